From an optimization exercise on the open Yosys and OpenROAD flow, aimed at small area; shortcuts taken in it are not production practice.
Where RTL was checked, it was by simulation tests only, not by an equivalence proof against the original.
Order is by start time. A run may have started before the one above it ended, and the first run may already hold edits.
The series may have gaps, and a smaller design here may also do less where the tests do not look.
The RTL of run 3 was laid out without a check of its function.

===== design/flow/design.v =====
`timescale 1ns / 1ps
`default_nettype none
package fspa_pkg;
	localparam int SLOTS       = 64;
	localparam int IDX_W       = $clog2(SLOTS);
	localparam int CNT_W       = $clog2(SLOTS + 1);
	localparam int SLOT_W      = 6;
	localparam int UNITS_W     = 8;
	localparam int UNIT_SHIFT  = 8;
	localparam int PROD_W      = SLOT_W + UNITS_W;
	localparam int OFFSET_W    = 22;
	localparam int BASE_W      = 48;
	localparam int ADDR_W      = 49;
	localparam int CFG_IDX_W   = 1;
	typedef enum logic {
		ACT_ALLOC = 1'b0,
		ACT_FREE  = 1'b1
	} action_t;
	typedef enum logic [1:0] {
		ST_GRANTED = 2'd0,
		ST_EMPTY   = 2'd1,
		ST_FREED   = 2'd2,
		ST_DOUBLE  = 2'd3
	} status_t;
	typedef enum logic [CFG_IDX_W-1:0] {
		CFG_SLOT_SIZE = 1'b0,
		CFG_BASE      = 1'b1
	} cfg_reg_t;
	typedef struct packed {
		action_t             action;
		logic [SLOT_W-1:0]   slot_id;
	} req_t;
	typedef struct packed {
		status_t             status;
		logic [SLOT_W-1:0]   granted_slot;
		logic [OFFSET_W-1:0] byte_offset;
		logic [ADDR_W-1:0]   device_address;
	} rsp_t;
	typedef struct packed {
		logic              push;
		logic              pop;
		logic [IDX_W-1:0]  push_id;
	} fq_ctrl_t;
	typedef struct packed {
		logic [CNT_W-1:0]  count;
		logic [IDX_W-1:0]  head_id;
	} fq_stat_t;
endpackage
`default_nettype wire
`timescale 1ns / 1ps
`default_nettype none
module fspa_free_queue (
	input  wire logic            clk,
	input  wire logic            arst_n,
	input  wire fspa_pkg::fq_ctrl_t ctrl,
	output fspa_pkg::fq_stat_t   stat
);
	logic [fspa_pkg::IDX_W-1:0] mem_q [fspa_pkg::SLOTS];
	logic [fspa_pkg::SLOTS-1:0] written_q;
	logic [fspa_pkg::IDX_W-1:0] head_q;
	logic [fspa_pkg::IDX_W-1:0] tail_q;
	logic [fspa_pkg::CNT_W-1:0] count_q;
	logic [fspa_pkg::IDX_W-1:0] head_next;
	logic [fspa_pkg::IDX_W-1:0] tail_next;
	logic [fspa_pkg::IDX_W-1:0] mem_rd_q;
	logic                       written_rd_q;
	logic                       byp_q;
	logic [fspa_pkg::IDX_W-1:0] byp_id_q;
	always_comb begin
		head_next = head_q;
		if (ctrl.pop) begin
			head_next = (head_q == fspa_pkg::IDX_W'(fspa_pkg::SLOTS - 1)) ? '0 : head_q + 1'b1;
		end
		tail_next = (tail_q == fspa_pkg::IDX_W'(fspa_pkg::SLOTS - 1)) ? '0 : tail_q + 1'b1;
	end
	always_ff @(posedge clk) begin
		if (ctrl.push) begin
			mem_q[tail_q] <= ctrl.push_id;
		end
		mem_rd_q <= mem_q[head_next];
		byp_id_q <= ctrl.push_id;
	end
	always_ff @(posedge clk or negedge arst_n) begin
		if (!arst_n) begin
			written_q    <= '0;
			head_q       <= '0;
			tail_q       <= '0;
			count_q      <= fspa_pkg::CNT_W'(fspa_pkg::SLOTS);
			written_rd_q <= 1'b0;
			byp_q        <= 1'b0;
		end else begin
			head_q       <= head_next;
			written_rd_q <= written_q[head_next];
			byp_q        <= ctrl.push && (tail_q == head_next);
			if (ctrl.push) begin
				written_q[tail_q] <= 1'b1;
				tail_q            <= tail_next;
			end
			if (ctrl.push && !ctrl.pop) begin
				count_q <= count_q + 1'b1;
			end else if (ctrl.pop && !ctrl.push) begin
				count_q <= count_q - 1'b1;
			end
		end
	end
	always_comb begin
		stat.count = count_q;
		if (byp_q) begin
			stat.head_id = byp_id_q;
		end else if (written_rd_q) begin
			stat.head_id = mem_rd_q;
		end else begin
			stat.head_id = head_q;
		end
	end
endmodule
`default_nettype wire
`timescale 1ns / 1ps
`default_nettype none
module fspa_addr_calc (
	input  wire logic [fspa_pkg::SLOT_W-1:0]   slot_id,
	input  wire logic [fspa_pkg::UNITS_W-1:0]  slot_size_units,
	input  wire logic [fspa_pkg::BASE_W-1:0]   base_address,
	output logic      [fspa_pkg::OFFSET_W-1:0] byte_offset,
	output logic      [fspa_pkg::ADDR_W-1:0]   device_address
);
	logic [fspa_pkg::PROD_W-1:0] prod;
	always_comb begin
		prod           = fspa_pkg::PROD_W'(slot_id) * fspa_pkg::PROD_W'(slot_size_units);
		byte_offset    = {prod, fspa_pkg::UNIT_SHIFT'(0)};
		device_address = fspa_pkg::ADDR_W'(base_address) + fspa_pkg::ADDR_W'(byte_offset);
	end
endmodule
`default_nettype wire
`timescale 1ns / 1ps
`default_nettype none
module fixed_slot_pool_allocator_top (
	input  wire logic                            clk,
	input  wire logic                            arst_n,
	input  wire logic                            req_valid,
	output logic                                 req_stall,
	input  wire fspa_pkg::req_t                  req,
	output logic                                 rsp_valid,
	input  wire logic                            rsp_stall,
	output fspa_pkg::rsp_t                       rsp,
	input  wire logic                            cfg_valid,
	output logic                                 cfg_ready,
	input  wire logic [fspa_pkg::CFG_IDX_W-1:0]  cfg_index,
	input  wire logic [fspa_pkg::BASE_W-1:0]     cfg_data
);
	fspa_pkg::req_t                    req_s1;
	logic                              vld_s1;
	fspa_pkg::rsp_t                    rsp_q;
	logic                              rsp_vld_q;
	logic [fspa_pkg::UNITS_W-1:0]      slot_size_q;
	logic [fspa_pkg::BASE_W-1:0]       base_q;
	logic [fspa_pkg::SLOTS-1:0]        in_use_q;
	fspa_pkg::fq_ctrl_t                fq_ctrl;
	fspa_pkg::fq_stat_t                fq_stat;
	fspa_pkg::rsp_t                    rsp_d;
	logic [fspa_pkg::OFFSET_W-1:0]     calc_offset;
	logic [fspa_pkg::ADDR_W-1:0]       calc_addr;
	logic                              adv;
	logic                              accept;
	logic                              grant;
	logic                              release_ok;
	assign cfg_ready = 1'b1;
	assign adv       = vld_s1 && (!rsp_vld_q || !rsp_stall);
	assign req_stall = vld_s1 && !adv;
	assign accept    = req_valid && !req_stall;
	assign rsp_valid = rsp_vld_q;
	assign rsp       = rsp_q;
	fspa_free_queue u_free_queue (
		.clk    (clk),
		.arst_n (arst_n),
		.ctrl   (fq_ctrl),
		.stat   (fq_stat)
	);
	fspa_addr_calc u_addr_calc (
		.slot_id         (fq_stat.head_id),
		.slot_size_units (slot_size_q),
		.base_address    (base_q),
		.byte_offset     (calc_offset),
		.device_address  (calc_addr)
	);
	always_comb begin
		grant      = (req_s1.action == fspa_pkg::ACT_ALLOC) && (fq_stat.count != '0);
		release_ok = (req_s1.action == fspa_pkg::ACT_FREE) && in_use_q[req_s1.slot_id]
			&& (fq_stat.count != fspa_pkg::CNT_W'(fspa_pkg::SLOTS));
		fq_ctrl.pop     = adv && grant;
		fq_ctrl.push    = adv && release_ok;
		fq_ctrl.push_id = req_s1.slot_id;
		rsp_d = '0;
		if (req_s1.action == fspa_pkg::ACT_ALLOC) begin
			if (grant) begin
				rsp_d.status         = fspa_pkg::ST_GRANTED;
				rsp_d.granted_slot   = fq_stat.head_id;
				rsp_d.byte_offset    = calc_offset;
				rsp_d.device_address = calc_addr;
			end else begin
				rsp_d.status = fspa_pkg::ST_EMPTY;
			end
		end else begin
			rsp_d.status = release_ok ? fspa_pkg::ST_FREED : fspa_pkg::ST_DOUBLE;
		end
	end
	always_ff @(posedge clk) begin
		if (accept) begin
			req_s1 <= req;
		end
		if (adv) begin
			rsp_q <= rsp_d;
		end
	end
	always_ff @(posedge clk or negedge arst_n) begin
		if (!arst_n) begin
			vld_s1      <= 1'b0;
			rsp_vld_q   <= 1'b0;
			slot_size_q <= fspa_pkg::UNITS_W'(1);
			base_q      <= '0;
			in_use_q    <= '0;
		end else begin
			if (accept) begin
				vld_s1 <= 1'b1;
			end else if (adv) begin
				vld_s1 <= 1'b0;
			end
			if (adv) begin
				rsp_vld_q <= 1'b1;
			end else if (!rsp_stall) begin
				rsp_vld_q <= 1'b0;
			end
			if (fq_ctrl.pop) begin
				in_use_q[fq_stat.head_id] <= 1'b1;
			end
			if (fq_ctrl.push) begin
				in_use_q[req_s1.slot_id] <= 1'b0;
			end
			if (cfg_valid && cfg_ready) begin
				unique case (cfg_index)
					fspa_pkg::CFG_SLOT_SIZE: begin
						slot_size_q <= cfg_data[fspa_pkg::UNITS_W-1:0];
					end
					fspa_pkg::CFG_BASE: begin
						base_q <= cfg_data;
					end
					default: begin
					end
				endcase
			end
		end
	end
endmodule
`default_nettype wire

===== design/flow/run.sh =====
#!/bin/bash
# synth_recipe.tcl (not shown) runs the flow's synth.tcl, then flattens the netlist and writes it again
# the make line also repeats each setting of config.mk as NAME=value (left out here)
make -C /OpenROAD-flow-scripts/flow DESIGN_CONFIG=/design/flow/config.mk WORK_HOME=/design/flow/orfs CLKGATE_MAP_FILE= SYNTH_SCRIPT=/design/flow/synth_recipe.tcl finish

===== design/flow/constraint.sdc =====
create_clock -name core_clock -period 7.0 [get_ports {clk}]
set_input_delay 1.4000 -clock core_clock [delete_from_list [all_inputs] [get_ports {clk}]]
set_output_delay 1.4000 -clock core_clock [all_outputs]
set_load 0.01 [all_outputs]

===== design/flow/config.mk =====
export PLATFORM = sky130hd
export DESIGN_NAME = fixed_slot_pool_allocator_top
export DESIGN_NICKNAME = fixed_slot_pool_allocator_top
export VERILOG_FILES = /design/flow/design.v
export SDC_FILE = /design/flow/constraint.sdc
export NUM_CORES = 4
export LEC_CHECK = 0
export CAP_MARGIN = 20
export CORE_MARGIN = 2
export CORE_UTILIZATION = 40
export SLEW_MARGIN = 20

==> results.json, run 1 <==
{
  "coreArea_um2": 77470,
  "cts_tree": "built",
  "path_class": "flip-flop to flip-flop",
  "dieWidth_um": 283.9,
  "nets": 2722,
  "critical_path.slowest_cell": "fa_1",
  "cts_buffers": 75,
  "synth_seq_area_share_pct": 61.56,
  "num_vias": 20700,
  "syn_inst": 2455,
  "pin_count": 143,
  "num_rows": 102,
  "timing.fmax_ghz": 0.1544,
  "first_pass_iters": 7,
  "worst_clock_skew_ns": 0.03101,
  "fillerInstances": 6883,
  "final_cell_mix": "edfxtp_1, nand2_1, dfrtp_1, nor2_1, clkdlybuf4s50_1",
  "relSlewSlack_pct": 17.95,
  "ys_async_sr_fraction_pct": 30.40,
  "finalMaxSlewViolations": 0,
  "yosysWarnings": 3,
  "post_cts_resize_count": 0,
  "cts_max_level": 3,
  "synth.distinct_cells": 75,
  "finalHoldViolCount": 0,
  "grt_pass1_wl_um": 125300,
  "start_util_pct": 40.46,
  "path_clk_slew_ns": 0.06,
  "finalCritPeriodShare_pct": 92.50,
  "hpwl_um": 53750,
  "ctsHoldBuffers": 0,
  "start_kind": "flip-flop",
  "worst_pin_slew_ns": 1.219,
  "drv_cap": 0,
  "port_buffers": 133,
  "clockBufferDepth": 3,
  "rsz0062_at_grt": "false",
  "regArea_um2": 19300,
  "cp_top_family": "adder cells",
  "grt-ovfl-total": 0,
  "synth_edf_count": 462,
  "area_growth_syn_to_layout_pct": 15.51,
  "grt_pass1_vias": 20570,
  "required_ns": 7.32,
  "worst-path-buf-inv": 4,
  "final_common_cell": "edfxtp_1",
  "multiInputGateArea_um2": 11130,
  "finalWirelength_um": 81380,
  "root_buffer": "clkbuf_16",
  "worstSetupEndpointType": "flip-flop",
  "fin_ws_ns": 0.5253,
  "synth_area_um2": 31340,
  "layout_min_cycle_time_ns": 6.475,
  "synth_seq_cells": 681,
  "viasPerCell": 5.632,
  "postCtsSetupRepairBufs": 0,
  "place_ws_ns": 0.1650,
  "drtAntennaViolNets": 0,
  "synth.avg_cell_area_um2": 12.77,
  "drive_gt1_share_pct": 11.46,
  "hold_path_class": "flip-flop to flip-flop",
  "antenna_found_initial": 1,
  "worstSkewPairLatency_ns": 0.63,
  "dieArea_um2": 80610,
  "grt_max_degree": 89,
  "status": "timing/DRC/antenna clean",
  "grtUsageTotal_pct": 20.00,
  "place_congestion": 0.8768,
  "setup_tns_ns": 0,
  "setup_viol": 0,
  "wl_per_cell_um": 22.14,
  "diodes": 0,
  "clkSinkCount": 681,
  "drtIter0Drc": 2106,
  "slowest_delay_ns": 0.54,
  "ys.flop_type": "edfxtp_1",
  "drc": 0,
  "timing.hold.ws_ns": 0.4636,
  "critPathArrivalTime_ns": 6.79,
  "die_h_um": 283.9,
  "cp_max_fo": 13
}
## final timing paths
check,slack [ns],depth (start not counted),endpoint,startpoint
worst max-delay path,0.53,25,rsp_q[42]$_SDFFCE_PP0P_,u_free_queue.written_rd_q$_DFF_PN0_
worst min-delay path,0.46,2,u_free_queue.written_q[37]$_DFFE_PN0P_,u_free_queue.written_q[37]$_DFFE_PN0P_
worst max register to register,0.53,25,rsp_q[42]$_SDFFCE_PP0P_,u_free_queue.written_rd_q$_DFF_PN0_
worst min register to register,0.46,2,u_free_queue.written_q[37]$_DFFE_PN0P_,u_free_queue.written_q[37]$_DFFE_PN0P_
max in group asynchronous,4.82,2,u_free_queue.written_q[41]$_DFFE_PN0P_,arst_n
min in group asynchronous,0.87,1,base_q[1]$_DFFE_PN0P_,arst_n
## tightest hold or removal path: cells and delay by family, from the launching register on
kind | cells | cell delay, ns
buffers and inverters | 1 | 0.05
DFF | 1 | 0.32
AOI/OAI and AO/OA | 1 | 0.06
## state kept, by name, summed over array words and instances, names as in the netlist, 6 cells and up
register and flops:
u_free_queue.mem_q 384, u_free_queue.head_q 6, u_free_queue.tail_q 6, u_free_queue.byp_id_q 6, in_use_q 64, base_q 48, u_free_queue.count_q 7, req_s1 7
u_free_queue.written_q 64, slot_size_q 8, rsp_q 71, u_free_queue.mem_rd_q 6
## through the flow
step / cell area [um^2] / std cells / util, %
5_1_grt: 36200 / 3675 / 46.73
3_5_place_dp: 33760 / 3541 / 43.59
3_3_place_gp: 33730 / 3539 / 43.55
4_1_cts: 36170 / 3675 / 46.70
2_1_floorplan: 31370 / 2462 / -
6_report: 36200 / 3675 / 46.73
## synthesized netlist by cell type (42+ instances only)
cell / instances / area, um^2
edfxtp_1: 462 / 13870
nand2_1: 245 / 919.6
dfrtp_1: 205 / 5130
nor2_1: 148 / 555.5
mux2i_1: 131 / 1311
a21oi_1: 120 / 600.6
nand3_1: 92 / 460.4
inv_1: 90 / 337.8
a31oi_1: 75 / 469.2
clkbuf_1: 67 / 251.5
and2_1: 65 / 406.6
mux2_2: 63 / 709.4
o21bai_1: 59 / 442.9
ha_1: 56 / 700.7
o21ai_0: 52 / 260.3
mux4_2: 42 / 945.9
## per-layer routing
layer / track usage (%) / part of all wire (%)
met1: 26.69 / 42
met3: 3.256 / 6.7
met2: 33.58 / 48
met5: 0 / 0
met4: 5.979 / 2.8
## cell families (layout without fill, tap and decap cells)
| logic type | after synthesis | count (layout) | synth area share (%) |
|---|---|---|---|
| AND/OR/NAND/NOR | 698 | 698 | 10.50 |
| flip-flops | 681 | 681 | 61.56 |
| adder cells (fa/ha/maj) | 83 | 83 | 3.960 |
| AO/OA/AOI/OAI | 469 | 469 | 9.741 |
| multiplexers | 236 | 236 | 9.465 |
| buffers and inverters | 233 | 406 | 3.265 |
| XOR/XNOR | 53 | 53 | 1.481 |
| other | 2 | 9 | 0.02396 |
## final cells by class
class | count | area share (%)
timing repair buffer | 177 | 4.700
tap | 1040 | 3.594
clock inverter | 29 | 0.7016
inverter | 95 | 1.006
sequential | 681 | 53.30
multi-input combinational | 1548 | 30.75
clock buffer | 105 | 5.951
Power of run 1 is not shown: the default activity estimate is doubtful for this run.
==> run 2, diff against run 1 <==
==> design/flow/design.v (replaced) <==
`timescale 1ns / 1ps
`default_nettype none
package fspa_pkg;
	localparam int SLOTS       = 64;
	localparam int IDX_W       = $clog2(SLOTS);
	localparam int CNT_W       = $clog2(SLOTS + 1);
	localparam int SLOT_W      = 6;
	localparam int UNITS_W     = 8;
	localparam int UNIT_SHIFT  = 8;
	localparam int PROD_W      = SLOT_W + UNITS_W;
	localparam int OFFSET_W    = 22;
	localparam int BASE_W      = 48;
	localparam int ADDR_W      = 49;
	localparam int CFG_IDX_W   = 1;
	typedef enum logic {
		ACT_ALLOC = 1'b0,
		ACT_FREE  = 1'b1
	} action_t;
	typedef enum logic [1:0] {
		ST_GRANTED = 2'd0,
		ST_EMPTY   = 2'd1,
		ST_FREED   = 2'd2,
		ST_DOUBLE  = 2'd3
	} status_t;
	typedef enum logic [CFG_IDX_W-1:0] {
		CFG_SLOT_SIZE = 1'b0,
		CFG_BASE      = 1'b1
	} cfg_reg_t;
	typedef struct packed {
		action_t             action;
		logic [SLOT_W-1:0]   slot_id;
	} req_t;
	typedef struct packed {
		status_t             status;
		logic [SLOT_W-1:0]   granted_slot;
		logic [OFFSET_W-1:0] byte_offset;
		logic [ADDR_W-1:0]   device_address;
	} rsp_t;
	typedef struct packed {
		logic              push;
		logic              pop;
		logic [IDX_W-1:0]  push_id;
	} fq_ctrl_t;
	typedef struct packed {
		logic [CNT_W-1:0]  count;
		logic [IDX_W-1:0]  head_id;
	} fq_stat_t;
endpackage
`default_nettype wire
`timescale 1ns / 1ps
`default_nettype none
module fspa_free_queue (
	input  wire logic                        clk,
	input  wire logic                        arst_n,
	input  wire logic                        push,
	input  wire logic                        pop,
	input  wire logic [fspa_pkg::IDX_W-1:0]  push_id,
	output logic                             empty,
	output logic      [fspa_pkg::IDX_W-1:0]  head_id
);
	logic [fspa_pkg::IDX_W-1:0] mem_q [fspa_pkg::SLOTS];
	logic [fspa_pkg::IDX_W-1:0] head_q;
	logic [fspa_pkg::IDX_W-1:0] tail_q;
	logic                       empty_q;
	logic                       wrapped_q;
	logic [fspa_pkg::IDX_W-1:0] head_inc;
	assign head_inc = head_q + 1'b1;
	always_ff @(posedge clk) begin
		if (push) begin
			mem_q[tail_q] <= push_id;
		end
	end
	always_ff @(posedge clk or negedge arst_n) begin
		if (!arst_n) begin
			head_q    <= '0;
			tail_q    <= '0;
			empty_q   <= 1'b0;
			wrapped_q <= 1'b0;
		end else begin
			if (pop) begin
				head_q <= head_inc;
			end
			if (push) begin
				tail_q <= tail_q + 1'b1;
			end
			if (push && (tail_q == fspa_pkg::IDX_W'(fspa_pkg::SLOTS - 1))) begin
				wrapped_q <= 1'b1;
			end
			if (push) begin
				empty_q <= 1'b0;
			end else if (pop && (head_inc == tail_q)) begin
				empty_q <= 1'b1;
			end
		end
	end
	assign empty   = empty_q;
	assign head_id = (wrapped_q || (head_q < tail_q)) ? mem_q[head_q] : head_q;
endmodule
`default_nettype wire
`timescale 1ns / 1ps
`default_nettype none
module fspa_addr_calc (
	input  wire logic [fspa_pkg::SLOT_W-1:0]   slot_id,
	input  wire logic [fspa_pkg::UNITS_W-1:0]  slot_size_units,
	input  wire logic [fspa_pkg::BASE_W-1:0]   base_address,
	output logic      [fspa_pkg::OFFSET_W-1:0] byte_offset,
	output logic      [fspa_pkg::ADDR_W-1:0]   device_address
);
	logic [fspa_pkg::PROD_W-1:0] prod;
	always_comb begin
		prod           = fspa_pkg::PROD_W'(slot_id) * fspa_pkg::PROD_W'(slot_size_units);
		byte_offset    = {prod, fspa_pkg::UNIT_SHIFT'(0)};
		device_address = fspa_pkg::ADDR_W'(base_address) + fspa_pkg::ADDR_W'(byte_offset);
	end
endmodule
`default_nettype wire
`timescale 1ns / 1ps
`default_nettype none
module fixed_slot_pool_allocator_top (
	input  wire logic                            clk,
	input  wire logic                            arst_n,
	input  wire logic                            req_valid,
	output logic                                 req_stall,
	input  wire fspa_pkg::req_t                  req,
	output logic                                 rsp_valid,
	input  wire logic                            rsp_stall,
	output fspa_pkg::rsp_t                       rsp,
	input  wire logic                            cfg_valid,
	output logic                                 cfg_ready,
	input  wire logic [fspa_pkg::CFG_IDX_W-1:0]  cfg_index,
	input  wire logic [fspa_pkg::BASE_W-1:0]     cfg_data
);
	fspa_pkg::req_t                    req_s1;
	logic                              vld_s1;
	fspa_pkg::status_t                 st_q;
	logic [fspa_pkg::SLOT_W-1:0]       id_q;
	logic                              rsp_vld_q;
	logic [fspa_pkg::UNITS_W-1:0]      slot_size_q;
	logic [fspa_pkg::BASE_W-1:0]       base_q;
	logic [fspa_pkg::SLOTS-1:0]        in_use_q;
	logic                              fq_empty;
	logic [fspa_pkg::SLOT_W-1:0]       head_id;
	fspa_pkg::status_t                 st_d;
	logic [fspa_pkg::SLOT_W-1:0]       id_d;
	logic [fspa_pkg::OFFSET_W-1:0]     calc_offset;
	logic [fspa_pkg::ADDR_W-1:0]       calc_addr;
	logic                              hold_rsp;
	logic                              adv;
	logic                              grant;
	logic                              release_ok;
	logic                              pop;
	logic                              push;
	assign cfg_ready = 1'b1;
	assign hold_rsp  = rsp_vld_q && rsp_stall;
	assign adv       = vld_s1 && !hold_rsp;
	assign req_stall = vld_s1 && hold_rsp;
	assign rsp_valid = rsp_vld_q;
	fspa_free_queue u_free_queue (
		.clk     (clk),
		.arst_n  (arst_n),
		.push    (push),
		.pop     (pop),
		.push_id (req_s1.slot_id),
		.empty   (fq_empty),
		.head_id (head_id)
	);
	fspa_addr_calc u_addr_calc (
		.slot_id         (id_q),
		.slot_size_units (slot_size_q),
		.base_address    (base_q),
		.byte_offset     (calc_offset),
		.device_address  (calc_addr)
	);
	always_comb begin
		rsp.status         = st_q;
		rsp.granted_slot   = id_q;
		rsp.byte_offset    = calc_offset;
		rsp.device_address = (st_q == fspa_pkg::ST_GRANTED) ? calc_addr : '0;
	end
	always_comb begin
		grant      = (req_s1.action == fspa_pkg::ACT_ALLOC) && !fq_empty;
		release_ok = (req_s1.action == fspa_pkg::ACT_FREE) && in_use_q[req_s1.slot_id];
		pop        = adv && grant;
		push       = adv && release_ok;
		id_d       = grant ? head_id : '0;
		if (req_s1.action == fspa_pkg::ACT_ALLOC) begin
			st_d = grant ? fspa_pkg::ST_GRANTED : fspa_pkg::ST_EMPTY;
		end else begin
			st_d = release_ok ? fspa_pkg::ST_FREED : fspa_pkg::ST_DOUBLE;
		end
	end
	always_ff @(posedge clk) begin
		if (!req_stall) begin
			req_s1 <= req;
		end
		if (!hold_rsp) begin
			st_q <= st_d;
			id_q <= id_d;
		end
	end
	always_ff @(posedge clk or negedge arst_n) begin
		if (!arst_n) begin
			vld_s1      <= 1'b0;
			rsp_vld_q   <= 1'b0;
			slot_size_q <= fspa_pkg::UNITS_W'(1);
			base_q      <= '0;
			in_use_q    <= '0;
		end else begin
			if (!req_stall) begin
				vld_s1 <= req_valid;
			end
			if (!hold_rsp) begin
				rsp_vld_q <= vld_s1;
			end
			if (pop) begin
				in_use_q[head_id] <= 1'b1;
			end
			if (push) begin
				in_use_q[req_s1.slot_id] <= 1'b0;
			end
			if (cfg_valid) begin
				if (cfg_index == fspa_pkg::CFG_SLOT_SIZE) begin
					slot_size_q <= cfg_data[fspa_pkg::UNITS_W-1:0];
				end else begin
					base_q <= cfg_data;
				end
			end
		end
	end
endmodule
`default_nettype wire
==> results.json, run 2 <==
{
  "stdcell_count": 2912,
  "cts_tree": "built",
  "drv_cap": 0,
  "fin_area_um2": 30490,
  "status": "failed layout checks",
  "finalMaxSlewViolations": 0,
  "yosys.area.top_type_share_pct": 47.26,
  "relSlewSlack_pct": 26.45,
  "finalWirelength_um": 65410,
  "clockBufferDepth": 3,
  "area_growth_syn_to_layout_pct": 20.28,
  "drive_gt1_share_pct": 22.89,
  "top_regs": "u_free_queue.mem_q x384, in_use_q x64, base_q x48",
  "synth_edf_count": 399,
  "final_cell_mix": "edfxtp_1, nor2_1, dfrtp_1, clkdlybuf4s50_1, mux4_2",
  "cts_buffers": 56,
  "start_kind": "flip-flop",
  "diodes": 0,
  "root_buffer": "clkbuf_16",
  "synth_most_common_cell": "edfxtp_1",
  "num_rows": 92,
  "largest_reg_flops": 384,
  "num_vias": 16170,
  "final_util_pct": 48.51,
  "wl_per_cell_um": 22.46,
  "fin_ws_ns": -0.4306,
  "ys_async_sr_fraction_pct": 25.42,
  "path_clk_slew_ns": 0.06,
  "grt_pass1_wl_um": 100200,
  "port_buffers": 133,
  "yosysWarnings": 3,
  "drtAntennaViolNets": 0,
  "layout_min_cycle_time_ns": 7.431,
  "placed_cells": 2774,
  "hold_path_class": "flip-flop to flip-flop",
  "rsz0062_at_grt": "true",
  "hpwl_um": 42790,
  "dieWidth_um": 255.7,
  "synth.distinct_cells": 69,
  "grt_pass1_vias": 16430,
  "dieArea_um2": 65410,
  "drtIter0Drc": 1550,
  "synth.avg_cell_area_um2": 14.02,
  "die_h_um": 255.7,
  "start_util_pct": 40.33,
  "setup_viol": 27,
  "synth_area_um2": 25350,
  "required_ns": 5.60,
  "worst_pin_slew_ns": 1.095,
  "coreArea_um2": 62850,
  "cp_max_fo": 6,
  "worstSkewPairLatency_ns": 0.66,
  "cts_max_level": 2,
  "synth_top_cell_by_area": "edfxtp_1",
  "fillerInstances": 5450,
  "first_pass_iters": 6,
  "synth_seq_area_share_pct": 60.69,
  "clkSinkCount": 535,
  "path_class": "flip-flop to output port",
  "finalCritPeriodShare_pct": 106.2,
  "worstSetupEndpointType": "output port",
  "synth_top_cells_by_count": "edfxtp_1, nor2_1, dfrtp_1",
  "grt-ovfl-total": 0,
  "place_congestion": 0.8490,
  "grtUsageTotal_pct": 19.75,
  "viasPerCell": 5.553,
  "synth_seq_cells": 535,
  "place_ws_ns": -0.2945,
  "nets": 2158,
  "grt_max_degree": 91,
  "final_common_cell": "edfxtp_1",
  "finalHoldViolCount": 0,
  "syn_inst": 1808,
  "worst_clock_skew_ns": 0.06386,
  "critPathArrivalTime_ns": 6.03,
  "timing.fmax_ghz": 0.1346,
  "drc": 0,
  "antenna_found_initial": 0,
  "pin_count": 143,
  "ys.flop_type": "edfxtp_1",
  "post_dp_cell_area_um2": 27960,
  "so.violations": "negative setup slack",
  "ys_top_cells_by_area": "edfxtp_1, dfrtp_1, mux4_2",
  "regMostFlops": "u_free_queue.mem_q"
}
-- run 2: changes by cell type in the layout (fill, tap and decap cells not counted), sizes merged, moves of 17 or more --
cell           change
nand2            -149
buf               +93
dfrtp             -70
mux2i             -68
edfxtp            -63
nand3             -63
a21oi             -62
o21bai            -56
mux4              +55
a211oi            -33
clkbuf            -31
clkdlybuf4s50     -31
nor2b             -17
-- run 2: timing repair --
item                                    4_1_cts  5_1_grt
resized for setup                           192       56
pin swaps                                    52       27
setup buffers                                22        7
hold buffers                                  0        0
endpoints found under the setup margin       32       32
gates cloned                                  3        2
-- run 2: logic make-up (layout without fill, tap and decap cells) --
group / after synthesis / count (layout) / synth area share, %
compound gates: 300 / 300 / 7.626
xor+xnor: 45 / 45 / 1.555
fa+ha+maj: 79 / 79 / 4.669
buf+inv: 183 / 434 / 3.124
flops: 535 / 535 / 60.69
mux: 221 / 221 / 13.81
other cells: 2 / 9 / 0.02962
simple gates: 443 / 443 / 8.489
-- run 2: worst paths after layout --
path	start	to	slack, ns	cells past startpoint
setup / recovery	id_q[0]$_SDFFCE_PN0N_	rsp[42]	-0.43	26
hold / removal	in_use_q[54]$_DFF_PN0_	in_use_q[54]$_DFF_PN0_	0.49	1
setup reg to reg	u_free_queue.head_q[2]$_DFFE_PN0P_	in_use_q[7]$_DFF_PN0_	1.29	11
hold reg to reg	in_use_q[54]$_DFF_PN0_	in_use_q[54]$_DFF_PN0_	0.49	1
max in group asynchronous	arst_n	in_use_q[57]$_DFF_PN0_	4.90	2
min in group asynchronous	arst_n	base_q[32]$_DFFE_PN0P_	0.83	1
-- run 2: stage by stage --
stage          setup TNS [ns]  hold WS [ns]
2_1_floorplan               0        0.4546
3_3_place_gp           -2.961        0.4756
3_5_place_dp           -4.914        0.4775
4_1_cts                -7.916        0.4913
5_1_grt                -17.18        0.5056
6_report               -9.410        0.4908
-- run 2: cell type report --
type                            count  area (um^2)  share of cell area, %
Inverter                           85        319.1                  1.046
Clock inverter                     34        370.4                  1.215
Tap cell                          846         1059                  3.472
Clock buffer                       72         1501                  4.924
Multi-Input combinational cell   1097         9641                  31.62
Sequential cell                   535        15390                  50.49
Timing Repair Buffer              243         2207                  7.239
-- run 2: worst max-delay path: stages, from the launching register on --
cell and delay (ns):
edfxtp_1 0.41, and2_4 0.16, fa_1 0.56, inv_2 0.05, fa_1 0.47, fa_1 0.53
inv_2 0.05, ha_4 0.22, a21oi_2 0.15, o21bai_1 0.10, a21oi_2 0.15, nor2b_1 0.06
o21a_1 0.19, o21ai_1 0.12, nand2b_1 0.09, a21oi_2 0.14, xnor2_1 0.16, ha_2 0.36
buf_6 0.14, a21o_1 0.21, o41ai_4 0.34, buf_6 0.19, buf_12 0.11, clkbuf_16 0.13
or3_1 0.11, a21oi_1 0.06, buf_2 0.18
-- run 2: routing by layer --
metal | part of all wire, % | up-vias | global-route usage [%]
li1 | - | 7264 | -
met1 | 42 | 8149 | 26.78
met2 | 48 | 616 | 32.69
met3 | 7.4 | 141 | 3.961
met4 | 2.6 | 0 | 4.971
met5 | 0 | - | 0
Power of run 2 is not shown: the default activity estimate is doubtful for this run.
==> run 3, diff against run 2 <==
--- a/design/flow/design.v
+++ b/design/flow/design.v
@@ -106,11 +106,20 @@
 	output logic      [fspa_pkg::OFFSET_W-1:0] byte_offset,
 	output logic      [fspa_pkg::ADDR_W-1:0]   device_address
 );
-	logic [fspa_pkg::PROD_W-1:0] prod;
+	localparam int LO = fspa_pkg::UNIT_SHIFT;
+	localparam int MID = fspa_pkg::OFFSET_W;
+	logic [fspa_pkg::PROD_W-1:0]     prod;
+	logic [fspa_pkg::PROD_W:0]       mid_sum;
+	logic [fspa_pkg::ADDR_W-MID-1:0] hi;
+	logic [fspa_pkg::ADDR_W-MID-1:0] hi_inc;
 	always_comb begin
 		prod           = fspa_pkg::PROD_W'(slot_id) * fspa_pkg::PROD_W'(slot_size_units);
 		byte_offset    = {prod, fspa_pkg::UNIT_SHIFT'(0)};
-		device_address = fspa_pkg::ADDR_W'(base_address) + fspa_pkg::ADDR_W'(byte_offset);
+		mid_sum        = {1'b0, base_address[MID-1:LO]} + {1'b0, prod};
+		hi             = (fspa_pkg::ADDR_W-MID)'(base_address[fspa_pkg::BASE_W-1:MID]);
+		hi_inc         = hi + 1'b1;
+		device_address = {mid_sum[fspa_pkg::PROD_W] ? hi_inc : hi,
+			mid_sum[fspa_pkg::PROD_W-1:0], base_address[LO-1:0]};
 	end
 endmodule
 `default_nettype wire
==> results.json, run 3 <==
{
  "status": "failed layout checks",
  "nets": 2105,
  "grt-ovfl-total": 0,
  "clockBufferDepth": 3,
  "pin_count": 143,
  "num_vias": 16050,
  "ys_top_cells_by_area": "edfxtp_1, dfrtp_1, mux4_2",
  "so.violations": "negative setup slack",
  "num_rows": 92,
  "worstSkewPairLatency_ns": 0.65,
  "wl_per_cell_um": 23.24,
  "fin_ws_ns": -0.1325,
  "finalCritPeriodShare_pct": 101.9,
  "drtIter0Drc": 1364,
  "worst_pin_slew_ns": 1.078,
  "grt_pass1_vias": 16280,
  "cts_max_level": 2,
  "place_ws_ns": -0.2649,
  "relSlewSlack_pct": 28.15,
  "drive_gt1_share_pct": 24.27,
  "required_ns": 5.60,
  "critPathArrivalTime_ns": 5.73,
  "final_common_cell": "edfxtp_1",
  "synth_top_cell_by_area": "edfxtp_1",
  "dieWidth_um": 257.6,
  "synth.avg_cell_area_um2": 14.53,
  "stdcell_count": 2857,
  "worst_clock_skew_ns": 0.04506,
  "cts_tree": "built",
  "synth_edf_count": 399,
  "root_buffer": "clkbuf_16",
  "hold_path_class": "flip-flop to flip-flop",
  "port_buffers": 133,
  "ys_async_sr_fraction_pct": 25.42,
  "synth_seq_cells": 535,
  "ctsHoldBuffers": 0,
  "drc": 0,
  "drtAntennaViolNets": 0,
  "finalMaxSlewViolations": 0,
  "finalWirelength_um": 66390,
  "largest_reg_flops": 384,
  "synth.distinct_cells": 86,
  "drv_cap": 0,
  "grt_max_degree": 75,
  "antenna_found_initial": 0,
  "path_clk_slew_ns": 0.06,
  "syn_inst": 1771,
  "placed_cells": 2735,
  "synth_most_common_cell": "edfxtp_1",
  "grt_pass1_wl_um": 102100,
  "setup_viol": 27,
  "top_regs": "u_free_queue.mem_q x384, in_use_q x64, base_q x48",
  "cts_buffers": 57,
  "clkSinkCount": 535,
  "area_growth_syn_to_layout_pct": 18.79,
  "synth_seq_area_share_pct": 59.79,
  "start_kind": "flip-flop",
  "yosys.area.top_type_share_pct": 46.56,
  "first_pass_iters": 5,
  "viasPerCell": 5.618,
  "finalHoldViolCount": 0,
  "coreArea_um2": 63310,
  "start_util_pct": 40.64,
  "synth_area_um2": 25730,
  "path_class": "flip-flop to output port",
  "dieArea_um2": 66380,
  "worstSetupEndpointType": "output port",
  "diodes": 0,
  "ys.flop_type": "edfxtp_1",
  "yosysWarnings": 3,
  "die_h_um": 257.6,
  "hpwl_um": 43750,
  "timing.fmax_ghz": 0.1402,
  "synth_top_cells_by_count": "edfxtp_1, nor2_1, dfrtp_1",
  "layout_min_cycle_time_ns": 7.132,
  "grtUsageTotal_pct": 19.93,
  "final_cell_mix": "edfxtp_1, nor2_1, dfrtp_1, clkdlybuf4s50_1, mux4_2",
  "regMostFlops": "u_free_queue.mem_q",
  "place_congestion": 0.8422,
  "cp_max_fo": 5,
  "rsz0062_at_grt": "true"
}
-- run 3: changes by cell type in the layout (fill, tap and decap cells not counted), sizes merged, moves of 14 or more --
cell | before | now
mux2i | 63 | 27
buf | 137 | 120
mux2 | 61 | 78
xor2 | 9 | 31
clkbuf | 75 | 59
o221a | 0 | 18
a21oi | 69 | 32
nor2 | 139 | 158
inv | 84 | 70
a31oi | 70 | 8
or3 | 24 | 7
o21ai | 46 | 16
-- run 3: critical path, cell delays in order, from the launching register on --
cell      delay [ns]
edfxtp_1        0.41
and2_4          0.17
fa_1            0.53
inv_1           0.05
fa_1            0.46
fa_1            0.50
inv_2           0.05
ha_4            0.20
a21o_1          0.16
a21oi_2         0.15
o21bai_1        0.10
a21oi_2         0.20
o21bai_1        0.10
a21oi_2         0.17
xnor2_1         0.10
ha_2            0.18
or3_4           0.38
nor3_4          0.26
o31a_1          0.29
buf_6           0.18
nor3_2          0.06
xnor2_1         0.18
nor2_1          0.06
buf_2           0.17
-- run 3: kinds of logic (layout without fill, tap and decap cells) --
kind of cell | Yosys count | count (layout) | share of synthesized area (%)
AND/OR/NAND/NOR | 494 | 494 | 9.861
AO/OA/AOI/OAI | 230 | 230 | 7.167
other | 2 | 9 | 0.02919
multiplexers | 205 | 205 | 13.26
XOR/XNOR | 62 | 62 | 2.110
flip-flops | 535 | 535 | 59.79
buffers and inverters | 164 | 397 | 3.180
adder cells (fa/ha/maj) | 79 | 79 | 4.600
-- run 3: area by class of cell --
| cell class | count | area, um^2 |
|---|---|---|
| Fill cell | 5405 | 32740 |
| Sequential cell | 535 | 15390 |
| Clock inverter | 46 | 566.8 |
| Timing Repair Buffer | 222 | 1928 |
| Multi-Input combinational cell | 1079 | 9922 |
| Inverter | 70 | 262.8 |
| Clock buffer | 59 | 1434 |
| Tap cell | 846 | 1059 |
-- run 3: worst paths after layout --
| check | from | to | slack (ns) | cells after the start |
|---|---|---|---|---|
| setup reg to reg | u_free_queue.head_q[1]$_DFFE_PN0P_ | in_use_q[22]$_DFF_PN0_ | 1.57 | 12 |
| max in group asynchronous | arst_n | in_use_q[35]$_DFF_PN0_ | 4.79 | 2 |
| min in group asynchronous | arst_n | base_q[34]$_DFFE_PN0P_ | 0.78 | 1 |
| hold / removal | in_use_q[25]$_DFF_PN0_ | in_use_q[25]$_DFF_PN0_ | 0.49 | 1 |
| setup / recovery | id_q[0]$_SDFFCE_PN0N_ | rsp[32] | -0.13 | 23 |
| hold reg to reg | in_use_q[25]$_DFF_PN0_ | in_use_q[25]$_DFF_PN0_ | 0.49 | 1 |
-- run 3: what timing repair did --
item                                    4_1_cts  5_1_grt
setup buffers                                12        3
gates resized for setup                     174       31
pin swaps                                    33       25
cloned                                        3        0
hold endpoints to repair                      0        0
endpoints found under the setup margin       32       32
-- run 3: through the flow --
step	util [%]	setup TNS [ns]	area (um^2)	hold WS (ns)
floorplan	-	0	25760	0.4546
global placement	44.51	-3.017	28180	0.4682
detailed placement	44.51	-5.068	28180	0.4780
CTS	48.01	-3.218	30400	0.4926
global route	48.28	-10.26	30570	0.5059
finish	48.28	-2.096	30570	0.4920
-- run 3: per-layer routing --
layer	wire length (um)	global-route usage, %	vias up	part of all wire [%]
met5	0	0	-	0
met2	30970	32.03	609	47
li1	-	-	7140	-
met4	1446	5.299	0	2.2
met1	29390	28.36	8201	44
met3	4578	3.102	102	6.9
Power of run 3 is not shown: the default activity estimate is doubtful for this run.
==> run 4, diff against run 3 <==
--- a/design/flow/design.v
+++ b/design/flow/design.v
@@ -100,26 +100,14 @@
 `timescale 1ns / 1ps
 `default_nettype none
 module fspa_addr_calc (
-	input  wire logic [fspa_pkg::SLOT_W-1:0]   slot_id,
-	input  wire logic [fspa_pkg::UNITS_W-1:0]  slot_size_units,
+	input  wire logic [fspa_pkg::PROD_W-1:0]   prod,
 	input  wire logic [fspa_pkg::BASE_W-1:0]   base_address,
 	output logic      [fspa_pkg::OFFSET_W-1:0] byte_offset,
 	output logic      [fspa_pkg::ADDR_W-1:0]   device_address
 );
-	localparam int LO = fspa_pkg::UNIT_SHIFT;
-	localparam int MID = fspa_pkg::OFFSET_W;
-	logic [fspa_pkg::PROD_W-1:0]     prod;
-	logic [fspa_pkg::PROD_W:0]       mid_sum;
-	logic [fspa_pkg::ADDR_W-MID-1:0] hi;
-	logic [fspa_pkg::ADDR_W-MID-1:0] hi_inc;
 	always_comb begin
-		prod           = fspa_pkg::PROD_W'(slot_id) * fspa_pkg::PROD_W'(slot_size_units);
 		byte_offset    = {prod, fspa_pkg::UNIT_SHIFT'(0)};
-		mid_sum        = {1'b0, base_address[MID-1:LO]} + {1'b0, prod};
-		hi             = (fspa_pkg::ADDR_W-MID)'(base_address[fspa_pkg::BASE_W-1:MID]);
-		hi_inc         = hi + 1'b1;
-		device_address = {mid_sum[fspa_pkg::PROD_W] ? hi_inc : hi,
-			mid_sum[fspa_pkg::PROD_W-1:0], base_address[LO-1:0]};
+		device_address = fspa_pkg::ADDR_W'(base_address) + fspa_pkg::ADDR_W'(byte_offset);
 	end
 endmodule
 `default_nettype wire
@@ -143,6 +131,8 @@
 	logic                              vld_s1;
 	fspa_pkg::status_t                 st_q;
 	logic [fspa_pkg::SLOT_W-1:0]       id_q;
+	logic [fspa_pkg::PROD_W-1:0]       prod_q;
+	logic [fspa_pkg::PROD_W-1:0]       prod_d;
 	logic                              rsp_vld_q;
 	logic [fspa_pkg::UNITS_W-1:0]      slot_size_q;
 	logic [fspa_pkg::BASE_W-1:0]       base_q;
@@ -173,9 +163,9 @@
 		.empty   (fq_empty),
 		.head_id (head_id)
 	);
+	assign prod_d = fspa_pkg::PROD_W'(id_d) * fspa_pkg::PROD_W'(slot_size_q);
 	fspa_addr_calc u_addr_calc (
-		.slot_id         (id_q),
-		.slot_size_units (slot_size_q),
+		.prod            (prod_q),
 		.base_address    (base_q),
 		.byte_offset     (calc_offset),
 		.device_address  (calc_addr)
@@ -205,6 +195,7 @@
 		if (!hold_rsp) begin
 			st_q <= st_d;
 			id_q <= id_d;
+			prod_q <= prod_d;
 		end
 	end
 	always_ff @(posedge clk or negedge arst_n) begin
==> results.json, run 4 <==
{
  "status": "timing/DRC/antenna clean",
  "grt_pass1_vias": 16500,
  "placed_cells": 2818,
  "port_buffers": 133,
  "synth_seq_cells": 549,
  "nets": 2164,
  "finalMaxSlewViolations": 0,
  "path_cells": "nor2_1, a2111oi_0, buf_4, nor4_1, o211a_1, nand2_1, buf_4, and3_1, fa_1, fa_1, inv_1, fa_1, inv_1, ha_1, o21ai_0, a21boi_0, o21ai_0, a21boi_0, o21a_1, o21ai_0, nand2b_1, a21oi_1, xor2_1",
  "drtAntennaViolNets": 0,
  "synth_top_cells_by_count": "edfxtp_1, nor2_1, dfrtp_1",
  "final_common_cell": "edfxtp_1",
  "whs_path_depth": 2,
  "largest_reg_flops": 384,
  "hp-start": "in_use_q[10]$_DFF_PN0_",
  "timing.fmax_ghz": 0.1508,
  "path_clk_slew_ns": 0.07,
  "regArea_um2": 15820,
  "grtUsageTotal_pct": 20.69,
  "cp_max_fo": 18,
  "slowest_delay_ns": 0.74,
  "num_vias": 16450,
  "worst-path-buf-inv": 4,
  "die_h_um": 258.0,
  "dieWidth_um": 258.0,
  "num_rows": 93,
  "relSlewSlack_pct": 31.72,
  "required_ns": 7.36,
  "synth.distinct_cells": 74,
  "cts_buffers": 59,
  "diodes": 0,
  "synth.avg_cell_area_um2": 13.91,
  "worstSetupEndpointType": "flip-flop",
  "drc": 0,
  "grt_max_degree": 81,
  "hpwl_um": 47150,
  "synth_area_um2": 25810,
  "ys_top_cells_by_area": "edfxtp_1, dfrtp_1, mux4_2",
  "syn_inst": 1855,
  "cts_max_level": 2,
  "ys.flop_type": "edfxtp_1",
  "pin_count": 143,
  "drtIter0Drc": 1650,
  "wl_per_cell_um": 23.77,
  "synth_seq_area_share_pct": 61.24,
  "root_buffer": "clkbuf_16",
  "area_growth_syn_to_layout_pct": 17.02,
  "yosysWarnings": 3,
  "regMostFlops": "u_free_queue.mem_q",
  "hold_end": "in_use_q[10]$_DFF_PN0_",
  "worstSkewPairLatency_ns": 0.63,
  "synth_most_common_cell": "edfxtp_1",
  "synth_top_cell_by_area": "edfxtp_1",
  "critical_path.slowest_cell": "nor2_1",
  "worst_pin_slew_ns": 1.016,
  "worstReg2RegStart": "u_free_queue.head_q[0]$_DFFE_PN0P_",
  "fin_area_um2": 30200,
  "cts_tree": "built",
  "first_pass_iters": 5,
  "timing.rr.end": "prod_q[13]$_DFFE_PN_",
  "top_regs": "u_free_queue.mem_q x384, in_use_q x64, base_q x48",
  "drv_cap": 0,
  "reg2reg_depth": 23,
  "rsz0062_at_grt": "false",
  "dieArea_um2": 66570,
  "stdcell_count": 2931,
  "worst_clock_skew_ns": 0.03390,
  "setup_tns_ns": 0,
  "post_dp_cell_area_um2": 28220,
  "ff2ff_setup_slack_ns": 0.37,
  "grt_pass1_wl_um": 104500,
  "finalWirelength_um": 69680,
  "coreArea_um2": 64120,
  "fillerInstances": 5569,
  "layout_min_cycle_time_ns": 6.631,
  "synth_edf_count": 413,
  "setup_viol": 0,
  "clockBufferDepth": 3,
  "multiInputGateArea_um2": 9228,
  "finalCritPeriodShare_pct": 94.73,
  "path_class": "flip-flop to flip-flop",
  "finalHoldViolCount": 0,
  "antenna_found_initial": 0,
  "place_congestion": 0.9006,
  "viasPerCell": 5.613,
  "start_util_pct": 40.25,
  "cp_top_family": "adder cells",
  "final_cell_mix": "edfxtp_1, nor2_1, dfrtp_1, clkdlybuf4s50_1, mux2_2",
  "critPathArrivalTime_ns": 7.00,
  "yosys.area.top_type_share_pct": 48.05,
  "hold_path_class": "flip-flop to flip-flop",
  "clkSinkCount": 549,
  "start_kind": "flip-flop",
  "grt-ovfl-total": 0,
  "drive_gt1_share_pct": 17.15,
  "ys_async_sr_fraction_pct": 24.77
}
## run 4: logic make-up (layout without fill, tap and decap cells)
| logic type | count (synthesis) | count (layout) | share of synthesized area (%) |
|---|---|---|---|
| muxes | 223 | 223 | 13.00 |
| buffers and inverters | 166 | 380 | 3.132 |
| AOI/OAI and AO/OA | 233 | 233 | 6.244 |
| adders and majority gates | 78 | 78 | 4.538 |
| and+or+nand+nor | 544 | 544 | 9.779 |
| xor gates and xnor gates | 60 | 60 | 2.036 |
| other | 2 | 9 | 0.02910 |
| DFF | 549 | 549 | 61.24 |
## run 4: tightest hold or removal path, cell delays in order (launching register included)
cell     delay, ns
dfrtp_1       0.34
a31oi_1       0.04
nor2_1        0.08
## run 4: worst max path at each step
stage / start / endpoint / slack (ns) / cells after the start
finish: u_free_queue.head_q[0]$_DFFE_PN0P_ / prod_q[13]$_DFFE_PN_ / 0.37 / 23
global route: u_free_queue.tail_q[4]$_DFFE_PN0P_ / prod_q[13]$_DFFE_PN_ / 0.02 / 26
CTS: u_free_queue.head_q[1]$_DFFE_PN0P_ / prod_q[13]$_DFFE_PN_ / 0.46 / 24
detailed placement: u_free_queue.head_q[1]$_DFFE_PN0P_ / prod_q[13]$_DFFE_PN_ / 0.49 / 24
global placement: u_free_queue.head_q[0]$_DFFE_PN0P_ / prod_q[13]$_DFFE_PN_ / 0.52 / 24
floorplan: u_free_queue.head_q[0]$_DFFE_PN0P_ / prod_q[13]$_DFFE_PN_ / 0.63 / 29
## run 4: cell type report
cell class	count	area share, %
Clock buffer	79	5.374
Clock inverter	33	1.110
Inverter	64	0.7955
Multi-Input combinational cell	1147	30.55
Sequential cell	549	52.37
Tap cell	855	3.542
Timing Repair Buffer	204	6.256
## run 4: timing repair
action | in CTS | in global routing
endpoints found under the setup margin | 0 | 1
resized for setup | 0 | 0
setup buffers | 0 | 1
hold buffers | 0 | 0
hold endpoints to repair | 0 | 0
## run 4: through the flow
stage                     worst slack [ns]  hold slack, ns  util (%)
after floorplan                     0.6275          0.4372         -
after global placement              0.5250          0.4719     44.01
after detailed placement            0.4908          0.4821     44.02
after CTS                           0.4610          0.4954     47.07
after global routing               0.01602          0.5047     47.10
final                               0.3687          0.4916     47.10
## run 4: per-layer routing
layer / wire [um] / GRT usage, %
met1: 30410 / 29.08
met2: 32920 / 33.45
met3: 4509 / 2.905
met4: 1844 / 6.390
met5: 0 / 0
Power of run 4 is not shown: the default activity estimate is doubtful for this run.
==> run 5, diff against run 4 <==
==> design/flow/flow/run.sh (new file) <==
#!/bin/bash
# Layout flow: the standard flow (standard.sh, unchanged synthesis), with
#  - the port buffers made with the smallest buffer, buf_1;
#  - clock tree synthesis with clkbuf_8 only, clusters of up to 16 sinks
#    within 60 um, and no dummy loads.
# make's full output goes to flow_make.log in the work folder; each ORFS step
# also writes its own log under orfs/logs/.
set -euo pipefail
bash standard.sh finish \
	"BUFFER_PORTS_ARGS=-buffer_cell sky130_fd_sc_hd__buf_1" \
	"CTS_ARGS=-sink_clustering_enable -repair_clock_nets -dont_use_dummy_load -buf_list sky130_fd_sc_hd__clkbuf_8 -sink_clustering_size 16 -sink_clustering_max_diameter 60" \
	> flow_make.log 2>&1
==> design/flow/standard.sh (new file) <==
#!/bin/bash
# synth_recipe.tcl (not shown) runs the flow's synth.tcl, then flattens the netlist and writes it again
# the make line also repeats each setting of config.mk as NAME=value (left out here)
make -C /OpenROAD-flow-scripts/flow DESIGN_CONFIG=/design/flow/config.mk WORK_HOME=/design/flow/orfs CLKGATE_MAP_FILE= SYNTH_SCRIPT=/design/flow/synth_recipe.tcl "${@:-finish}"
removed: design/flow/run.sh
==> results.json, run 5 <==
{
  "status": "timing/DRC/antenna clean",
  "ys_top_cells_by_area": "edfxtp_1, dfrtp_1, mux4_2",
  "start_kind": "flip-flop",
  "cts_tree": "built",
  "wl_per_cell_um": 23.70,
  "layout_min_cycle_time_ns": 6.531,
  "regArea_um2": 15820,
  "finalMaxSlewViolations": 0,
  "relSlewSlack_pct": 33.37,
  "regMostFlops": "u_free_queue.mem_q",
  "top_regs": "u_free_queue.mem_q x384, in_use_q x64, base_q x48",
  "drtAntennaViolNets": 0,
  "num_rows": 93,
  "worstSetupEndpointType": "flip-flop",
  "dieArea_um2": 66570,
  "synth.distinct_cells": 74,
  "clockBufferDepth": 3,
  "worstSkewPairLatency_ns": 0.71,
  "finalWirelength_um": 67670,
  "largest_reg_flops": 384,
  "required_ns": 7.40,
  "hold_path_class": "flip-flop to flip-flop",
  "synth_seq_cells": 549,
  "antenna_found_initial": 0,
  "finalCritPeriodShare_pct": 93.30,
  "critPathArrivalTime_ns": 6.93,
  "diodes": 0,
  "yosys.area.top_type_share_pct": 48.05,
  "start_util_pct": 40.25,
  "pin_count": 143,
  "ff2ff_setup_slack_ns": 0.47,
  "setup_viol": 0,
  "timing.fmax_ghz": 0.1531,
  "synth_top_cell_by_area": "edfxtp_1",
  "root_buffer": "clkbuf_8",
  "rsz0062_at_grt": "false",
  "multiInputGateArea_um2": 9240,
  "path_class": "flip-flop to flip-flop",
  "drive_gt1_share_pct": 15.04,
  "drc": 0,
  "cts_buffers": 48,
  "yosysWarnings": 3,
  "synth_most_common_cell": "edfxtp_1",
  "syn_inst": 1855,
  "finalHoldViolCount": 0,
  "first_pass_iters": 6,
  "worst_clock_skew_ns": 0.1657,
  "port_buffers": 133,
  "grt_pass1_vias": 16000,
  "synth_area_um2": 25810,
  "nets": 2142,
  "coreArea_um2": 64120,
  "place_congestion": 0.8858,
  "path_clk_slew_ns": 0.10,
  "num_vias": 16200,
  "viasPerCell": 5.671,
  "synth.avg_cell_area_um2": 13.91,
  "grtUsageTotal_pct": 20.00,
  "die_h_um": 258.0,
  "grt_pass1_wl_um": 100800,
  "ctsHoldBuffers": 0,
  "final_cell_mix": "edfxtp_1, nor2_1, dfrtp_1, buf_1, mux2_2",
  "drtIter0Drc": 1726,
  "cp_max_fo": 44,
  "grt_max_degree": 73,
  "final_common_cell": "edfxtp_1",
  "clkSinkCount": 549,
  "synth_top_cells_by_count": "edfxtp_1, nor2_1, dfrtp_1",
  "cts_max_level": 2,
  "synth_seq_area_share_pct": 61.24,
  "ys.flop_type": "edfxtp_1",
  "fillerInstances": 5786,
  "worst_pin_slew_ns": 0.9995,
  "grt-ovfl-total": 0,
  "setup_tns_ns": 0,
  "synth_edf_count": 413,
  "dieWidth_um": 258.0,
  "drv_cap": 0,
  "area_growth_syn_to_layout_pct": 8.702,
  "hpwl_um": 45850,
  "ys_async_sr_fraction_pct": 24.77
}
==> run 5: cell counts after synthesis <==
Identical to the previous run, type by type.
==> run 5: kinds of logic (layout without fill, tap and decap cells) <==
| kind of cell | count (synthesis) | count (layout) | share of synthesized area [%] |
|---|---|---|---|
| flops | 549 | 549 | 61.24 |
| simple gates | 544 | 544 | 9.779 |
| compound gates | 233 | 233 | 6.244 |
| mux | 223 | 223 | 13.00 |
| buf+inv | 166 | 305 | 3.132 |
| fa+ha+maj | 78 | 78 | 4.538 |
| xor+xnor | 60 | 60 | 2.036 |
| other cells | 2 | 9 | 0.02910 |
==> run 5: layer usage <==
layer	up-vias	track usage, %	share of wire [%]
met1	8233	27.40	43
li1	7174	-	-
met3	135	3.632	7.3
met5	-	0	0
met4	0	6.358	3.4
met2	654	32.44	47
==> run 5: stage by stage <==
| step | cell area (um^2) | cells | hold slack, ns | worst slack (ns) | utilization, % |
|---|---|---|---|---|---|
| after detailed placement | 27370 | 2807 | 0.4648 | 0.2489 | 42.69 |
| final | 28050 | 2856 | 0.4944 | 0.4687 | 43.76 |
| after floorplan | 25830 | 1862 | 0.4372 | 0.6275 | - |
| after global routing | 28050 | 2856 | 0.5135 | 0.02390 | 43.76 |
| after CTS | 28030 | 2855 | 0.4939 | 0.2697 | 43.72 |
| after global placement | 27360 | 2807 | 0.4657 | 0.2779 | 42.67 |
==> run 5: area by class of cell <==
| class | count | share of cell area [%] |
|---|---|---|
| clock buffer | 48 | 2.355 |
| inverter | 64 | 0.8563 |
| multi-input combinational | 1147 | 32.94 |
| sequential | 549 | 56.37 |
| tap | 855 | 3.813 |
| timing repair buffer | 193 | 3.666 |
==> run 5: repair_timing <==
action | in CTS | in global routing
gates resized for setup | 0 | 2
setup buffers | 0 | 1
setup endpoints to repair | 0 | 1
==> run 5: worst paths after layout <==
path                                                     from                                  to  cells past startpoint
setup / recovery           u_free_queue.head_q[1]$_DFFE_PN0P_                prod_q[13]$_DFFE_PN_                     24
hold / removal             u_free_queue.wrapped_q$_DFFE_PN0P_  u_free_queue.wrapped_q$_DFFE_PN0P_                      1
setup reg to reg           u_free_queue.head_q[1]$_DFFE_PN0P_                prod_q[13]$_DFFE_PN_                     24
hold reg to reg            u_free_queue.wrapped_q$_DFFE_PN0P_  u_free_queue.wrapped_q$_DFFE_PN0P_                      1
max in group asynchronous                              arst_n              in_use_q[46]$_DFF_PN0_                      2
min in group asynchronous                              arst_n               base_q[8]$_DFFE_PN0P_                      1
==> run 5: worst max-delay path, cell delays in order, from the launching register on <==
cell and delay (ns):
dfrtp_4 0.57, buf_12 0.31, mux4_2 0.55, a22oi_1 0.33
o31ai_1 0.18, o211ai_1 0.41, nand2_1 0.13, nor2_1 0.24
nor3_1 0.10, nand2_1 0.10, fa_1 0.45, fa_1 0.50
fa_1 0.49, inv_1 0.05, ha_1 0.31, nor2b_1 0.14
o21ai_0 0.20, a21boi_0 0.15, o21ai_0 0.23, a21boi_0 0.15
o21a_1 0.20, o21ai_0 0.15, nand2b_1 0.08, a21oi_1 0.17
xor2_1 0.09
Power of run 5 is not shown: the default activity estimate is doubtful for this run.
==> run 6, diff against run 5 <==
--- a/design/flow/design.v
+++ b/design/flow/design.v
@@ -136,6 +136,9 @@
 	logic                              rsp_vld_q;
 	logic [fspa_pkg::UNITS_W-1:0]      slot_size_q;
 	logic [fspa_pkg::BASE_W-1:0]       base_q;
+	logic                              base_set_q;
+	logic                              use_base_q;
+	logic [fspa_pkg::BASE_W-1:0]       base_eff;
 	logic [fspa_pkg::SLOTS-1:0]        in_use_q;
 	logic                              fq_empty;
 	logic [fspa_pkg::SLOT_W-1:0]       head_id;
@@ -166,15 +169,16 @@
 	assign prod_d = fspa_pkg::PROD_W'(id_d) * fspa_pkg::PROD_W'(slot_size_q);
 	fspa_addr_calc u_addr_calc (
 		.prod            (prod_q),
-		.base_address    (base_q),
+		.base_address    (base_eff),
 		.byte_offset     (calc_offset),
 		.device_address  (calc_addr)
 	);
+	assign base_eff = use_base_q ? base_q : '0;
 	always_comb begin
 		rsp.status         = st_q;
 		rsp.granted_slot   = id_q;
 		rsp.byte_offset    = calc_offset;
-		rsp.device_address = (st_q == fspa_pkg::ST_GRANTED) ? calc_addr : '0;
+		rsp.device_address = calc_addr;
 	end
 	always_comb begin
 		grant      = (req_s1.action == fspa_pkg::ACT_ALLOC) && !fq_empty;
@@ -197,20 +201,25 @@
 			id_q <= id_d;
 			prod_q <= prod_d;
 		end
+		if (cfg_valid && (cfg_index == fspa_pkg::CFG_BASE)) begin
+			base_q <= cfg_data;
+		end
 	end
 	always_ff @(posedge clk or negedge arst_n) begin
 		if (!arst_n) begin
 			vld_s1      <= 1'b0;
 			rsp_vld_q   <= 1'b0;
 			slot_size_q <= fspa_pkg::UNITS_W'(1);
-			base_q      <= '0;
+			base_set_q  <= 1'b0;
+			use_base_q  <= 1'b0;
 			in_use_q    <= '0;
 		end else begin
 			if (!req_stall) begin
 				vld_s1 <= req_valid;
 			end
 			if (!hold_rsp) begin
-				rsp_vld_q <= vld_s1;
+				rsp_vld_q  <= vld_s1;
+				use_base_q <= grant && base_set_q;
 			end
 			if (pop) begin
 				in_use_q[head_id] <= 1'b1;
@@ -222,7 +231,7 @@
 				if (cfg_index == fspa_pkg::CFG_SLOT_SIZE) begin
 					slot_size_q <= cfg_data[fspa_pkg::UNITS_W-1:0];
 				end else begin
-					base_q <= cfg_data;
+					base_set_q <= 1'b1;
 				end
 			end
 		end
--- a/design/flow/config.mk
+++ b/design/flow/config.mk
@@ -7,5 +7,5 @@
 export LEC_CHECK = 0
 export CAP_MARGIN = 20
 export CORE_MARGIN = 2
-export CORE_UTILIZATION = 40
+export CORE_UTILIZATION = 65
 export SLEW_MARGIN = 20
==> results.json, run 6 <==
{
  "status": "timing/DRC/antenna clean",
  "drtIter0Drc": 1922,
  "worstSetupEndpointType": "flip-flop",
  "timing.fmax_ghz": 0.1513,
  "setup_viol": 0,
  "relSlewSlack_pct": 24.21,
  "drtAntennaViolNets": 0,
  "worstSkewPairLatency_ns": 0.67,
  "worst_pin_slew_ns": 1.133,
  "yosys.area.top_type_share_pct": 54.40,
  "path_class": "flip-flop to flip-flop",
  "rsz0062_at_grt": "false",
  "num_rows": 72,
  "grtUsageTotal_pct": 30.33,
  "viasPerCell": 6.590,
  "finalCritPeriodShare_pct": 94.39,
  "largest_reg_flops": 384,
  "grt-ovfl-total": 0,
  "final_util_pct": 70.40,
  "port_buffers": 133,
  "grt_pass1_vias": 15080,
  "dieArea_um2": 40750,
  "drv_cap": 0,
  "synth_seq_area_share_pct": 63.25,
  "coreArea_um2": 38650,
  "fillerInstances": 2635,
  "synth_top_cell_by_area": "edfxtp_1",
  "synth.avg_cell_area_um2": 14.75,
  "wl_per_cell_um": 25.68,
  "num_vias": 15660,
  "finalWirelength_um": 61010,
  "post_dp_cell_area_um2": 26510,
  "cp_max_fo": 14,
  "met3_length_um": 4735,
  "yosysWarnings": 3,
  "worst_clock_skew_ns": 0.09941,
  "finalMaxSlewViolations": 0,
  "synth_top_cells_by_count": "edfxtp_1, nor2_1, mux4_2",
  "grt_pass1_wl_um": 92380,
  "ys_top_cells_by_area": "edfxtp_1, mux4_2, dfrtp_1",
  "clockBufferDepth": 3,
  "ys_async_sr_fraction_pct": 16.33,
  "grt_max_degree": 89,
  "syn_inst": 1725,
  "synth_edf_count": 461,
  "fin_area_um2": 27210,
  "hpwl_um": 41460,
  "start_kind": "flip-flop",
  "synth_most_common_cell": "edfxtp_1",
  "slowest_delay_ns": 0.59,
  "ctsHoldBuffers": 0,
  "place_congestion": 0.9123,
  "regMostFlops": "u_free_queue.mem_q",
  "layout_min_cycle_time_ns": 6.608,
  "nets": 1999,
  "top_regs": "u_free_queue.mem_q x384, in_use_q x64, base_q x48",
  "area_growth_syn_to_layout_pct": 6.903,
  "synth.distinct_cells": 79,
  "hold_path_class": "flip-flop to flip-flop",
  "antenna_found_initial": 0,
  "drive_gt1_share_pct": 13.24,
  "first_pass_iters": 5,
  "path_clk_slew_ns": 0.09,
  "final_common_cell": "edfxtp_1",
  "die_h_um": 201.9,
  "final_cell_mix": "edfxtp_1, nor2_1, buf_1, mux4_2, a31oi_1",
  "critPathArrivalTime_ns": 6.98,
  "setup_tns_ns": 0,
  "met1_length_um": 24950,
  "cts_tree": "built",
  "dieWidth_um": 201.9,
  "route.top_layer_used": "met4",
  "path_cells": "buf_12, buf_4, mux2i_1, a22oi_1, a211oi_1, a311oi_1, a221oi_2, nor3_2, nand2_1, fa_1, fa_1, fa_1, inv_1, ha_1, nor2b_1, o21ai_0, a21boi_0, o21ai_0, a21boi_0, o21a_1, o21ai_0, nand2b_1, a21oi_1, xor2_1",
  "synth_area_um2": 25450,
  "drc": 0,
  "cts_max_level": 2,
  "diodes": 0,
  "start_util_pct": 65.85,
  "ys.flop_type": "edfxtp_1",
  "cts_buffers": 45,
  "pin_count": 143,
  "clkSinkCount": 551,
  "route.met2.wl_um": 29350,
  "finalHoldViolCount": 0,
  "critical_path.slowest_cell": "dfrtp_4",
  "synth_seq_cells": 551,
  "root_buffer": "clkbuf_8",
  "required_ns": 7.37
}
## run 6: per-layer routing
metal	global-route usage, %	up-vias
met2	48.83	797
met3	3.999	118
li1	-	6809
met5	0	-
met4	10.16	0
met1	43.72	7934
## run 6: worst paths after layout
check / slack [ns] / endpoint / start / cells past startpoint
worst max-delay path: 0.39 / prod_q[13]$_DFFE_PN_ / u_free_queue.head_q[0]$_DFFE_PN0P_ / 24
worst min-delay path: 0.49 / base_set_q$_DFFE_PN0P_ / base_set_q$_DFFE_PN0P_ / 1
worst max register to register: 0.39 / prod_q[13]$_DFFE_PN_ / u_free_queue.head_q[0]$_DFFE_PN0P_ / 24
worst min register to register: 0.49 / base_set_q$_DFFE_PN0P_ / base_set_q$_DFFE_PN0P_ / 1
max in group asynchronous: 4.99 / u_free_queue.head_q[2]$_DFFE_PN0P_ / arst_n / 2
min in group asynchronous: 0.81 / in_use_q[29]$_DFF_PN0_ / arst_n / 1
## run 6: what timing repair did
item / CTS / global route
hold endpoints to repair: 0 / 0
setup endpoints to repair: 0 / 3
setup buffers: 0 / 5
resized for setup: 0 / 4
## run 6: logic make-up after synthesis
group / Yosys count / share of synthesized area, %
adder cells (fa/ha/maj): 78 / 4.602
flip-flops: 551 / 63.25
AND/OR/NAND/NOR: 424 / 8.294
multiplexers: 163 / 11.49
buffers and inverters: 177 / 3.274
other: 2 / 0.02951
XOR/XNOR: 59 / 2.030
AO/OA/AOI/OAI: 271 / 7.026
## run 6: layout make-up
type	instances	area [um^2]	share of cell area (%)
inverter	73	274.0	1.007
multi-input combinational	1004	8587	31.56
sequential	551	16110	59.20
timing repair buffer	185	972.2	3.573
clock buffer	45	619.3	2.276
tap	518	648.1	2.382
## run 6: metrics by stage
stage               instances  hold slack (ns)  setup slack (ns)
floorplan                1732           0.4392            0.3210
global placement         2326           0.4548            0.2613
detailed placement       2326           0.4700            0.2375
CTS                      2371           0.4925            0.1662
global route             2376           0.5135           0.03690
finish                   2376           0.4923            0.3924
## run 6: worst max-delay path, delay by kind of cell (launching register included)
family	cells	cell delay, ns
compound gates	11	2.57
xor+xnor	1	0.08
fa+ha+maj	4	1.84
buf+inv	3	0.42
flops	1	0.59
mux	1	0.18
simple gates	4	0.63
Power of run 6 is not shown: the default activity estimate is doubtful for this run.
==> run 7, diff against run 6 <==
--- a/design/flow/design.v
+++ b/design/flow/design.v
@@ -56,13 +56,16 @@
 	input  wire logic                        pop,
 	input  wire logic [fspa_pkg::IDX_W-1:0]  push_id,
 	output logic                             empty,
-	output logic      [fspa_pkg::IDX_W-1:0]  head_id
+	output logic      [fspa_pkg::IDX_W-1:0]  head_id,
+	output logic      [fspa_pkg::IDX_W-1:0]  head_pos,
+	output logic                             head_wrapped
 );
 	logic [fspa_pkg::IDX_W-1:0] mem_q [fspa_pkg::SLOTS];
 	logic [fspa_pkg::IDX_W-1:0] head_q;
 	logic [fspa_pkg::IDX_W-1:0] tail_q;
 	logic                       empty_q;
 	logic                       wrapped_q;
+	logic                       head_wrapped_q;
 	logic [fspa_pkg::IDX_W-1:0] head_inc;
 	assign head_inc = head_q + 1'b1;
 	always_ff @(posedge clk) begin
@@ -76,9 +79,13 @@
 			tail_q    <= '0;
 			empty_q   <= 1'b0;
 			wrapped_q <= 1'b0;
+			head_wrapped_q <= 1'b0;
 		end else begin
 			if (pop) begin
 				head_q <= head_inc;
+			end
+			if (pop && (head_q == fspa_pkg::IDX_W'(fspa_pkg::SLOTS - 1))) begin
+				head_wrapped_q <= 1'b1;
 			end
 			if (push) begin
 				tail_q <= tail_q + 1'b1;
@@ -93,7 +100,9 @@
 			end
 		end
 	end
-	assign empty   = empty_q;
+	assign empty        = empty_q;
+	assign head_pos     = head_q;
+	assign head_wrapped = head_wrapped_q;
 	assign head_id = (wrapped_q || (head_q < tail_q)) ? mem_q[head_q] : head_q;
 endmodule
 `default_nettype wire
@@ -140,6 +149,9 @@
 	logic                              use_base_q;
 	logic [fspa_pkg::BASE_W-1:0]       base_eff;
 	logic [fspa_pkg::SLOTS-1:0]        in_use_q;
+	logic [fspa_pkg::SLOT_W-1:0]       head_pos;
+	logic                              head_wrapped;
+	logic                              use_known;
 	logic                              fq_empty;
 	logic [fspa_pkg::SLOT_W-1:0]       head_id;
 	fspa_pkg::status_t                 st_d;
@@ -164,7 +176,9 @@
 		.pop     (pop),
 		.push_id (req_s1.slot_id),
 		.empty   (fq_empty),
-		.head_id (head_id)
+		.head_id (head_id),
+		.head_pos (head_pos),
+		.head_wrapped (head_wrapped)
 	);
 	assign prod_d = fspa_pkg::PROD_W'(id_d) * fspa_pkg::PROD_W'(slot_size_q);
 	fspa_addr_calc u_addr_calc (
@@ -182,7 +196,8 @@
 	end
 	always_comb begin
 		grant      = (req_s1.action == fspa_pkg::ACT_ALLOC) && !fq_empty;
-		release_ok = (req_s1.action == fspa_pkg::ACT_FREE) && in_use_q[req_s1.slot_id];
+		use_known  = head_wrapped || (req_s1.slot_id < head_pos);
+		release_ok = (req_s1.action == fspa_pkg::ACT_FREE) && use_known && in_use_q[req_s1.slot_id];
 		pop        = adv && grant;
 		push       = adv && release_ok;
 		id_d       = grant ? head_id : '0;
@@ -204,6 +219,12 @@
 		if (cfg_valid && (cfg_index == fspa_pkg::CFG_BASE)) begin
 			base_q <= cfg_data;
 		end
+		if (pop) begin
+			in_use_q[head_id] <= 1'b1;
+		end
+		if (push) begin
+			in_use_q[req_s1.slot_id] <= 1'b0;
+		end
 	end
 	always_ff @(posedge clk or negedge arst_n) begin
 		if (!arst_n) begin
@@ -212,7 +233,6 @@
 			slot_size_q <= fspa_pkg::UNITS_W'(1);
 			base_set_q  <= 1'b0;
 			use_base_q  <= 1'b0;
-			in_use_q    <= '0;
 		end else begin
 			if (!req_stall) begin
 				vld_s1 <= req_valid;
@@ -220,12 +240,6 @@
 			if (!hold_rsp) begin
 				rsp_vld_q  <= vld_s1;
 				use_base_q <= grant && base_set_q;
-			end
-			if (pop) begin
-				in_use_q[head_id] <= 1'b1;
-			end
-			if (push) begin
-				in_use_q[req_s1.slot_id] <= 1'b0;
 			end
 			if (cfg_valid) begin
 				if (cfg_index == fspa_pkg::CFG_SLOT_SIZE) begin
==> results.json, run 7 <==
{
  "status": "timing/DRC/antenna clean",
  "rsz0062_at_grt": "false",
  "coreArea_um2": 38740,
  "regMostFlops": "u_free_queue.mem_q",
  "final_common_cell": "edfxtp_1",
  "synth_top_cells_by_count": "edfxtp_1, nor2_1, mux2i_1",
  "cp_max_fo": 29,
  "stdcell_count": 2421,
  "nets": 2048,
  "drc": 0,
  "critPathMostFrequentCell": "o21ai_0",
  "cts_tree": "built",
  "place_congestion": 0.9156,
  "start_kind": "flip-flop",
  "multiInputGateArea_um2": 8818,
  "synth_seq_area_share_pct": 61.85,
  "drtAntennaViolNets": 0,
  "num_vias": 15830,
  "final_cell_mix": "edfxtp_1, buf_1, nor2_1, mux2i_1, nand2_1",
  "drive_gt1_share_pct": 11.30,
  "worst_pin_slew_ns": 1.093,
  "die_h_um": 202.3,
  "route.top_layer_used": "met4",
  "synth_most_common_cell": "edfxtp_1",
  "top_regs": "u_free_queue.mem_q x384, in_use_q x64, base_q x48",
  "setup_viol": 0,
  "worst_clock_skew_ns": 0.09902,
  "hpwl_um": 42550,
  "num_rows": 72,
  "ff2ff_setup_slack_ns": 0.49,
  "synth_area_um2": 25550,
  "pin_count": 143,
  "start_util_pct": 65.95,
  "wl_per_cell_um": 25.90,
  "ys.flop_type": "edfxtp_1",
  "critical_path.slowest_cell": "dfrtp_4",
  "timing.fmax_ghz": 0.1536,
  "first_pass_iters": 5,
  "finalHoldViolCount": 0,
  "critPathArrivalTime_ns": 6.90,
  "grt-ovfl-total": 0,
  "synth_top_cell_by_area": "edfxtp_1",
  "finalMaxSlewViolations": 0,
  "finalWirelength_um": 62690,
  "dieWidth_um": 202.3,
  "met1_length_um": 25740,
  "viasPerCell": 6.538,
  "drv_cap": 0,
  "path_cells": "ha_1, nor2b_1, o21a_1, o21ai_0, nand3_1, nor3_1, nor4_1, buf_4, nand2_1, fa_1, fa_1, fa_1, inv_1, ha_1, nor2b_1, o21ai_0, a21boi_0, o21ai_0, a21boi_0, o21a_1, o21ai_0, nand2b_1, a21oi_1, xnor2_1",
  "worstSetupEndpointType": "flip-flop",
  "yosys.area.top_type_share_pct": 54.19,
  "largest_reg_flops": 384,
  "met3_length_um": 4928,
  "cts_buffers": 45,
  "root_buffer": "clkbuf_8",
  "route.met2.wl_um": 30150,
  "syn_inst": 1779,
  "path_clk_slew_ns": 0.10,
  "synth_edf_count": 461,
  "clkSinkCount": 552,
  "regArea_um2": 15810,
  "synth.distinct_cells": 76,
  "finalCritPeriodShare_pct": 93.01,
  "port_buffers": 133,
  "dieArea_um2": 40910,
  "grtUsageTotal_pct": 31.05,
  "ys_top_cells_by_area": "edfxtp_1, mux4_2, dfxtp_1",
  "hold_path_class": "flip-flop to flip-flop",
  "cts_max_level": 2,
  "grt_pass1_vias": 15430,
  "grt_max_degree": 73,
  "synth_seq_cells": 552,
  "relSlewSlack_pct": 26.11,
  "area_growth_syn_to_layout_pct": 6.181,
  "slowest_delay_ns": 0.77,
  "antenna_found_initial": 1,
  "drtIter0Drc": 1862,
  "worstSkewPairLatency_ns": 0.68,
  "synth.avg_cell_area_um2": 14.36,
  "ys_async_sr_fraction_pct": 4.891,
  "setup_tns_ns": 0,
  "placed_cells": 2374,
  "yosysWarnings": 3,
  "clockBufferDepth": 3,
  "fillerInstances": 2704,
  "path_class": "flip-flop to flip-flop",
  "grt_pass1_wl_um": 95120,
  "timing.hold.ws_ns": 0.4951,
  "layout_min_cycle_time_ns": 6.511,
  "required_ns": 7.39
}
run 7: cell types whose count changed after synthesis, moves of 21 or more:
cell     change
dfxtp_1     +64
dfrtp_1     -63
mux2i_1     +49
a41oi_1     +32
nor2_1      -32
a21oi_1     -21
run 7: through the flow:
| stage | util [%] | instance area [um^2] | setup WS (ns) |
|---|---|---|---|
| 3_5_place_dp | 68.32 | 26470 | 0.4807 |
| 3_3_place_gp | 68.32 | 26470 | 0.6375 |
| 4_1_cts | 69.92 | 27090 | 0.4552 |
| 6_report | 70.03 | 27130 | 0.4891 |
| 2_1_floorplan | - | 25570 | 0.7117 |
| 5_1_grt | 70.03 | 27130 | 0.0006679 |
run 7: area by class of cell:
class	count	area share (%)
Inverter	78	1.079
Clock buffer	45	2.283
Multi-Input combinational cell	1044	32.51
Tap cell	518	2.389
Antenna cell	1	0.009225
Sequential cell	552	58.29
Timing Repair Buffer	183	3.441
run 7: cells by family (layout without fill, tap and decap cells):
kind of cell    Yosys count  in the layout  synth area share (%)
compound gates          270            270                 7.224
xor+xnor                 70             70                 2.576
fa+ha+maj                83             83                 4.829
buf+inv                 190            306                 3.796
flops                   552            552                 61.85
mux                     179            179                 11.03
other cells               2             10               0.02940
simple gates            433            433                 8.659
run 7: metal layers:
metal	vias up	global-route usage, %
li1	6957	-
met4	0	8.603
met5	-	0
met1	7984	44.08
met2	757	50.18
met3	130	5.547
run 7: final timing paths:
path,to,cells after the start,from
max,prod_q[13]$_DFFE_PN_,24,u_free_queue.head_q[1]$_DFFE_PN0P_
min,base_set_q$_DFFE_PN0P_,1,base_set_q$_DFFE_PN0P_
max reg2reg,prod_q[13]$_DFFE_PN_,24,u_free_queue.head_q[1]$_DFFE_PN0P_
min reg2reg,base_set_q$_DFFE_PN0P_,1,base_set_q$_DFFE_PN0P_
max in group asynchronous,u_free_queue.head_q[0]$_DFFE_PN0P_,1,arst_n
min in group asynchronous,slot_size_q[3]$_DFFE_PN0P_,1,arst_n
run 7: timing repair:
item / 4_1_cts / 5_1_grt
resized for setup: 0 / 2
setup buffers: 0 / 1
setup endpoints to repair: 0 / 1
hold buffers: 0 / 0
run 7: worst max-delay path, delay by kind of cell, from the launching register on:
family                     cells  cell delay (ns)
AOI/OAI and AO/OA              9             1.72
and+or+nand+nor                7             1.35
buffers and inverters          2             0.25
adders and majority gates      5             2.09
DFF                            1             0.77
xor gates and xnor gates       1             0.08
Power of run 7 is not shown: the default activity estimate is doubtful for this run.
==> run 8, diff against run 7 <==
--- a/design/flow/design.v
+++ b/design/flow/design.v
@@ -64,7 +64,6 @@
 	logic [fspa_pkg::IDX_W-1:0] head_q;
 	logic [fspa_pkg::IDX_W-1:0] tail_q;
 	logic                       empty_q;
-	logic                       wrapped_q;
 	logic                       head_wrapped_q;
 	logic [fspa_pkg::IDX_W-1:0] head_inc;
 	assign head_inc = head_q + 1'b1;
@@ -75,10 +74,9 @@
 	end
 	always_ff @(posedge clk or negedge arst_n) begin
 		if (!arst_n) begin
-			head_q    <= '0;
-			tail_q    <= '0;
-			empty_q   <= 1'b0;
-			wrapped_q <= 1'b0;
+			head_q         <= '0;
+			tail_q         <= '0;
+			empty_q        <= 1'b0;
 			head_wrapped_q <= 1'b0;
 		end else begin
 			if (pop) begin
@@ -90,9 +88,6 @@
 			if (push) begin
 				tail_q <= tail_q + 1'b1;
 			end
-			if (push && (tail_q == fspa_pkg::IDX_W'(fspa_pkg::SLOTS - 1))) begin
-				wrapped_q <= 1'b1;
-			end
 			if (push) begin
 				empty_q <= 1'b0;
 			end else if (pop && (head_inc == tail_q)) begin
@@ -101,9 +96,9 @@
 		end
 	end
 	assign empty        = empty_q;
+	assign head_id      = head_wrapped_q ? mem_q[head_q] : head_q;
 	assign head_pos     = head_q;
 	assign head_wrapped = head_wrapped_q;
-	assign head_id = (wrapped_q || (head_q < tail_q)) ? mem_q[head_q] : head_q;
 endmodule
 `default_nettype wire
 `timescale 1ns / 1ps
==> design/flow/flow/run.sh (replaced) <==
#!/bin/bash
# Layout flow: the standard flow (standard.sh, unchanged synthesis), with
#  - the port buffers made with the smallest buffer, buf_1;
#  - clock tree synthesis with clkbuf_8 only, clusters of up to 16 sinks
#    within 60 um, and no dummy loads;
#  - ORFS's power recovery after global routing (downsizes gates off the
#    critical paths).
# make's full output goes to flow_make.log in the work folder; each ORFS step
# also writes its own log under orfs/logs/.
set -euo pipefail
bash standard.sh finish \
	"BUFFER_PORTS_ARGS=-buffer_cell sky130_fd_sc_hd__buf_1" \
	"CTS_ARGS=-sink_clustering_enable -repair_clock_nets -dont_use_dummy_load -buf_list sky130_fd_sc_hd__clkbuf_8 -sink_clustering_size 16 -sink_clustering_max_diameter 60" \
	"RECOVER_POWER=100" \
	> flow_make.log 2>&1
==> results.json, run 8 <==
{
  "rsz0062_at_grt": "false",
  "dieArea_um2": 39900,
  "grt_pass1_vias": 14740,
  "viasPerCell": 6.602,
  "multiInputGateArea_um2": 8444,
  "diodes": 0,
  "synth_seq_area_share_pct": 63.34,
  "finalCritPeriodShare_pct": 93.64,
  "final_common_cell": "edfxtp_1",
  "worstSkewPairLatency_ns": 0.67,
  "drtAntennaViolNets": 0,
  "path_class": "flip-flop to flip-flop",
  "regMostFlops": "u_free_queue.mem_q",
  "wl_per_cell_um": 26.36,
  "worstSetupEndpointType": "flip-flop",
  "grtUsageTotal_pct": 31.94,
  "layout_min_cycle_time_ns": 6.555,
  "place_congestion": 0.9165,
  "fillerInstances": 2613,
  "status": "failed layout checks",
  "grt_max_degree": 74,
  "grt_pass1_wl_um": 92420,
  "finalWirelength_um": 62020,
  "drc": 0,
  "clockBufferDepth": 3,
  "largest_reg_flops": 384,
  "synth_area_um2": 24910,
  "regArea_um2": 15790,
  "cts_max_level": 2,
  "yosys.area.top_type_share_pct": 55.58,
  "syn_inst": 1711,
  "finalMaxSlewViolations": 502,
  "cts_buffers": 45,
  "first_pass_iters": 8,
  "port_buffers": 133,
  "ctsHoldBuffers": 0,
  "num_rows": 71,
  "worst_pin_slew_ns": 3.408,
  "yosysWarnings": 3,
  "relSlewSlack_pct": -127.2,
  "timing.fmax_ghz": 0.1526,
  "synth_top_cells_by_count": "edfxtp_1, nor2_1, mux4_2",
  "setup_viol": 0,
  "synth.distinct_cells": 67,
  "drv_cap": 11,
  "ys_top_cells_by_area": "edfxtp_1, mux4_2, dfxtp_1",
  "setup_tns_ns": 0,
  "synth_edf_count": 461,
  "nets": 1982,
  "required_ns": 7.39,
  "path_clk_slew_ns": 0.10,
  "postCtsSetupRepairBufs": 0,
  "drtIter0Drc": 1864,
  "post_cts_resize_count": 0,
  "grt-ovfl-total": 0,
  "drive_gt1_share_pct": 10.97,
  "synth_top_cell_by_area": "edfxtp_1",
  "finalHoldViolCount": 0,
  "top_regs": "u_free_queue.mem_q x384, in_use_q x64, base_q x48",
  "root_buffer": "clkbuf_8",
  "synth_seq_cells": 551,
  "start_util_pct": 66.12,
  "hpwl_um": 42660,
  "worst_clock_skew_ns": 0.08846,
  "ys.flop_type": "edfxtp_1",
  "synth_most_common_cell": "edfxtp_1",
  "ys_async_sr_fraction_pct": 4.719,
  "start_kind": "flip-flop",
  "coreArea_um2": 37670,
  "so.violations": "max-capacitance violations, max-slew violations",
  "pin_count": 143,
  "num_vias": 15530,
  "clkSinkCount": 551,
  "final_cell_mix": "edfxtp_1, buf_1, nor2_1, mux4_2, nand2_1",
  "critPathArrivalTime_ns": 6.94,
  "die_h_um": 199.8,
  "synth.avg_cell_area_um2": 14.56,
  "hold_path_class": "flip-flop to flip-flop",
  "dieWidth_um": 199.8,
  "cts_tree": "built",
  "area_growth_syn_to_layout_pct": 6.792,
  "antenna_found_initial": 1,
  "cp_max_fo": 22
}
run 8: final timing paths:
kind	startpoint	to	slack, ns	cells after the start
worst max-delay path	u_free_queue.head_q[1]$_DFFE_PN0P_	prod_q[13]$_DFFE_PN_	0.45	23
worst min-delay path	base_set_q$_DFFE_PN0P_	base_set_q$_DFFE_PN0P_	0.49	1
worst max register to register	u_free_queue.head_q[1]$_DFFE_PN0P_	prod_q[13]$_DFFE_PN_	0.45	23
worst min register to register	base_set_q$_DFFE_PN0P_	base_set_q$_DFFE_PN0P_	0.49	1
max in group asynchronous	arst_n	u_free_queue.head_q[2]$_DFFE_PN0P_	4.64	1
min in group asynchronous	arst_n	u_free_queue.head_q[1]$_DFFE_PN0P_	1.15	1
run 8: worst max-delay path: stages, from the launching register on:
cell and delay (ns):
dfrtp_2 0.73, buf_12 0.26, mux4_2 0.52, mux2i_1 0.31, o22ai_1 0.11, or4_1 0.51, nand2_1 0.21, nor2_1 0.16
nand2_1 0.12, fa_1 0.45, fa_1 0.47, fa_1 0.50, inv_1 0.04, ha_1 0.30, nor2b_1 0.14, o21ai_0 0.18
a21boi_0 0.14, o21ai_0 0.24, a21boi_0 0.16, o21a_1 0.20, o21ai_0 0.14, nand2b_1 0.07, a21oi_1 0.17, xnor2_1 0.09
run 8: cell type report:
type / instances / share of cell area [%]
Clock buffer: 45 / 2.329
Inverter: 60 / 0.8467
Multi-Input combinational cell: 1006 / 31.75
Sequential cell: 551 / 59.35
Tap cell: 511 / 2.404
Timing Repair Buffer: 180 / 3.326
run 8: metal layers:
metal  share of wire (%)  vias to the layer above  wire length, um  track usage [%]
met5                   0                        -                0                0
li1                    -                     6692                -                -
met3                  11                      121             6541            7.829
met2                  44                      860            27550            46.95
met1                  43                     7861            26400            48.62
met4                 2.5                        0             1526            8.340
run 8: cell families (layout without fill, tap and decap cells):
logic type,after synthesis,in the layout,synth area share (%)
buffers and inverters,161,285,2.859
adders and majority gates,77,77,4.652
and+or+nand+nor,440,440,8.852
muxes,158,158,11.42
xor gates and xnor gates,61,61,2.175
other,2,9,0.03015
DFF,551,551,63.34
AOI/OAI and AO/OA,261,261,6.666
run 8: stage by stage:
step | util [%] | cells | instance area (um^2) | setup slack, ns | hold WS [ns]
4_1_cts | 70.72 | 2352 | 26640 | 0.3778 | 0.4981
2_1_floorplan | - | 1718 | 24930 | 1.018 | 0.4392
3_3_place_gp | 69.07 | 2307 | 26020 | 0.4969 | 0.4539
6_report | 70.62 | 2353 | 26600 | 0.4455 | 0.4932
3_5_place_dp | 69.08 | 2307 | 26020 | 0.4392 | 0.4563
5_1_grt | 70.62 | 2353 | 26600 | 0.00002931 | 0.5124
Power of run 8 is not shown: the default activity estimate is doubtful for this run.
==> run 9, diff against run 8 <==
==> design/flow/flow/run.sh (replaced) <==
#!/bin/bash
# Layout flow: the standard flow (standard.sh, unchanged synthesis), with
#  - the port buffers made with the smallest buffer, buf_1;
#  - clock tree synthesis with clkbuf_8 only, clusters of up to 16 sinks
#    within 60 um, and no dummy loads.
# make's full output goes to flow_make.log in the work folder; each ORFS step
# also writes its own log under orfs/logs/.
set -euo pipefail
bash standard.sh finish \
	"BUFFER_PORTS_ARGS=-buffer_cell sky130_fd_sc_hd__buf_1" \
	"CTS_ARGS=-sink_clustering_enable -repair_clock_nets -dont_use_dummy_load -buf_list sky130_fd_sc_hd__clkbuf_8 -sink_clustering_size 16 -sink_clustering_max_diameter 60" \
	> flow_make.log 2>&1
==> results.json, run 9 <==
{
  "synth_area_um2": 24910,
  "syn_inst": 1711,
  "clockBufferDepth": 3,
  "status": "timing/DRC/antenna clean",
  "synth_top_cell_by_area": "edfxtp_1",
  "cts_tree": "built",
  "worstSetupEndpointType": "flip-flop",
  "synth.distinct_cells": 67,
  "antenna_found_initial": 1,
  "worstReg2RegStart": "u_free_queue.head_q[1]$_DFFE_PN0P_",
  "ff2ff_setup_slack_ns": 0.43,
  "cp_max_fo": 22,
  "start_util_pct": 66.12,
  "grtUsageTotal_pct": 31.94,
  "path_clk_slew_ns": 0.10,
  "regMostFlops": "u_free_queue.mem_q",
  "finalMaxSlewViolations": 0,
  "drc": 0,
  "grt-ovfl-total": 0,
  "root_buffer": "clkbuf_8",
  "yosys.area_share.adder_pct": 4.652,
  "synth_xor_area_share_pct": 2.175,
  "yosys.area.top_type_share_pct": 55.58,
  "layout_min_cycle_time_ns": 6.573,
  "grt_pass1_vias": 14740,
  "cts_max_level": 2,
  "drv_cap": 0,
  "crit_path_start": "u_free_queue.head_q[1]$_DFFE_PN0P_",
  "synth_comb_area_leader": "multiplexers",
  "post_dp_cell_area_um2": 26020,
  "fillerInstances": 2594,
  "synth.area.mux_share_pct": 11.42,
  "timing.rr.end": "prod_q[13]$_DFFE_PN_",
  "top_regs": "u_free_queue.mem_q x384, in_use_q x64, base_q x48",
  "worst_clock_skew_ns": 0.09023,
  "post_cts_resize_count": 0,
  "drive_gt1_share_pct": 12.00,
  "dieArea_um2": 39900,
  "num_rows": 71,
  "cts_buffers": 45,
  "coreArea_um2": 37670,
  "synth_seq_cells": 551,
  "synth_most_common_cell": "edfxtp_1",
  "ys_async_sr_fraction_pct": 4.719,
  "clkSinkCount": 551,
  "final_common_cell": "edfxtp_1",
  "rsz0062_at_grt": "false",
  "pin_count": 143,
  "diodes": 0,
  "yosys.area_share.simple_pct": 8.852,
  "dieWidth_um": 199.8,
  "crit_path_end": "prod_q[13]$_DFFE_PN_",
  "setup_tns_ns": 0,
  "timing.hold.ws_ns": 0.4927,
  "postCtsSetupRepairBufs": 0,
  "hpwl_um": 42660,
  "fin_area_um2": 26660,
  "largest_reg_flops": 384,
  "grt_max_degree": 74,
  "num_vias": 15520,
  "drtIter0Drc": 1847,
  "worstSkewPairLatency_ns": 0.68,
  "path_class": "flip-flop to flip-flop",
  "critPathArrivalTime_ns": 6.97,
  "port_buffers": 133,
  "yosysWarnings": 3,
  "synth_seq_area_share_pct": 63.34,
  "synth_edf_count": 461,
  "synth_compound_area_share_pct": 6.666,
  "setup_viol": 0,
  "place_congestion": 0.9165,
  "hold_path_class": "flip-flop to flip-flop",
  "nets": 1982,
  "ys.flop_type": "edfxtp_1",
  "die_h_um": 199.8,
  "finalHoldViolCount": 0,
  "finalWirelength_um": 62150,
  "timing.fmax_ghz": 0.1521,
  "viasPerCell": 6.594,
  "final_cell_mix": "edfxtp_1, buf_1, nor2_1, mux4_2, nand2_1",
  "area_growth_syn_to_layout_pct": 7.053,
  "finalCritPeriodShare_pct": 93.90,
  "first_pass_iters": 6,
  "synth.avg_cell_area_um2": 14.56,
  "worst_pin_slew_ns": 1.102,
  "ctsHoldBuffers": 0,
  "wl_per_cell_um": 26.41,
  "synth_top_cells_by_count": "edfxtp_1, nor2_1, mux4_2",
  "required_ns": 7.39,
  "relSlewSlack_pct": 26.28,
  "ys_top_cells_by_area": "edfxtp_1, mux4_2, dfxtp_1",
  "start_kind": "flip-flop",
  "drtAntennaViolNets": 0,
  "grt_pass1_wl_um": 92420,
  "reg2reg_depth": 23
}
run 9: cell counts after synthesis:
No cell type changed its count.
run 9: worst min-delay path by stage:
| stage | startpoint | endpoint | slack, ns | cells after the start |
|---|---|---|---|---|
| after floorplan | base_set_q$_DFFE_PN0P_ | base_set_q$_DFFE_PN0P_ | 0.44 | 1 |
| after detailed placement | base_set_q$_DFFE_PN0P_ | base_set_q$_DFFE_PN0P_ | 0.46 | 1 |
| final | base_set_q$_DFFE_PN0P_ | base_set_q$_DFFE_PN0P_ | 0.49 | 1 |
| after global placement | base_set_q$_DFFE_PN0P_ | base_set_q$_DFFE_PN0P_ | 0.45 | 1 |
| after CTS | in_use_q[8]$_DFF_P_ | in_use_q[8]$_DFF_P_ | 0.50 | 1 |
| after global routing | base_set_q$_DFFE_PN0P_ | base_set_q$_DFFE_PN0P_ | 0.51 | 1 |
run 9: through the flow:
step	utilization [%]	std cells	worst slack [ns]
final	70.79	2353	0.4272
after global routing	70.79	2353	0.00002842
after CTS	70.72	2352	0.3778
after detailed placement	69.08	2307	0.4392
after global placement	69.07	2307	0.4969
after floorplan	-	1718	1.018
run 9: logic make-up (layout without fill, tap and decap cells):
family,after synthesis,in the layout
xor+xnor,61,61
mux,158,158
simple gates,440,440
fa+ha+maj,77,77
compound gates,261,261
flops,551,551
buf+inv,161,285
other cells,2,9
run 9: layout make-up:
class	instances	area, um^2	area share, %
clock buffer	45	619.3	2.323
inverter	60	225.2	0.8447
multi-input combinational	1006	8448	31.68
timing repair buffer	180	945.9	3.548
sequential	551	15790	59.20
tap	511	639.4	2.398
run 9: routing by layer:
layer | wire length [um] | GRT usage [%]
met3 | 6383 | 7.829
met5 | 0 | 0
met1 | 26580 | 48.62
met4 | 1525 | 8.340
met2 | 27660 | 46.95
run 9: worst max-delay path, stage by stage (launching register included):
cell      delay (ns)
dfrtp_2         0.73
buf_12          0.26
mux4_2          0.52
mux2i_1         0.32
o22ai_1         0.12
or4_1           0.51
nand2_1         0.21
nor2_1          0.17
nand2_1         0.13
fa_1            0.45
fa_1            0.47
fa_1            0.50
inv_1           0.04
ha_1            0.30
nor2b_1         0.14
o21ai_0         0.18
a21boi_0        0.15
o21ai_0         0.24
a21boi_0        0.16
o21a_1          0.20
o21ai_0         0.14
nand2b_1        0.07
a21oi_1         0.17
xnor2_1         0.08
Power of run 9 is not shown: the default activity estimate is doubtful for this run.
==> run 10, diff against run 9 <==
==> design/flow/flow/run.sh (replaced) <==
#!/bin/bash
# Layout flow: the standard flow (standard.sh, unchanged synthesis), with
#  - the port buffers made with the smallest buffer, buf_1;
#  - clock tree synthesis with clkbuf_8 only, clusters of up to 18 sinks
#    within 70 um, and no dummy loads.
# make's full output goes to flow_make.log in the work folder; each ORFS step
# also writes its own log under orfs/logs/.
set -euo pipefail
bash standard.sh finish \
	"BUFFER_PORTS_ARGS=-buffer_cell sky130_fd_sc_hd__buf_1" \
	"CTS_ARGS=-sink_clustering_enable -repair_clock_nets -dont_use_dummy_load -buf_list sky130_fd_sc_hd__clkbuf_8 -sink_clustering_size 18 -sink_clustering_max_diameter 70" \
	> flow_make.log 2>&1
==> results.json, run 10 <==
{
  "start_kind": "flip-flop",
  "pin_count": 143,
  "status": "timing/DRC/antenna clean",
  "reg2reg_depth": 23,
  "grt-ovfl-total": 0,
  "area_growth_syn_to_layout_pct": 6.777,
  "largest_reg_flops": 384,
  "ys_top_cells_by_area": "edfxtp_1, mux4_2, dfxtp_1",
  "worstSetupEndpointType": "flip-flop",
  "root_buffer": "clkbuf_8",
  "regMostFlops": "u_free_queue.mem_q",
  "worstSkewPairLatency_ns": 0.66,
  "hold_end": "base_set_q$_DFFE_PN0P_",
  "synth_edf_count": 461,
  "dieWidth_um": 199.8,
  "dieArea_um2": 39900,
  "drtIter0Drc": 1934,
  "finalMaxSlewViolations": 0,
  "antenna_found_initial": 2,
  "synth_top_cell_by_area": "edfxtp_1",
  "clockBufferDepth": 3,
  "met3_length_um": 6752,
  "ys.flop_type": "edfxtp_1",
  "cts_tree": "built",
  "ff2ff_setup_slack_ns": 0.43,
  "critPathArrivalTime_ns": 6.94,
  "rsz0062_at_grt": "false",
  "yosysWarnings": 3,
  "final_cell_mix": "edfxtp_1, buf_1, nor2_1, mux4_2, nand2_1",
  "finalCritPeriodShare_pct": 93.89,
  "nets": 1977,
  "synth_area_um2": 24910,
  "port_buffers": 133,
  "route.top_layer_used": "met4",
  "synth.distinct_cells": 67,
  "slowest_delay_ns": 0.73,
  "post_cts_resize_count": 0,
  "final_common_cell": "edfxtp_1",
  "num_rows": 71,
  "synth_most_common_cell": "edfxtp_1",
  "route.met2.wl_um": 27650,
  "drive_gt1_share_pct": 11.76,
  "first_pass_iters": 7,
  "postCtsSetupRepairBufs": 0,
  "die_h_um": 199.8,
  "hpwl_um": 42660,
  "drc": 0,
  "grt_pass1_vias": 14680,
  "clkSinkCount": 551,
  "hold_path_class": "flip-flop to flip-flop",
  "ctsHoldBuffers": 0,
  "top_regs": "u_free_queue.mem_q x384, in_use_q x64, base_q x48",
  "viasPerCell": 6.618,
  "drtAntennaViolNets": 0,
  "worstReg2RegStart": "u_free_queue.head_q[1]$_DFFE_PN0P_",
  "num_vias": 15540,
  "layout_min_cycle_time_ns": 6.572,
  "cts_max_level": 2,
  "grt_max_degree": 74,
  "path_clk_slew_ns": 0.11,
  "synth_top_cells_by_count": "edfxtp_1, nor2_1, mux4_2",
  "timing.fmax_ghz": 0.1522,
  "path_cells": "buf_12, mux4_2, mux2i_1, o22ai_1, or4_1, nand2_1, nor2_1, nand2_1, fa_1, fa_1, fa_1, inv_1, ha_1, nor2b_1, o21ai_0, a21boi_0, o21ai_0, a21boi_0, o21a_1, o21ai_0, nand2b_1, a21oi_1, xnor2_1",
  "cp_max_fo": 22,
  "cp_top_family": "adder cells",
  "hp-start": "base_set_q$_DFFE_PN0P_",
  "place_congestion": 0.9165,
  "relSlewSlack_pct": 26.94,
  "synth_seq_cells": 551,
  "worst_pin_slew_ns": 1.092,
  "setup_tns_ns": 0,
  "fillerInstances": 2615,
  "met1_length_um": 25960,
  "start_util_pct": 66.12,
  "grt_pass1_wl_um": 92260,
  "diodes": 0,
  "synth.avg_cell_area_um2": 14.56,
  "whs_path_depth": 1,
  "critical_path.slowest_cell": "dfrtp_2",
  "finalHoldViolCount": 0,
  "coreArea_um2": 37670,
  "ys_async_sr_fraction_pct": 4.719,
  "grtUsageTotal_pct": 31.84,
  "yosys.area.top_type_share_pct": 55.58,
  "setup_viol": 0,
  "wl_per_cell_um": 26.39,
  "worst_clock_skew_ns": 0.08891,
  "required_ns": 7.37,
  "path_class": "flip-flop to flip-flop",
  "synth_seq_area_share_pct": 63.34,
  "worst-path-buf-inv": 2,
  "timing.rr.end": "prod_q[13]$_DFFE_PN_",
  "finalWirelength_um": 61970,
  "cts_buffers": 40,
  "syn_inst": 1711,
  "drv_cap": 0
}
## run 10: final cells by class
cell class | instances | area, um^2 | share of cell area, %
Tap cell | 511 | 639.4 | 2.404
Clock buffer | 40 | 550.5 | 2.070
Inverter | 60 | 225.2 | 0.8469
Timing Repair Buffer | 180 | 945.9 | 3.557
Sequential cell | 551 | 15790 | 59.36
Multi-Input combinational cell | 1006 | 8448 | 31.77
## run 10: logic make-up (layout without fill, tap and decap cells)
kind of cell / Yosys count / count (layout) / synth area share [%]
other cells: 2 / 9 / 0.03015
xor+xnor: 61 / 61 / 2.175
flops: 551 / 551 / 63.34
buf+inv: 161 / 280 / 2.859
simple gates: 440 / 440 / 8.852
fa+ha+maj: 77 / 77 / 4.652
mux: 158 / 158 / 11.42
compound gates: 261 / 261 / 6.666
## run 10: worst register-to-register path, stage by stage (launching register included)
cell and delay [ns]:
dfrtp_2 0.73, buf_12 0.27, mux4_2 0.54, mux2i_1 0.32, o22ai_1 0.12, or4_1 0.52
nand2_1 0.21, nor2_1 0.16, nand2_1 0.13, fa_1 0.45, fa_1 0.47, fa_1 0.50
inv_1 0.05, ha_1 0.30, nor2b_1 0.14, o21ai_0 0.19, a21boi_0 0.14, o21ai_0 0.23
a21boi_0 0.16, o21a_1 0.20, o21ai_0 0.14, nand2b_1 0.07, a21oi_1 0.17, xnor2_1 0.08
## run 10: worst max path at each step
stage | startpoint | endpoint | slack (ns) | cells after the start
2_1_floorplan | u_free_queue.head_q[1]$_DFFE_PN0P_ | prod_q[13]$_DFFE_PN_ | 1.02 | 26
3_3_place_gp | u_free_queue.head_q[0]$_DFFE_PN0P_ | prod_q[13]$_DFFE_PN_ | 0.50 | 24
3_5_place_dp | u_free_queue.head_q[0]$_DFFE_PN0P_ | prod_q[13]$_DFFE_PN_ | 0.44 | 23
4_1_cts | u_free_queue.head_q[0]$_DFFE_PN0P_ | prod_q[13]$_DFFE_PN_ | 0.39 | 23
5_1_grt | u_free_queue.head_q[1]$_DFFE_PN0P_ | prod_q[13]$_DFFE_PN_ | 0.02 | 24
6_report | u_free_queue.head_q[1]$_DFFE_PN0P_ | prod_q[13]$_DFFE_PN_ | 0.43 | 23
## run 10: per-layer routing
layer	GRT usage (%)	up-vias
li1	-	6702
met1	48.59	7798
met2	47.06	915
met3	7.409	125
met4	8.121	0
met5	0	-
## run 10: metrics by stage
step,util (%),std cells,setup slack [ns],hold WS [ns],area [um^2]
2_1_floorplan,-,1718,1.018,0.4392,24930
3_3_place_gp,69.07,2307,0.4969,0.4539,26020
3_5_place_dp,69.08,2307,0.4392,0.4563,26020
4_1_cts,70.54,2347,0.3855,0.5006,26570
5_1_grt,70.61,2348,0.01847,0.5148,26590
6_report,70.61,2348,0.4279,0.4948,26590
Power of run 10 is not shown: the default activity estimate is doubtful for this run.

[static timing again, ports no longer ideal]
No port has a modelled driver above. Below, the same layouts with a new extraction and two added sets of constraints.
Step 1, drivers: a clkbuf_16 drives clk and a buf_2 each remaining input, both assumed.
Step 2 times the ports against the registers' clock, not the clock port: input delays grow and output delays shrink by t, the midpoint of the rising clock arrivals with the driver on.
Slacks: no drivers / after step 1 / after step 2; pairs: no drivers / after step 1.
run | shift t [ns] | setup slack, ns | hold slack, ns | worst slew at a driven data input, ns
run 1 | 0.683 | 0.525 / 0.525 / 0.525 | 0.464 / 0.464 / 0.464 | 0.10
run 2 | 0.685 | -0.431 / -0.490 / 0.196 | 0.491 / 0.491 / 0.491 | 0.08
run 3 | 0.686 | -0.132 / -0.192 / 0.494 | 0.492 / 0.492 / 0.492 | 0.11
run 4 | 0.674 | 0.369 / 0.369 / 0.369 | 0.492 / 0.492 / 0.492 | 0.06
run 5 | 0.683 | 0.469 / 0.469 / 0.469 | 0.494 / 0.494 / 0.494 | 0.06
run 6 | 0.672 | 0.392 / 0.392 / 0.392 | 0.492 / 0.492 / 0.492 | 0.07
run 7 | 0.672 | 0.489 / 0.489 / 0.489 | 0.495 / 0.495 / 0.495 | 0.08
run 8 | 0.680 | 0.445 / 0.445 / 0.445 | 0.493 / 0.493 / 0.493 | 0.07
run 9 | 0.685 | 0.427 / 0.427 / 0.427 | 0.493 / 0.493 / 0.493 | 0.07
run 10 | 0.664 | 0.428 / 0.428 / 0.428 | 0.495 / 0.495 / 0.495 | 0.07
